Source: an optimization exercise on an open RTL-to-GDS flow (aim: small area, a short achievable clock period and few clock cycles). Production flows keep margins and buffers that such runs may drop.
Function was checked by simulation only, so behaviour that the tests miss may differ from the original.
Runs are listed by start time; runs that overlapped did not see each other's results, and the first one shown may already differ from the original design.
Some runs may be left out. An edit can pass the tests and still lose a function that they never use.
Power figures rest on the tool's default switching activity, not on a simulated workload.

**design.v**
```verilog
module mem_ctrl_param #(
  parameter int DATA_W = 8,
  parameter int ADDR_W = 8,
  parameter int DEPTH  = 256,
  parameter int RD_LAT = 1
) (
  input  logic                clk,
  input  logic                rst,
  input  logic                req_valid,
  output logic                req_ready,
  input  logic                req_we,
  input  logic [ADDR_W-1:0]   req_addr,
  input  logic [DATA_W-1:0]   req_wdata,
  input  logic [DATA_W/8-1:0] req_be,
  output logic                rsp_valid,
  input  logic                rsp_ready,
  output logic [DATA_W-1:0]   rsp_rdata,
  output logic                rsp_err,
  output logic                busy
);
  localparam int NB = DATA_W / 8;
  localparam logic [ADDR_W:0] DEPTH_L = (ADDR_W+1)'(DEPTH);
  localparam int QD = 3;
  logic              accept, take;
  logic              ready_q, busy_q;
  logic [1:0]        outs_q, outs_d;
  logic              a_valid;           
  logic              a_wr;              
  logic              a_we, a_oor;
  logic [DEPTH-1:0]  a_sel;             
  logic [DATA_W-1:0] a_wdata;
  logic [NB-1:0]     a_be;
  logic [DEPTH*DATA_W-1:0] mem_flat;
  logic [DATA_W-1:0] rd_word, res_data;
  logic              res_err, rd_perr;
  logic [QD-1:0]     q_v;
  logic [DATA_W-1:0] q_d [QD];
  logic              q_e [QD];
  assign req_ready = ready_q;
  assign busy      = busy_q;
  assign rsp_valid = q_v[0];
  assign rsp_rdata = q_d[0];
  assign rsp_err   = q_e[0];
  assign accept = req_valid && ready_q;
  assign take   = q_v[0] && rsp_ready;
  always_ff @(posedge clk) begin
    a_wr    <= accept && req_we && ({1'b0, req_addr} < DEPTH_L);
    a_we    <= req_we;
    a_oor   <= ({1'b0, req_addr} >= DEPTH_L);
    a_wdata <= req_wdata;
    a_be    <= req_be;
    for (int w = 0; w < DEPTH; w++) a_sel[w] <= (req_addr == ADDR_W'(w));
  end
  for (genvar w = 0; w < DEPTH; w++) begin : g_word
    logic [DATA_W-1:0] word_q;
    always_ff @(posedge clk) begin
      for (int b = 0; b < NB; b++) begin
        if (a_wr && a_sel[w] && a_be[b]) word_q[8*b +: 8] <= a_wdata[8*b +: 8];
      end
    end
    assign mem_flat[w*DATA_W +: DATA_W] = word_q;
  end
  always_comb begin
    rd_word = '0;
    for (int w = 0; w < DEPTH; w++)
      rd_word = rd_word | ({DATA_W{a_sel[w]}} & mem_flat[w*DATA_W +: DATA_W]);
  end
  assign rd_perr = 1'b0;
  assign res_data = a_we ? '0 : rd_word;
  assign res_err  = a_oor || (!a_we && rd_perr);
  always_comb begin
    outs_d = outs_q + 2'(accept) - 2'(take);
  end
  always_ff @(posedge clk or posedge rst) begin
    if (rst) begin
      a_valid <= 1'b0;
      ready_q <= 1'b1;
      busy_q  <= 1'b0;
      outs_q  <= '0;
    end else begin
      a_valid <= accept;
      ready_q <= (outs_d < 2'(QD));
      busy_q  <= (outs_d != 2'd0);
      outs_q  <= outs_d;
    end
  end
  logic [QD-1:0] sv, ins;
  always_comb begin
    for (int i = 0; i < QD; i++) begin
      sv[i] = take ? ((i < QD-1) ? q_v[(i+1)%QD] : 1'b0) : q_v[i];
    end
    for (int i = 0; i < QD; i++) begin
      ins[i] = a_valid && !sv[i] && ((i == 0) || sv[(i+QD-1)%QD]);
    end
  end
  always_ff @(posedge clk or posedge rst) begin
    if (rst) q_v <= '0;
    else     q_v <= sv | ins;
  end
  always_ff @(posedge clk) begin
    for (int i = 0; i < QD; i++) begin
      if (ins[i]) begin
        q_d[i] <= res_data;
        q_e[i] <= res_err;
      end else if (take && (i < QD-1)) begin
        q_d[i] <= q_d[(i+1)%QD];
        q_e[i] <= q_e[(i+1)%QD];
      end
    end
  end
endmodule
module mem_ctrl_top (
  input  logic        clk,
  input  logic        rst,
  input  logic        req_valid,
  output logic        req_ready,
  input  logic        req_we,
  input  logic [7:0]  req_addr,
  input  logic [31:0] req_wdata,
  input  logic [3:0]  req_be,
  output logic        rsp_valid,
  input  logic        rsp_ready,
  output logic [31:0] rsp_rdata,
  output logic        rsp_err,
  output logic        busy
);
  mem_ctrl_param #(.DATA_W(32), .ADDR_W(8), .DEPTH(200), .RD_LAT(3)) u_ctrl (
    .clk(clk), .rst(rst), .req_valid(req_valid), .req_ready(req_ready), .req_we(req_we),
    .req_addr(req_addr), .req_wdata(req_wdata), .req_be(req_be), .rsp_valid(rsp_valid),
    .rsp_ready(rsp_ready), .rsp_rdata(rsp_rdata), .rsp_err(rsp_err), .busy(busy));
endmodule
```
**constraint.sdc**
```tcl
create_clock -name core_clock -period 6.0 [get_ports {clk}]
set_input_delay 1.2000 -clock core_clock [delete_from_list [all_inputs] [get_ports {clk}]]
set_output_delay 1.2000 -clock core_clock [all_outputs]
set_load 0.01 [all_outputs]
```
**run.sh**
```bash
#!/bin/bash
# synth_recipe.tcl (not shown) runs the flow's synth.tcl, then flattens the netlist and writes it again
# the make line also repeats each setting of config.mk as NAME=value (left out here)
make -C /OpenROAD-flow-scripts/flow DESIGN_CONFIG=/design/flow/config.mk WORK_HOME=/design/flow/orfs CLKGATE_MAP_FILE= SYNTH_SCRIPT=/design/flow/synth_recipe.tcl finish
```
**config.mk**
```make
export PLATFORM = sky130hd
export DESIGN_NAME = mem_ctrl_top
export DESIGN_NICKNAME = mem_ctrl_top
export VERILOG_FILES = /design/flow/design.v
export SDC_FILE = /design/flow/constraint.sdc
export NUM_CORES = 4
export LEC_CHECK = 0
export CAP_MARGIN = 20
export CORE_MARGIN = 2
export CORE_UTILIZATION = 60
export SETUP_SLACK_MARGIN = 3.0
export SLEW_MARGIN = 20
export SYNTH_MEMORY_MAX_BITS = 8192
```
==> results of run 1 <==
-- worst min path at each step --
stage | endpoint | slack [ps] | depth (start not counted)
4_1_cts | u_ctrl.q_v[1]$_DFF_PP0_ | 320 | 2
3_5_place_dp | u_ctrl.q_e[2]$_DFFE_PP_ | 450 | 0
3_3_place_gp | u_ctrl.q_e[2]$_DFFE_PP_ | 440 | 0
2_1_floorplan | u_ctrl.q_e[2]$_DFFE_PP_ | 420 | 0
-- power groups by stage --
| stage | clock, mW | sequential (mW) | combinational (mW) |
|---|---|---|---|
| 2_1_floorplan | 0 | 53.5 | 0.847 |
| 3_3_place_gp | 0 | 53.5 | 2.70 |
| 3_5_place_dp | 0 | 53.5 | 2.75 |
| 4_1_cts | 41.3 | 52.5 | 2.97 |
-- stage by stage --
step	total power, mW	area (sq um)
after CTS	96.74	289200
after detailed placement	56.28	253200
after floorplan	54.31	244500
after global placement	56.24	252700
-- per-layer routing --
layer / global-route usage / GRT overflow
met3: 0.6336 / 0
met1: 0.7458 / 0
met5: 0.4145 / 3
met4: 0.7110 / 0
met2: 0.8464 / 0
-- cells by family after synthesis --
group                      after synthesis
and+or+nand+nor                       1827
adders and majority gates                2
DFF                                   6746
muxes                                    2
buffers and inverters                 1027
xor gates and xnor gates                 2
AOI/OAI and AO/OA                     3272
-- timing repair --
item	in CTS
setup buffers	766
setup endpoints to repair	575
gates cloned	6
pin swaps	238
endpoints found under the hold margin	0
resized for setup	1299
==> results.txt, run 1 <==
* Per-instance average area after synthesis at 18.98 sq um
* Leading cell type by number of instances after synthesis: sky130_fd_sc_hd__edfxtp_1
* Async S/R FF share, synth at 0.001186
* Stage at which the run stopped: global routing
* Combinational family with the most area after synthesis: compound AO/OA/AOI/OAI gates
* Number of placement rows at 234
* Effective utilization at floorplan at 0.6020
* Global placer's final weighted congestion at 1.145
* Hpwl dp at 863.5 mm
* Maximum number of pins on one net before global-route repair at 201
* CTS root buffer: sky130_fd_sc_hd__clkbuf_16
* Largest cells by area after synthesis: sky130_fd_sc_hd__edfxtp_1 80%, sky130_fd_sc_hd__a22o_1 4.5%, sky130_fd_sc_hd__a221oi_1 4.2%
* Post-Syn Nets at 12930
* Tool Error: [ERROR GRT-0232] Routing congestion too high. Check the congestion heatmap in the GUI.
* Clock Sinks at 6746
* Cell area after technology mapping at 244500 sq um
* Total number of yosys warnings at 3
* Number of synthesized register bits at 6746
* Largest area contributor in the synthesized netlist: sky130_fd_sc_hd__edfxtp_1
* Total clock buffers created by CTS at 665
* Port Buffers at 84
* Number of enable-type register cells in the synthesized netlist at 6499
* Register area share after synthesis at 0.8187
* Height of the die at 642.3 um
* Simple-gate share of the synthesized area at 0.04584
* Synthesized-area fraction occupied by ao, oa, aoi and oai cells at 0.1141
* Io pins at 85
* Outcome: stopped before the end
* Cells after Synth at 12880
* Maximum number of buffers from clock root to sink at 4
* Placed cell count at 17960
* Width of the chip at 642.3 um
* Overall routing resource usage at 0.7355
* Level count of the clock H-tree at 6
* Top cell types by occurrence after synthesis: 6499 x sky130_fd_sc_hd__edfxtp_1, 1245 x sky130_fd_sc_hd__a22o_1, 1186 x sky130_fd_sc_hd__a221oi_1
* GRT overflow at 3
* Worst-case setup slack after placement at 1524 ps
* Count of distinct cell types in the synthesized netlist at 39
* Hold-fix buffers, CTS at 0
* Post-synthesis adder-cell area fraction at 0.0001024
* Xor/xnor cell area share of the yosys netlist at 0.00007165
* Ys flop type: sky130_fd_sc_hd__edfxtp_1
* Multiplexer fraction of the synthesized cell area at 0.00009212
* Portion of synthesized cell area occupied by the leading cell type at 0.7983
Testbench counts, summed over its fixed seeds: cycles 4,816.
==> inputs of run 2 (changes only) <==
--- a/design.v
+++ b/design.v
@@ -19,19 +19,29 @@
   output logic                busy
 );
   localparam int NB = DATA_W / 8;
+  localparam int PB = 0;
+  localparam int SW = DATA_W + PB;      
   localparam logic [ADDR_W:0] DEPTH_L = (ADDR_W+1)'(DEPTH);
-  localparam int QD = 3;
+  localparam int NG = 4;                            
+  localparam int GS = (DEPTH + NG - 1) / NG;        
+  localparam int QD = 4;
+  localparam int OW = $clog2(QD + 1);
   logic              accept, take;
   logic              ready_q, busy_q;
-  logic [1:0]        outs_q, outs_d;
+  logic [OW-1:0]     outs_q, outs_d;
   logic              a_valid;           
   logic              a_wr;              
   logic              a_we, a_oor;
   logic [DEPTH-1:0]  a_sel;             
   logic [DATA_W-1:0] a_wdata;
   logic [NB-1:0]     a_be;
-  logic [DEPTH*DATA_W-1:0] mem_flat;
-  logic [DATA_W-1:0] rd_word, res_data;
+  logic              b_valid;
+  logic              b_we, b_oor;
+  logic [SW-1:0]     b_grp [NG];
+  logic [DEPTH*SW-1:0] mem_flat;
+  logic [SW-1:0]     grp_d [NG];
+  logic [SW-1:0]     rd_word;
+  logic [DATA_W-1:0] res_data;
   logic              res_err, rd_perr;
   logic [QD-1:0]     q_v;
   logic [DATA_W-1:0] q_d [QD];
@@ -52,35 +62,53 @@
     for (int w = 0; w < DEPTH; w++) a_sel[w] <= (req_addr == ADDR_W'(w));
   end
   for (genvar w = 0; w < DEPTH; w++) begin : g_word
-    logic [DATA_W-1:0] word_q;
+    logic [SW-1:0] word_q;
     always_ff @(posedge clk) begin
       for (int b = 0; b < NB; b++) begin
-        if (a_wr && a_sel[w] && a_be[b]) word_q[8*b +: 8] <= a_wdata[8*b +: 8];
+        if (a_wr && a_sel[w] && a_be[b]) begin
+          word_q[8*b +: 8] <= a_wdata[8*b +: 8];
+          if (PB != 0) word_q[DATA_W + (b % (PB + 1))] <= ^a_wdata[8*b +: 8];
+        end
       end
     end
-    assign mem_flat[w*DATA_W +: DATA_W] = word_q;
+    assign mem_flat[w*SW +: SW] = word_q;
+  end
+  always_comb begin
+    for (int g = 0; g < NG; g++) begin
+      grp_d[g] = '0;
+      for (int w = g * GS; w < (g + 1) * GS && w < DEPTH; w++)
+        grp_d[g] = grp_d[g] | ({SW{a_sel[w]}} & mem_flat[w*SW +: SW]);
+    end
+  end
+  always_ff @(posedge clk) begin
+    b_we  <= a_we;
+    b_oor <= a_oor;
+    for (int g = 0; g < NG; g++) b_grp[g] <= grp_d[g];
   end
   always_comb begin
     rd_word = '0;
-    for (int w = 0; w < DEPTH; w++)
-      rd_word = rd_word | ({DATA_W{a_sel[w]}} & mem_flat[w*DATA_W +: DATA_W]);
+    for (int g = 0; g < NG; g++) rd_word = rd_word | b_grp[g];
+    rd_perr = 1'b0;
+    for (int b = 0; b < PB; b++)
+      rd_perr = rd_perr | (^{rd_word[8*b +: 8], rd_word[DATA_W + b]});
   end
-  assign rd_perr = 1'b0;
-  assign res_data = a_we ? '0 : rd_word;
-  assign res_err  = a_oor || (!a_we && rd_perr);
+  assign res_data = b_we ? '0 : rd_word[DATA_W-1:0];
+  assign res_err  = b_oor || (!b_we && rd_perr);
   always_comb begin
-    outs_d = outs_q + 2'(accept) - 2'(take);
+    outs_d = outs_q + OW'(accept) - OW'(take);
   end
   always_ff @(posedge clk or posedge rst) begin
     if (rst) begin
       a_valid <= 1'b0;
+      b_valid <= 1'b0;
       ready_q <= 1'b1;
       busy_q  <= 1'b0;
       outs_q  <= '0;
     end else begin
       a_valid <= accept;
-      ready_q <= (outs_d < 2'(QD));
-      busy_q  <= (outs_d != 2'd0);
+      b_valid <= a_valid;
+      ready_q <= (outs_d < OW'(QD));
+      busy_q  <= (outs_d != '0);
       outs_q  <= outs_d;
     end
   end
@@ -90,7 +118,7 @@
       sv[i] = take ? ((i < QD-1) ? q_v[(i+1)%QD] : 1'b0) : q_v[i];
     end
     for (int i = 0; i < QD; i++) begin
-      ins[i] = a_valid && !sv[i] && ((i == 0) || sv[(i+QD-1)%QD]);
+      ins[i] = b_valid && !sv[i] && ((i == 0) || sv[(i+QD-1)%QD]);
     end
   end
   always_ff @(posedge clk or posedge rst) begin
--- a/config.mk
+++ b/config.mk
@@ -7,7 +7,6 @@
 export LEC_CHECK = 0
 export CAP_MARGIN = 20
 export CORE_MARGIN = 2
-export CORE_UTILIZATION = 60
-export SETUP_SLACK_MARGIN = 3.0
+export CORE_UTILIZATION = 45
 export SLEW_MARGIN = 20
 export SYNTH_MEMORY_MAX_BITS = 8192
==> run 2 against run 1 <==
Compared with the run above:
- now clean on timing, DRC and antenna
- synthesized cell count rose by 1.9%
- synthesized area increased by 1.6%
==> results.txt, run 2 <==
* Total number of yosys warnings at 5 (was 3)
* Portion of total power attributed to sequential cells at 0.550
* Core area at 549300 sq um
* Worst hold slack across all endpoints at 326.0 ps
* Effective utilization at floorplan at 0.4521 (was 0.6020)
* Placed cell count at 19730 (was 17960)
* Hold-fix buffers, CTS at 0 (unchanged)
* Resized cells post-CTS at 0 (was 1299)
* Post-CTS setup repair buffer count at 0 (was 766)
* Combinational fraction of design power at 0.025
* Most common cell after layout, fill and taps aside: sky130_fd_sc_hd__edfxtp_1
* Maximum clock rate at 0.2707 GHz
* Startpoint of the worst-slack reg-to-reg timing path: u_ctrl.a_wr$_DFF_P_
* Via count of the routed design at 139000
* Clock input transition at the sequential cells of the worst setup and hold paths at 60 ps
* Max FO, Critical Path at 1
* Setup TNS at 0 ps
* Power density normalized to cell area at 354.2 nW/um^2
* Number of cells on the critical path at 1
* Worst min-delay path category: register to register
* Classification of the worst setup path: register to output pin
* Int Power at 77.52 mW
* Slowest-stage cell, CP: sky130_fd_sc_hd__edfxtp_1
* Share of post-route cells with drive strength above 1 at 0.1122
* Clk network pwr share at 0.425
* Top reg by flops: u_ctrl.g_word.word_q
* Worst reg2reg setup slack at 3050 ps
* Number of standard cells in the final layout excluding fillers at 20990
* Unrepaired setup endpoints after global routing: false
* R2R Path End: u_ctrl.g_word[143].word_q[5]$_DFFE_PP_
* Depth of the worst register-to-register path at 2
* Width of the chip at 746.8 um (was 642.3 um)
* Per-instance average area after synthesis at 18.93 sq um (was 18.98 sq um)
* CTS root buffer: sky130_fd_sc_hd__clkbuf_16 (unchanged)
* Count of final max-slew check failures at 0
* Max transition margin at 0.1712
* Initial DRC count at 22640
* Hold violation total from the final report at 0
* Largest area contributor in the synthesized netlist: sky130_fd_sc_hd__edfxtp_1 (unchanged)
* Cells after Synth at 13120 (was 12880)
* Port Buffers at 84 (unchanged)
* Number of filler cells placed in the layout at 43820
* GRT overflow at 0
* Maximum capacitance violations at 0
* Post-route cell area at 277100 sq um
* First-pass GRT wire length at 1046 mm
* Hpwl dp at 456.4 mm (was 863.5 mm)
* Count of distinct cell types in the synthesized netlist at 38 (was 39)
* Clock Sinks at 6912 (was 6746)
* Worst Setup Start Kind: register
* Finish-stage setup viols at 0
* Portion of synthesized cell area occupied by the leading cell type at 0.7899 (was 0.7983)
* Area of the multi-input gates at 38800 sq um
* Area after DPL at 255500 sq um (was 253200 sq um)
* Final routed wire length divided by cell count at 36.35 um
* Top cell family by delay on the critical path: flip-flops
* Switching share of power at 0.2102
* Max IR drop VDD at 0.3696 mV
* Register area share after synthesis at 0.8208 (was 0.8187)
* Worst-Margin Slew at 1243 ps
* Synthesis-to-layout area growth at 11.59%
* Met3 capacity usage during global routing at 0.05082
* Post-Syn Nets at 13170 (was 12930)
* Global placer's final weighted congestion at 0.8479 (was 1.145)
* Leading cell type by number of instances after synthesis: sky130_fd_sc_hd__edfxtp_1 (unchanged)
* End of the critical path: rsp_rdata[20]
* Clock latency reported for the late side of the worst-skew pair at 1130 ps
* Async S/R FF share, synth at 0.001591 (was 0.001186)
* Number of nets with antenna violations after detailed routing at 0
* GRT met2 Usage at 0.4076
* Io pins at 85 (unchanged)
* Wirelength, routed at 762.9 mm
* Total clock buffers created by CTS at 677 (was 665)
* Largest cells by area after synthesis: sky130_fd_sc_hd__edfxtp_1 79%, sky130_fd_sc_hd__a22o_1 4.5%, sky130_fd_sc_hd__a221oi_1 4.5% (was sky130_fd_sc_hd__edfxtp_1 80%, sky130_fd_sc_hd__a22o_1 4.5%, sky130_fd_sc_hd__a221oi_1 4.2%)
* Final critical-path required period at 3694 ps
* Height of the die at 746.8 um (was 642.3 um)
* WP data arrival at 2490 ps
* NetSw at 20.64 mW
* Number of global-route vias before repair at 130300
* Ys flop type: sky130_fd_sc_hd__edfxtp_1 (unchanged)
* Leak pwr at 89.88 nW
* Level count of the clock H-tree at 6 (unchanged)
* Buf/Inv on CP at 1
* Clock tree from TritonCTS: built
* Global-route track usage on met1 at 0.3835
* Die area at 557800 sq um
* Worst stage delay on the critical path at 740 ps
* Top cell types by occurrence after synthesis: 6532 x sky130_fd_sc_hd__edfxtp_1, 1280 x sky130_fd_sc_hd__a22o_1, 1278 x sky130_fd_sc_hd__a221oi_1 (was 6499 x sky130_fd_sc_hd__edfxtp_1, 1245 x sky130_fd_sc_hd__a22o_1, 1186 x sky130_fd_sc_hd__a221oi_1)
* Required time of the worst setup path at 4800 ps
* Vias per cell at 6.621
* Number of synthesized register bits at 6912 (was 6746)
* Post-route DRC violation count at 0
* Number of instances on the worst hold path at 0
* Final nets at 13200
* Number of antenna violations at the first check in global routing at 69
* Number of placement rows at 272 (was 234)
* CP Capture Type: output pin
* Maximum number of buffers from clock root to sink at 4 (unchanged)
* GR peak layer: met2
* Fraction of the cycle the final worst path needs at 0.6157
* Highest-count cells in the layout ignoring fill and taps: 6532 x sky130_fd_sc_hd__edfxtp_1, 1280 x sky130_fd_sc_hd__a22o_1, 1278 x sky130_fd_sc_hd__a221oi_1
* Reg area at 204200 sq um
* Number of flip-flops in the largest register at 6400
* Largest registers in the final layout: u_ctrl.g_word.word_q x6400, u_ctrl.a_sel x200
* Launching element of the worst setup path: u_ctrl.q_d[0][20]$_DFFE_PP_
* Number of iterations in the first detailed-routing pass at 8
* Setup clock skew after layout at 50.71 ps
* Overall routing resource usage at 0.2639
* Maximum number of pins on one net before global-route repair at 178
* Cell area after technology mapping at 248300 sq um (was 244500 sq um)
* Critical hold path startpoint: u_ctrl.a_oor$_DFF_P_
* Cell breakdown of the critical path: clkdlybuf4s50_1
* Outcome: timing/DRC/antenna clean (was stopped before the end)
* Number of enable-type register cells in the synthesized netlist at 6532 (was 6499)
run 2: changes by cell type after synthesis, sizes merged, moves of 34 or more:
cell / before / now
clkbuf: 539 / 614
a22oi: 704 / 640
inv: 6 / 40
buf: 481 / 411
dfxtp: 239 / 369
run 2: layer usage:
layer  part of all wire  wire [um]  vias to the layer above
met5            0.00016        123                        -
met4              0.033      24900                       20
met3               0.11      85270                     1155
met2               0.46     349000                     8671
met1               0.40     303600                    73370
li1                   -          -                    55750
run 2: layout make-up:
| cell class | count | area share |
|---|---|---|
| multi-input cells | 5141 | 0.1400 |
| flip-flops and latches | 6912 | 0.7369 |
| repair buffers | 378 | 0.01190 |
| clock inverters | 322 | 0.009374 |
| clock buffers | 914 | 0.06826 |
| diodes | 20 | 0.0001806 |
| well taps | 7261 | 0.03278 |
| inverters | 40 | 0.0005418 |
run 2: worst min path at each step:
stage | end
floorplan | u_ctrl.b_oor$_DFF_P_
global placement | u_ctrl.b_we$_DFF_P_
detailed placement | u_ctrl.b_oor$_DFF_P_
CTS | u_ctrl.b_oor$_DFF_P_
global route | u_ctrl.b_oor$_DFF_P_
finish | u_ctrl.b_oor$_DFF_P_
run 2: logic make-up after synthesis:
kind of cell | share of synthesized area
compound gates | 0.1113
xor+xnor | 0.00007055
fa+ha+maj | 0.0001814
buf+inv | 0.02312
flops | 0.8208
mux | 0.001587
simple gates | 0.04299
run 2: power by group through the flow:
stage | registers [mW] | clock network [mW] | logic (mW)
final | 54.0 | 41.7 | 2.49
after global routing | 54.0 | 43.6 | 2.63
after CTS | 54.0 | 41.8 | 2.45
after detailed placement | 55.0 | 0 | 2.45
after global placement | 55.0 | 0 | 2.40
after floorplan | 54.9 | 0 | 0.877
run 2: through the flow:
step                      total power, mW    util  worst slack, ps
after detailed placement            57.44  0.4652             1940
after global placement              57.40  0.4652             1823
after floorplan                     55.75       -             2539
after CTS                           98.26  0.5043             2237
final                               98.15  0.5045             2306
after global routing                100.2  0.5044             2324
Testbench counts for the RTL of run 2, summed over its fixed seeds: cycles 4,824.
==> inputs of run 3 (changes only) <==
--- a/design.v
+++ b/design.v
@@ -43,16 +43,17 @@
   logic [SW-1:0]     rd_word;
   logic [DATA_W-1:0] res_data;
   logic              res_err, rd_perr;
-  logic [QD-1:0]     q_v;
   logic [DATA_W-1:0] q_d [QD];
   logic              q_e [QD];
+  logic              out_valid, out_err;
+  logic [DATA_W-1:0] out_data;
   assign req_ready = ready_q;
   assign busy      = busy_q;
-  assign rsp_valid = q_v[0];
-  assign rsp_rdata = q_d[0];
-  assign rsp_err   = q_e[0];
+  assign rsp_valid = out_valid;
+  assign rsp_rdata = out_data;
+  assign rsp_err   = out_err;
   assign accept = req_valid && ready_q;
-  assign take   = q_v[0] && rsp_ready;
+  assign take   = out_valid && rsp_ready;
   always_ff @(posedge clk) begin
     a_wr    <= accept && req_we && ({1'b0, req_addr} < DEPTH_L);
     a_we    <= req_we;
@@ -112,28 +113,35 @@
       outs_q  <= outs_d;
     end
   end
-  logic [QD-1:0] sv, ins;
-  always_comb begin
-    for (int i = 0; i < QD; i++) begin
-      sv[i] = take ? ((i < QD-1) ? q_v[(i+1)%QD] : 1'b0) : q_v[i];
-    end
-    for (int i = 0; i < QD; i++) begin
-      ins[i] = b_valid && !sv[i] && ((i == 0) || sv[(i+QD-1)%QD]);
+  localparam int PW = $clog2(QD);
+  logic [PW-1:0] wr_ptr, rd_ptr, rd_ptr_d;
+  logic [OW-1:0] q_n, q_left;
+  assign rd_ptr_d = rd_ptr + PW'(take);
+  assign q_left   = q_n - OW'(take);
+  always_ff @(posedge clk or posedge rst) begin
+    if (rst) begin
+      wr_ptr    <= '0;
+      rd_ptr    <= '0;
+      q_n       <= '0;
+      out_valid <= 1'b0;
+    end else begin
+      wr_ptr    <= wr_ptr + PW'(b_valid);
+      rd_ptr    <= rd_ptr_d;
+      q_n       <= q_left + OW'(b_valid);
+      out_valid <= (q_left != '0) || b_valid;
     end
   end
-  always_ff @(posedge clk or posedge rst) begin
-    if (rst) q_v <= '0;
-    else     q_v <= sv | ins;
-  end
   always_ff @(posedge clk) begin
-    for (int i = 0; i < QD; i++) begin
-      if (ins[i]) begin
-        q_d[i] <= res_data;
-        q_e[i] <= res_err;
-      end else if (take && (i < QD-1)) begin
-        q_d[i] <= q_d[(i+1)%QD];
-        q_e[i] <= q_e[(i+1)%QD];
-      end
+    if (b_valid) begin
+      q_d[wr_ptr] <= res_data;
+      q_e[wr_ptr] <= res_err;
+    end
+    if (q_left == '0) begin
+      out_data <= res_data;
+      out_err  <= res_err;
+    end else begin
+      out_data <= q_d[rd_ptr_d];
+      out_err  <= q_e[rd_ptr_d];
     end
   end
 endmodule
--- a/config.mk
+++ b/config.mk
@@ -8,5 +8,9 @@
 export CAP_MARGIN = 20
 export CORE_MARGIN = 2
 export CORE_UTILIZATION = 45
+export CTS_BUF_LIST = sky130_fd_sc_hd__clkbuf_8 sky130_fd_sc_hd__clkbuf_16
+export CTS_CLUSTER_DIAMETER = 100
+export CTS_CLUSTER_SIZE = 30
+export SETUP_SLACK_MARGIN = 3.0
 export SLEW_MARGIN = 20
 export SYNTH_MEMORY_MAX_BITS = 8192
==> run 3 against run 2 <==
Compared with the run above:
- now fails the layout checks on max-slew violations
- via count is 1.7% lower
- die area increased by 0.26%
- clock power fell by 44%
- synthesized cell count down 0.21%
- core utilization is 2.5 points lower
- critical path depth did not move
- sequential cell count is 37 higher
- global-route usage is 0.25 points higher
- cell area is 4.4% lower
- sequential share of layout area increased by 3.8 points
- hold slack worse by 3.2 ps
- critical endpoint is now req_ready
==> results.txt, run 3 <==
* Outcome: complete, but fails checks (was timing/DRC/antenna clean)
* Violated checks: max-slew violations
* Max transition margin at -0.03055 (was 0.1712)
* Max FO, Critical Path at 2 (was 1)
* Via count of the routed design at 136600 (was 139000)
* GRT overflow at 0 (unchanged)
* Count of final max-slew check failures at 47 (was 0)
* Overall routing resource usage at 0.2664 (was 0.2639)
* Synthesis-to-layout area growth at 6.355% (was 11.59%)
* Sum of internal, switching and leakage power at 81.17 mW (was 98.15 mW)
* Highest-count cells in the layout ignoring fill and taps: 6532 x sky130_fd_sc_hd__edfxtp_1, 1280 x sky130_fd_sc_hd__a22o_1, 1270 x sky130_fd_sc_hd__a221oi_1 (was 6532 x sky130_fd_sc_hd__edfxtp_1, 1280 x sky130_fd_sc_hd__a22o_1, 1278 x sky130_fd_sc_hd__a221oi_1)
* Ys flop type: sky130_fd_sc_hd__edfxtp_1 (unchanged)
* Clock input transition at the sequential cells of the worst setup and hold paths at 110 ps (was 60 ps)
* Placed cell count at 19740 (was 19730)
* Wirelength, routed at 772.7 mm (was 762.9 mm)
* Count of distinct cell types in the synthesized netlist at 37 (was 38)
* Depth of the worst register-to-register path at 5 (was 2)
* Worst-Margin Slew at 1546 ps (was 1243 ps)
* Post-route cell area at 264800 sq um (was 277100 sq um)
* Cell area after technology mapping at 249000 sq um (was 248300 sq um)
* Port Buffers at 84 (unchanged)
* CTS root buffer: sky130_fd_sc_hd__clkbuf_16 (unchanged)
* Slack of the critical path at 2902 ps (was 2306 ps)
* First-pass GRT wire length at 1052 mm (was 1046 mm)
* Top cell types by occurrence after synthesis: 6532 x sky130_fd_sc_hd__edfxtp_1, 1280 x sky130_fd_sc_hd__a22o_1, 1270 x sky130_fd_sc_hd__a221oi_1 (was 6532 x sky130_fd_sc_hd__edfxtp_1, 1280 x sky130_fd_sc_hd__a22o_1, 1278 x sky130_fd_sc_hd__a221oi_1)
* Worst hold path endpoint: u_ctrl.b_we$_DFF_P_ (was u_ctrl.b_oor$_DFF_P_)
* Leading cell type by number of instances after synthesis: sky130_fd_sc_hd__edfxtp_1 (unchanged)
* CP Capture Type: output pin (unchanged)
* Effective utilization at floorplan at 0.4511 (was 0.4521)
* Die area at 559200 sq um (was 557800 sq um)
* Maximum number of buffers from clock root to sink at 4 (unchanged)
* Clock tree from TritonCTS: built (unchanged)
* Unrepaired setup endpoints after global routing: true (was false)
* Fraction of the cycle the final worst path needs at 0.5164 (was 0.6157)
* Worst min-delay path category: register to register (unchanged)
* Number of instances on the worst hold path at 0 (unchanged)
* Top cell family by delay on the critical path: flip-flops (unchanged)
* Largest registers in the final layout: u_ctrl.g_word.word_q x6400, u_ctrl.a_sel x200 (unchanged)
* Io pins at 85 (unchanged)
* Per-instance average area after synthesis at 19.02 sq um (was 18.93 sq um)
* Max IR drop VDD at 0.4719 mV (was 0.3696 mV)
* Vias per cell at 6.739 (was 6.621)
* Async S/R FF share, synth at 0.002159 (was 0.001591)
* R2R Path End: u_ctrl.b_grp[0][3]$_DFF_P_ (was u_ctrl.g_word[143].word_q[5]$_DFFE_PP_)
* Finish-stage setup viols at 0 (unchanged)
* Total number of yosys warnings at 3 (was 5)
* Most common cell after layout, fill and taps aside: sky130_fd_sc_hd__edfxtp_1 (unchanged)
* Global placer's final weighted congestion at 0.8580 (was 0.8479)
* Number of standard cells in the final layout excluding fillers at 20260 (was 20990)
* Setup clock skew after layout at 54.95 ps (was 50.71 ps)
* Final routed wire length divided by cell count at 38.13 um (was 36.35 um)
* Height of the die at 747.8 um (was 746.8 um)
* Hold violation total from the final report at 0 (unchanged)
* Worst Setup Start Kind: register (unchanged)
* Setup TNS at 0 ps (unchanged)
* Maximum clock rate at 0.3227 GHz (was 0.2707 GHz)
* Initial DRC count at 22740 (was 22640)
* Number of global-route vias before repair at 127600 (was 130300)
* Number of nets with antenna violations after detailed routing at 0 (unchanged)
* Total clock buffers created by CTS at 272 (was 677)
* Number of enable-type register cells in the synthesized netlist at 6532 (unchanged)
* Clock latency reported for the late side of the worst-skew pair at 1010 ps (was 1130 ps)
* Critical hold path startpoint: u_ctrl.a_we$_DFF_P_ (was u_ctrl.a_oor$_DFF_P_)
* Maximum capacitance violations at 0 (unchanged)
* Level count of the clock H-tree at 5 (was 6)
* Number of synthesized register bits at 6949 (was 6912)
* Startpoint of the worst-slack reg-to-reg timing path: u_ctrl.a_sel[30]$_DFF_P_ (was u_ctrl.a_wr$_DFF_P_)
* Cells after Synth at 13090 (was 13120)
* Worst-case setup slack after placement at 1405 ps (was 1940 ps)
* Required time of the worst setup path at 4800 ps (about the same)
* WP data arrival at 1900 ps (was 2490 ps)
* Final nets at 12790 (was 13200)
* Area after DPL at 256500 sq um (was 255500 sq um)
* Leak pwr at 84.01 nW (was 89.88 nW)
* Number of iterations in the first detailed-routing pass at 8 (unchanged)
* Number of placement rows at 273 (was 272)
* Power density normalized to cell area at 306.5 nW/um^2 (was 354.2 nW/um^2)
* Cell breakdown of the critical path: clkbuf_4 (was clkdlybuf4s50_1)
* Width of the chip at 747.8 um (was 746.8 um)
* Worst hold slack across all endpoints at 322.8 ps (was 326.0 ps)
* Post-Syn Nets at 13150 (was 13170)
* Worst stage delay on the critical path at 580 ps (was 740 ps)
* Maximum number of pins on one net before global-route repair at 179 (was 178)
* Buf/Inv on CP at 1 (unchanged)
* Worst reg2reg setup slack at 2920 ps (was 3050 ps)
* Portion of synthesized cell area occupied by the leading cell type at 0.7878 (was 0.7899)
* Number of antenna violations at the first check in global routing at 98 (was 69)
* Top reg by flops: u_ctrl.g_word.word_q (unchanged)
* Number of flip-flops in the largest register at 6400 (unchanged)
* Share of post-route cells with drive strength above 1 at 0.07404 (was 0.1122)
* Slowest-stage cell, CP: sky130_fd_sc_hd__dfstp_2 (was sky130_fd_sc_hd__edfxtp_1)
* Final critical-path required period at 3098 ps (was 3694 ps)
* Hpwl dp at 470.7 mm (was 456.4 mm)
* Final Util at 0.4797 (was 0.5045)
* Core area at 552000 sq um (was 549300 sq um)
* Largest area contributor in the synthesized netlist: sky130_fd_sc_hd__edfxtp_1 (unchanged)
* Register area share after synthesis at 0.8217 (was 0.8208)
* Largest cells by area after synthesis: sky130_fd_sc_hd__edfxtp_1 79%, sky130_fd_sc_hd__a22o_1 4.5%, sky130_fd_sc_hd__a221oi_1 4.5% (unchanged)
* Clock Sinks at 6949 (was 6912)
* Post-route DRC violation count at 0 (unchanged)
* Classification of the worst setup path: register to output pin (unchanged)
==> run 3: worst max path at each step <==
| stage | startpoint | endpoint | slack (ps) | depth (start not counted) |
|---|---|---|---|---|
| after floorplan | rsp_ready | u_ctrl.busy_q$_DFF_PP0_ | 3110 | 9 |
| after global placement | rsp_ready | u_ctrl.out_data[18]$_DFF_P_ | 1310 | 8 |
| after detailed placement | rsp_ready | u_ctrl.out_data[20]$_DFF_P_ | 1400 | 8 |
| after CTS | u_ctrl.ready_q$_DFF_PP1_ | req_ready | 2820 | 1 |
| after global routing | u_ctrl.ready_q$_DFF_PP1_ | req_ready | 2870 | 1 |
| final | u_ctrl.ready_q$_DFF_PP1_ | req_ready | 2900 | 1 |
==> run 3: repair_timing <==
item	4_1_cts	5_1_grt
setup buffers	1	2
gates resized for setup	170	3
hold buffers	0	0
cloned	2	0
setup endpoints to repair	69	15
pin swaps	1	1
==> run 3: cells by family after synthesis <==
| group | share of synthesized area |
|---|---|
| fa+ha+maj | 0.0004825 |
| simple gates | 0.04152 |
| compound gates | 0.1112 |
| mux | 0.002819 |
| flops | 0.8217 |
| buf+inv | 0.02209 |
| xor+xnor | 0.0002462 |
==> run 3: layer usage <==
metal / vias up / GRT usage / routed length (um)
li1: 54480 / - / -
met1: 72560 / 0.3806 / 304200
met2: 8450 / 0.4174 / 356100
met3: 1041 / 0.05023 / 84120
met4: 28 / 0.08235 / 28090
met5: - / 0 / 185
==> run 3: cell type report <==
type                    count  area, sq um
well taps                7287         9117
clock inverters           187        948.4
flip-flops and latches   6949       205100
clock buffers             281         7032
inverters                  10        37.54
multi-input cells        5110        39020
diodes                     51        127.6
fillers                 45200       287200
repair buffers            389         3426
==> run 3: report_power, final <==
group	switching, mW	internal (mW)
sequential	0.996	53.4
clock	14.6	8.80
combinational	2.37	0.976
Testbench counts for the RTL of run 3, summed over its fixed seeds: cycles 4,824.
==> inputs of run 4 (changes only) <==
--- a/design.v
+++ b/design.v
@@ -28,6 +28,7 @@
   localparam int OW = $clog2(QD + 1);
   logic              accept, take;
   logic              ready_q, busy_q;
+  logic              full_q;            
   logic [OW-1:0]     outs_q, outs_d;
   logic              a_valid;           
   logic              a_wr;              
@@ -52,8 +53,8 @@
   assign rsp_valid = out_valid;
   assign rsp_rdata = out_data;
   assign rsp_err   = out_err;
-  assign accept = req_valid && ready_q;
-  assign take   = out_valid && rsp_ready;
+  assign accept = req_valid && !full_q;
+  assign take   = (q_n != '0) && rsp_ready;    
   always_ff @(posedge clk) begin
     a_wr    <= accept && req_we && ({1'b0, req_addr} < DEPTH_L);
     a_we    <= req_we;
@@ -103,12 +104,14 @@
       a_valid <= 1'b0;
       b_valid <= 1'b0;
       ready_q <= 1'b1;
+      full_q  <= 1'b0;
       busy_q  <= 1'b0;
       outs_q  <= '0;
     end else begin
       a_valid <= accept;
       b_valid <= a_valid;
       ready_q <= (outs_d < OW'(QD));
+      full_q  <= (outs_d >= OW'(QD));
       busy_q  <= (outs_d != '0);
       outs_q  <= outs_d;
     end
==> run 4 against run 3 <==
Compared with the run above:
- now clean on timing, DRC and antenna
- clock power is essentially flat
- count of clock-buffer cells in the layout rose by 4
- synthesized cell count about the same
- synthesized area is essentially flat
- sequential cell count is 1 higher
- non-clock buffer count shrank 13
- cell area is 0.10% lower
- fmax grew 2.5%
- worst setup slack better by 77 ps
- total power down 0.16%
- sequential share of layout area grew 0.091 points
- highest routed layer unchanged
- first-iteration DRC count fell by 1.4%
==> results.txt, run 4 <==
* Number of placement rows at 273 (unchanged)
* Setup clock skew after layout at 76.49 ps (was 54.95 ps)
* Post-route cell area at 264500 sq um (was 264800 sq um)
* Top cell types by occurrence after synthesis: 6532 x sky130_fd_sc_hd__edfxtp_1, 1280 x sky130_fd_sc_hd__a22o_1, 1269 x sky130_fd_sc_hd__a221oi_1 (was 6532 x sky130_fd_sc_hd__edfxtp_1, 1280 x sky130_fd_sc_hd__a22o_1, 1270 x sky130_fd_sc_hd__a221oi_1)
* Fraction of the cycle the final worst path needs at 0.5036 (was 0.5164)
* Cells after Synth at 13090 (about the same)
* Outcome: timing/DRC/antenna clean (was complete, but fails checks)
* Required time of the worst setup path at 4800 ps (about the same)
* Number of synthesized register bits at 6950 (was 6949)
* Total clock buffers created by CTS at 271 (was 272)
* Setup TNS at 0 ps (unchanged)
* Share of post-route cells with drive strength above 1 at 0.07254 (was 0.07404)
* Core area at 552000 sq um (unchanged)
* Worst stage delay on the critical path at 640 ps (was 580 ps)
* Clock latency reported for the late side of the worst-skew pair at 1060 ps (was 1010 ps)
* Unrepaired setup endpoints after global routing: false (was true)
* Portion of total power attributed to sequential cells at 0.672 (was 0.671)
* GRT overflow at 0 (unchanged)
* Final nets at 12780 (was 12790)
* WP data arrival at 1820 ps (was 1900 ps)
* Finish-stage setup viols at 0 (unchanged)
* Global placer's final weighted congestion at 0.8494 (was 0.8580)
* Per-instance average area after synthesis at 19.03 sq um (was 19.02 sq um)
* Die area at 559600 sq um (was 559200 sq um)
* Clock input transition at the sequential cells of the worst setup and hold paths at 110 ps (about the same)
* Number of enable-type register cells in the synthesized netlist at 6532 (unchanged)
* Clock tree from TritonCTS: built (unchanged)
* First-pass GRT wire length at 1028 mm (was 1052 mm)
* Count of distinct cell types in the synthesized netlist at 38 (was 37)
* Classification of the worst setup path: register to output pin (unchanged)
* Count of final max-slew check failures at 0 (was 47)
* Number of nets with antenna violations after detailed routing at 0 (unchanged)
* Overall routing resource usage at 0.2586 (was 0.2664)
* Leading cell type by number of instances after synthesis: sky130_fd_sc_hd__edfxtp_1 (unchanged)
* CTS root buffer: sky130_fd_sc_hd__clkbuf_16 (unchanged)
* Total number of yosys warnings at 3 (unchanged)
* Final routed wire length divided by cell count at 37.09 um (was 38.13 um)
* Power density normalized to cell area at 306.4 nW/um^2 (was 306.5 nW/um^2)
* Top cell family by delay on the critical path: flip-flops (unchanged)
* Slowest-stage cell, CP: sky130_fd_sc_hd__dfstp_2 (unchanged)
* Switching share of power at 0.2194 (was 0.2214)
* Worst min-delay path category: register to register (unchanged)
* Most common cell after layout, fill and taps aside: sky130_fd_sc_hd__edfxtp_1 (unchanged)
* Clock Sinks at 6950 (was 6949)
* Register area share after synthesis at 0.8213 (was 0.8217)
* Max transition margin at 0.2267 (was -0.03055)
* Post-route DRC violation count at 0 (unchanged)
* Sum of internal, switching and leakage power at 81.04 mW (was 81.17 mW)
* Ys flop type: sky130_fd_sc_hd__edfxtp_1 (unchanged)
* Level count of the clock H-tree at 5 (unchanged)
* Final critical-path required period at 3022 ps (was 3098 ps)
* Highest-count cells in the layout ignoring fill and taps: 6532 x sky130_fd_sc_hd__edfxtp_1, 1280 x sky130_fd_sc_hd__a22o_1, 1269 x sky130_fd_sc_hd__a221oi_1 (was 6532 x sky130_fd_sc_hd__edfxtp_1, 1280 x sky130_fd_sc_hd__a22o_1, 1270 x sky130_fd_sc_hd__a221oi_1)
* Io pins at 85 (unchanged)
* Maximum clock rate at 0.3310 GHz (was 0.3227 GHz)
* Top reg by flops: u_ctrl.g_word.word_q (unchanged)
* NetSw at 17.78 mW (was 17.97 mW)
* Max IR drop VDD at 0.2649 mV (was 0.4719 mV)
* Width of the chip at 748.0 um (was 747.8 um)
* Maximum number of pins on one net before global-route repair at 167 (was 179)
* Port Buffers at 84 (unchanged)
* Number of global-route vias before repair at 125700 (was 127600)
* Number of iterations in the first detailed-routing pass at 8 (unchanged)
* Number of filler cells placed in the layout at 45320 (was 45200)
* Portion of synthesized cell area occupied by the leading cell type at 0.7874 (was 0.7878)
* Worst-Margin Slew at 1160 ps (was 1546 ps)
* Initial DRC count at 22420 (was 22740)
* Number of flip-flops in the largest register at 6400 (unchanged)
* CP Capture Type: output pin (unchanged)
* Int Power at 63.26 mW (was 63.20 mW)
* Worst Setup Start Kind: register (unchanged)
* Worst-case setup slack after placement at 1526 ps (was 1405 ps)
* Post-Syn Nets at 13150 (about the same)
* Cell breakdown of the critical path: buf_6 (was clkbuf_4)
* Synthesis-to-layout area growth at 6.181% (was 6.355%)
* Async S/R FF share, synth at 0.002302 (was 0.002159)
* Wirelength, routed at 750.0 mm (was 772.7 mm)
* Maximum number of buffers from clock root to sink at 4 (unchanged)
* Largest registers in the final layout: u_ctrl.g_word.word_q x6400, u_ctrl.a_sel x200 (unchanged)
* Maximum capacitance violations at 0 (unchanged)
* Clk network pwr share at 0.287 (was 0.288)
* Slack of the critical path at 2978 ps (was 2902 ps)
* Cell area after technology mapping at 249100 sq um (was 249000 sq um)
* Largest area contributor in the synthesized netlist: sky130_fd_sc_hd__edfxtp_1 (unchanged)
* Largest cells by area after synthesis: sky130_fd_sc_hd__edfxtp_1 79%, sky130_fd_sc_hd__a22o_1 4.5%, sky130_fd_sc_hd__a221oi_1 4.5% (unchanged)
* Via count of the routed design at 135300 (was 136600)
* Area after DPL at 256500 sq um (about the same)
* Hold-fix buffers, CTS at 0 (unchanged)
* Height of the die at 748.0 um (was 747.8 um)
* Leak pwr at 83.87 nW (was 84.01 nW)
* Number of antenna violations at the first check in global routing at 79 (was 98)
* Combinational fraction of design power at 0.041 (about the same)
* Vias per cell at 6.691 (was 6.739)
* Max FO, Critical Path at 1 (was 2)
* Hpwl dp at 452.6 mm (was 470.7 mm)
* Effective utilization at floorplan at 0.4513 (was 0.4511)
* Worst reg2reg setup slack at 3090 ps (was 2920 ps)
* Hold violation total from the final report at 0 (unchanged)
* Buf/Inv on CP at 1 (unchanged)
-- run 4: timing repair --
action	4_1_cts	5_1_grt
pin swaps	1	0
setup buffers	1	0
gates resized for setup	145	2
setup endpoints to repair	70	1
-- run 4: through the flow --
stage / cells / hold WS, ps / util
2_1_floorplan: 13090 / 309.6 / -
3_3_place_gp: 19730 / 310.9 / 0.4646
3_5_place_dp: 19730 / 318.3 / 0.4646
4_1_cts: 20190 / 338.1 / 0.4791
5_1_grt: 20200 / 352.7 / 0.4791
6_report: 20220 / 339.0 / 0.4792
-- run 4: layer usage --
metal | GRT usage | vias up | wire [um]
li1 | - | 54440 | -
met1 | 0.3794 | 71910 | 302000
met2 | 0.4041 | 8019 | 346600
met3 | 0.04189 | 904 | 78680
met4 | 0.06941 | 26 | 22500
met5 | 0 | - | 175
-- run 4: area by class of cell --
class / count / area (sq um) / area share
Multi-Input combinational cell: 5110 / 38990 / 0.1474
Tap cell: 7287 / 9117 / 0.03447
Clock buffer: 285 / 7132 / 0.02696
Timing Repair Buffer: 376 / 3291 / 0.01244
Inverter: 10 / 37.54 / 0.0001419
Antenna cell: 30 / 75.07 / 0.0002838
Clock inverter: 173 / 760.7 / 0.002876
Sequential cell: 6950 / 205100 / 0.7754
-- run 4: worst paths after layout --
check / startpoint / cells after the start / endpoint
setup reg to reg: u_ctrl.a_sel[105]$_DFF_P_ / 5 / u_ctrl.b_grp[2][5]$_DFF_P_
setup / recovery: u_ctrl.ready_q$_DFF_PP1_ / 1 / req_ready
hold / removal: u_ctrl.a_we$_DFF_P_ / 0 / u_ctrl.b_we$_DFF_P_
max in group asynchronous: rst / 2 / u_ctrl.out_valid$_DFF_PP0_
min in group asynchronous: rst / 2 / u_ctrl.q_n[1]$_DFF_PP0_
hold reg to reg: u_ctrl.a_we$_DFF_P_ / 0 / u_ctrl.b_we$_DFF_P_
-- run 4: cells by family (layout without fill, tap and decap cells) --
kind of cell	after synthesis	count (layout)	share of synthesized area
adders and majority gates	9	9	0.0004822
other	0	30	0
AOI/OAI and AO/OA	3270	3270	0.1112
muxes	66	66	0.002818
buffers and inverters	1034	844	0.02249
and+or+nand+nor	1757	1757	0.04148
xor gates and xnor gates	8	8	0.0002813
DFF	6950	6950	0.8213
-- run 4: power by group through the flow --
stage          registers (mW)  logic, mW  clock network, mW
3_3_place_gp             55.5       3.26                  0
3_5_place_dp             55.4       3.33                  0
6_report                 54.4       3.30               23.3
2_1_floorplan            55.0       1.51                  0
4_1_cts                  54.4       3.28               23.4
5_1_grt                  54.5       3.48               24.8
Testbench counts for the RTL of run 4, summed over its fixed seeds: cycles 4,824.
==> inputs of run 5 (changes only) <==
--- a/design.v
+++ b/design.v
@@ -27,8 +27,8 @@
   localparam int QD = 4;
   localparam int OW = $clog2(QD + 1);
   logic              accept, take;
-  logic              ready_q, busy_q;
-  logic              full_q;            
+  logic              full_q, busy_q;    
+  logic              ready_q;           
   logic [OW-1:0]     outs_q, outs_d;
   logic              a_valid;           
   logic              a_wr;              
@@ -48,12 +48,12 @@
   logic              q_e [QD];
   logic              out_valid, out_err;
   logic [DATA_W-1:0] out_data;
-  assign req_ready = ready_q;
+  assign req_ready = !full_q;
   assign busy      = busy_q;
   assign rsp_valid = out_valid;
   assign rsp_rdata = out_data;
   assign rsp_err   = out_err;
-  assign accept = req_valid && !full_q;
+  assign accept = req_valid && ready_q;
   assign take   = (q_n != '0) && rsp_ready;    
   always_ff @(posedge clk) begin
     a_wr    <= accept && req_we && ({1'b0, req_addr} < DEPTH_L);
==> flow/run.sh (new file) <==
#!/bin/bash
# Standard layout, except that after placement the registers that drive output ports are
# moved next to their output buffers (flow/move_out.tcl). Each tool's output goes to a log here.
set -euo pipefail
bash standard.sh place > log_place.txt 2>&1
res=orfs/results/${FLOW_PLATFORM}/mem_ctrl_top/base
PLACE_ODB=$res/3_place.odb openroad -no_init -exit flow/move_out.tcl > log_move_out.txt 2>&1
bash standard.sh finish > log_finish.txt 2>&1
==> flow/move_out.tcl (new file) <==
# Move each register that drives an output port's buffer next to that buffer, so that the
# register-to-output path does not cross the die; then legalize the placement.
read_db $::env(PLACE_ODB)
set block [ord::get_db_block]
set moved 0
foreach bt [$block getBTerms] {
  if {[$bt getIoType] ne "OUTPUT"} continue
  set net [$bt getNet]
  if {$net eq "NULL"} continue
  set buf ""
  foreach it [$net getITerms] { if {[$it isOutputSignal]} { set buf [$it getInst] } }
  if {$buf eq ""} continue
  set in ""
  foreach it [$buf getITerms] { if {[$it isInputSignal]} { set in $it } }
  if {$in eq "" || [$in getNet] eq "NULL"} continue
  # walk back from the buffer through single-load inverters and buffers to a register
  set chain {}
  set ff ""
  while {1} {
    set inet [$in getNet]
    set drv ""
    set nload 0
    foreach it [$inet getITerms] {
      if {[$it isOutputSignal]} { set drv [$it getInst] } elseif {[$it isInputSignal]} { incr nload }
    }
    if {$drv eq "" || $nload != 1 || [llength [$inet getBTerms]] != 0} break
    set m [[$drv getMaster] getName]
    if {[string match "*__df*" $m]} { set ff $drv; break }
    if {![string match "*__inv_*" $m] && ![string match "*__buf_*" $m]} break
    lappend chain $drv
    set in ""
    foreach it [$drv getITerms] { if {[$it isInputSignal]} { set in $it } }
    if {$in eq "" || [$in getNet] eq "NULL"} break
  }
  if {$ff eq ""} continue
  set loc [$buf getLocation]
  $ff setLocation [lindex $loc 0] [lindex $loc 1]
  $ff setPlacementStatus PLACED
  foreach c $chain { $c setLocation [lindex $loc 0] [lindex $loc 1]; $c setPlacementStatus PLACED }
  incr moved
  puts "moved [$ff getName] to $loc for [$bt getName]"
}
puts "moved $moved registers"
detailed_placement
check_placement -verbose
write_db $::env(PLACE_ODB)
==> standard.sh (new file) <==
#!/bin/bash
# synth_recipe.tcl (not shown) runs the flow's synth.tcl, then flattens the netlist and writes it again
# the make line also repeats each setting of config.mk as NAME=value (left out here)
make -C /OpenROAD-flow-scripts/flow DESIGN_CONFIG=/design/flow/config.mk WORK_HOME=/design/flow/orfs CLKGATE_MAP_FILE= SYNTH_SCRIPT=/design/flow/synth_recipe.tcl "${@:-finish}"
==> config.mk (replaced) <==
export PLATFORM = sky130hd
export DESIGN_NAME = mem_ctrl_top
export DESIGN_NICKNAME = mem_ctrl_top
export VERILOG_FILES = /design/flow/design.v
export SDC_FILE = /design/flow/constraint.sdc
export NUM_CORES = 4
export LEC_CHECK = 0
export CAP_MARGIN = 30
export CORE_MARGIN = 2
export CORE_UTILIZATION = 45
export CTS_BUF_LIST = sky130_fd_sc_hd__clkbuf_8 sky130_fd_sc_hd__clkbuf_16
export CTS_CLUSTER_DIAMETER = 100
export CTS_CLUSTER_SIZE = 30
export SETUP_SLACK_MARGIN = 3.3
export SLEW_MARGIN = 40
export SYNTH_MEMORY_MAX_BITS = 8192
removed: run.sh
==> run 5 against run 4 <==
Compared with the run above:
- clock skew down 12 ps
- die area about the same
- clock power up 2%
- cell area up 0.75%
- sequential share of layout area down 0.61 points
- synthesized cell count unchanged
- register-to-register slack better by 130 ps
- sequential cell count unchanged
- non-clock buffer count up 51
- first-iteration DRC count down 1.2%
- core utilization up 0.36 points
==> results.txt, run 5 <==
* GRT overflow at 0 (unchanged)
* Global placer's final weighted congestion at 0.8430 (was 0.8494)
* Die area at 559200 sq um (was 559600 sq um)
* Final routed wire length divided by cell count at 37.46 um (was 37.09 um)
* Number of iterations in the first detailed-routing pass at 6 (was 8)
* Slowest-stage cell, CP: sky130_fd_sc_hd__or4_1 (was sky130_fd_sc_hd__dfstp_2)
* Total number of yosys warnings at 3 (unchanged)
* Int Power at 63.80 mW (was 63.26 mW)
* Max FO, Critical Path at 36 (was 1)
* Worst stage delay on the critical path at 660 ps (was 640 ps)
* Final Util at 0.4828 (was 0.4792)
* Final nets at 12830 (was 12780)
* Worst min-delay path category: register to register (unchanged)
* Portion of total power attributed to sequential cells at 0.649 (was 0.672)
* Number of antenna violations at the first check in global routing at 97 (was 79)
* Largest cells by area after synthesis: sky130_fd_sc_hd__edfxtp_1 79%, sky130_fd_sc_hd__a22o_1 4.5%, sky130_fd_sc_hd__a221oi_1 4.5% (unchanged)
* Portion of synthesized cell area occupied by the leading cell type at 0.7878 (was 0.7874)
* Largest area contributor in the synthesized netlist: sky130_fd_sc_hd__edfxtp_1 (unchanged)
* Clock latency reported for the late side of the worst-skew pair at 1040 ps (was 1060 ps)
* Final critical-path required period at 2776 ps (was 3022 ps)
* Width of the chip at 747.8 um (was 748.0 um)
* Clock tree from TritonCTS: built (unchanged)
* Max IR drop VDD at 0.3045 mV (was 0.2649 mV)
* Total clock buffers created by CTS at 276 (was 271)
* Cell area after technology mapping at 249000 sq um (was 249100 sq um)
* Clock input transition at the sequential cells of the worst setup and hold paths at 120 ps (was 110 ps)
* CTS root buffer: sky130_fd_sc_hd__clkbuf_16 (unchanged)
* Highest-count cells in the layout ignoring fill and taps: 6532 x sky130_fd_sc_hd__edfxtp_1, 1280 x sky130_fd_sc_hd__a22o_1, 1244 x sky130_fd_sc_hd__a221oi_1 (was 6532 x sky130_fd_sc_hd__edfxtp_1, 1280 x sky130_fd_sc_hd__a22o_1, 1269 x sky130_fd_sc_hd__a221oi_1)
* Cells after Synth at 13090 (unchanged)
* Number of nets with antenna violations after detailed routing at 0 (unchanged)
* Hpwl dp at 462.0 mm (was 452.6 mm)
* Level count of the clock H-tree at 5 (unchanged)
* Power density normalized to cell area at 311.3 nW/um^2 (was 306.4 nW/um^2)
* Post-Syn Nets at 13150 (unchanged)
* Count of final max-slew check failures at 0 (unchanged)
* Top cell types by occurrence after synthesis: 6532 x sky130_fd_sc_hd__edfxtp_1, 1280 x sky130_fd_sc_hd__a22o_1, 1275 x sky130_fd_sc_hd__a221oi_1 (was 6532 x sky130_fd_sc_hd__edfxtp_1, 1280 x sky130_fd_sc_hd__a22o_1, 1269 x sky130_fd_sc_hd__a221oi_1)
* CP Capture Type: register (was output pin)
* Via count of the routed design at 136300 (was 135300)
* Leak pwr at 84.66 nW (was 83.87 nW)
* Maximum clock rate at 0.3602 GHz (was 0.3310 GHz)
* Unrepaired setup endpoints after global routing: true (was false)
* Number of placement rows at 273 (unchanged)
* Setup TNS at 0 ps (unchanged)
* Slack of the critical path at 3224 ps (was 2978 ps)
* Leading cell type by number of instances after synthesis: sky130_fd_sc_hd__edfxtp_1 (unchanged)
* Fraction of the cycle the final worst path needs at 0.4627 (was 0.5036)
* Cell breakdown of the critical path: buf_4, a22o_1, a221oi_1, nand4_1, or4_1 (was buf_6)
* Finish-stage setup viols at 0 (unchanged)
* Maximum number of pins on one net before global-route repair at 182 (was 167)
* Worst hold slack across all endpoints at 345.8 ps (was 339.0 ps)
* Required time of the worst setup path at 6900 ps (was 4800 ps)
* Hold violation total from the final report at 0 (unchanged)
* Number of flip-flops in the largest register at 6400 (unchanged)
* First-pass GRT wire length at 1042 mm (was 1028 mm)
* Maximum number of buffers from clock root to sink at 4 (unchanged)
* Register area share after synthesis at 0.8218 (was 0.8213)
* Max transition margin at 0.3654 (was 0.2267)
* Combinational fraction of design power at 0.064 (was 0.041)
* Height of the die at 747.8 um (was 748.0 um)
* Per-instance average area after synthesis at 19.01 sq um (was 19.03 sq um)
* Share of post-route cells with drive strength above 1 at 0.08398 (was 0.07254)
* Maximum capacitance violations at 0 (unchanged)
* Outcome: timing/DRC/antenna clean (unchanged)
* Io pins at 85 (unchanged)
* Worst-case setup slack after placement at 1741 ps (was 1526 ps)
* Number of global-route vias before repair at 127000 (was 125700)
* Port Buffers at 84 (unchanged)
* Number of synthesized register bits at 6950 (unchanged)
* Setup clock skew after layout at 64.86 ps (was 76.49 ps)
* Top cell family by delay on the critical path: simple AND/OR/NAND/NOR gates (was flip-flops)
* Ys flop type: sky130_fd_sc_hd__edfxtp_1 (unchanged)
* Clock Sinks at 6950 (unchanged)
* NetSw at 19.17 mW (was 17.78 mW)
* Synthesis-to-layout area growth at 7.046% (was 6.181%)
* Post-route DRC violation count at 0 (unchanged)
* Most common cell after layout, fill and taps aside: sky130_fd_sc_hd__edfxtp_1 (unchanged)
* Async S/R FF share, synth at 0.002302 (unchanged)
* Largest registers in the final layout: u_ctrl.g_word.word_q x6400, u_ctrl.a_sel x200 (unchanged)
* Effective utilization at floorplan at 0.4510 (was 0.4513)
* Core area at 552000 sq um (unchanged)
* Classification of the worst setup path: register to register (was register to output pin)
* Initial DRC count at 22140 (was 22420)
* Worst Setup Start Kind: register (unchanged)
* Worst-Margin Slew at 951.9 ps (was 1160 ps)
* Clk network pwr share at 0.287 (about the same)
* Overall routing resource usage at 0.2626 (was 0.2586)
* Top reg by flops: u_ctrl.g_word.word_q (unchanged)
* Switching share of power at 0.2311 (was 0.2194)
* Count of distinct cell types in the synthesized netlist at 37 (was 38)
* WP data arrival at 3670 ps (was 1820 ps)
* Vias per cell at 6.704 (was 6.691)
* Wirelength, routed at 761.5 mm (was 750.0 mm)
* Number of enable-type register cells in the synthesized netlist at 6532 (unchanged)
* Buf/Inv on CP at 1 (unchanged)
==> run 5: cell count changes in the layout (fill, tap and decap cells not counted), moves of 15 or more <==
cell                            delta
sky130_fd_sc_hd__dfxtp_1          +15
sky130_fd_sc_hd__dfxtp_4          -20
sky130_fd_sc_hd__diode_2          +32
sky130_fd_sc_hd__a21oi_1          -22
sky130_fd_sc_hd__a21oi_4          +19
sky130_fd_sc_hd__buf_12           +17
sky130_fd_sc_hd__a221oi_2         +25
sky130_fd_sc_hd__dlygate4sd2_1    -17
sky130_fd_sc_hd__a221oi_1         -25
sky130_fd_sc_hd__buf_6            +36
==> run 5: path summary, 6_finish.rpt <==
kind	end	slack (ps)	from	cells past startpoint
worst max-delay path	u_ctrl.b_grp[2][27]$_DFF_P_	3220	u_ctrl.a_sel[104]$_DFF_P_	5
worst min-delay path	u_ctrl.b_we$_DFF_P_	350	u_ctrl.a_we$_DFF_P_	0
worst max register to register	u_ctrl.b_grp[2][27]$_DFF_P_	3220	u_ctrl.a_sel[104]$_DFF_P_	5
worst min register to register	u_ctrl.b_we$_DFF_P_	350	u_ctrl.a_we$_DFF_P_	0
max in group asynchronous	u_ctrl.busy_q$_DFF_PP0_	4430	rst	2
min in group asynchronous	u_ctrl.wr_ptr[0]$_DFF_PP0_	1120	rst	2
==> run 5: power by group through the flow <==
stage | registers (mW) | clock network, mW | logic [mW]
3_5_place_dp | 55.3 | 0 | 3.54
6_report | 53.9 | 23.8 | 5.32
3_3_place_gp | 55.4 | 0 | 3.34
5_1_grt | 53.9 | 25.3 | 5.53
4_1_cts | 53.9 | 23.9 | 5.10
2_1_floorplan | 55.0 | 0 | 1.52
==> run 5: worst reg2reg max path, delay by kind of cell (launching register included) <==
kind | cells | cell delay [ps]
and+or+nand+nor | 2 | 1080
AOI/OAI and AO/OA | 2 | 990
DFF | 1 | 330
buffers and inverters | 1 | 270
==> run 5: final cells by class <==
type / count / area (sq um)
multi-input combinational: 5110 / 39550
clock inverter: 197 / 1219
timing repair buffer: 427 / 4285
antenna: 62 / 155.1
inverter: 11 / 41.29
fill: 45190 / 285500
sequential: 6950 / 205000
tap: 7287 / 9117
clock buffer: 284 / 7107
==> run 5: logic make-up after synthesis <==
logic type,share of synthesized area
fa+ha+maj,0.0004825
flops,0.8218
buf+inv,0.02207
xor+xnor,0.0002814
mux,0.002819
compound gates,0.1111
simple gates,0.04149
==> run 5: through the flow <==
| step | std cells | cell area, sq um | power, mW |
|---|---|---|---|
| after floorplan | 13090 | 249000 | 56.51 |
| after global placement | 19730 | 256400 | 58.74 |
| after detailed placement | 19750 | 256800 | 58.87 |
| after CTS | 20250 | 265600 | 82.85 |
| after global routing | 20310 | 266500 | 84.76 |
| final | 20330 | 266500 | 82.97 |
==> run 5: repair_timing <==
action	in CTS	in global routing
hold buffers	0	0
setup endpoints to repair	104	156
setup buffers	11	1
pin swaps	16	11
cloned	2	0
resized for setup	279	53
==> run 5: per-layer routing <==
layer,wire length (um),GRT usage,vias up
li1,-,-,54610
met1,305000,0.3790,72600
met2,349300,0.4075,7996
met3,81100,0.05175,1036
met4,25770,0.07696,52
met5,342,0,-
Testbench counts for the RTL of run 5, summed over its fixed seeds: cycles 4,824.
==> inputs of run 6 (changes only) <==
--- a/design.v
+++ b/design.v
@@ -27,8 +27,8 @@
   localparam int QD = 4;
   localparam int OW = $clog2(QD + 1);
   logic              accept, take;
-  logic              full_q, busy_q;    
-  logic              ready_q;           
+  logic              ready_q, busy_q;
+  logic              full_q;            
   logic [OW-1:0]     outs_q, outs_d;
   logic              a_valid;           
   logic              a_wr;              
@@ -48,12 +48,12 @@
   logic              q_e [QD];
   logic              out_valid, out_err;
   logic [DATA_W-1:0] out_data;
-  assign req_ready = !full_q;
+  assign req_ready = ready_q;
   assign busy      = busy_q;
   assign rsp_valid = out_valid;
   assign rsp_rdata = out_data;
   assign rsp_err   = out_err;
-  assign accept = req_valid && ready_q;
+  assign accept = req_valid && !full_q;
   assign take   = (q_n != '0) && rsp_ready;    
   always_ff @(posedge clk) begin
     a_wr    <= accept && req_we && ({1'b0, req_addr} < DEPTH_L);
==> run.sh (new file) <==
#!/bin/bash
# synth_recipe.tcl (not shown) runs the flow's synth.tcl, then flattens the netlist and writes it again
# the make line also repeats each setting of config.mk as NAME=value (left out here)
make -C /OpenROAD-flow-scripts/flow DESIGN_CONFIG=/design/flow/config.mk WORK_HOME=/design/flow/orfs CLKGATE_MAP_FILE= SYNTH_SCRIPT=/design/flow/synth_recipe.tcl finish
removed: flow/run.sh
removed: flow/move_out.tcl
removed: standard.sh
==> run 6 against run 5 <==
Compared with the run above:
- still clean on timing, DRC and antenna
- die area hardly changed
- global-route usage decreased by 0.22 points
- cell count decreased by 0.20%
- sequential share of layout area is 0.21 points higher
- combinational power down 27%
- first-iteration DRC count increased by 1.0%
- synthesized area hardly changed
- sequential power is 0.9% higher
- via count shrank 0.33%
- cell area decreased by 0.22%
- hold slack better by 15 ps
- largest power group unchanged
- highest routed layer unchanged
==> results.txt, run 6 <==
* Setup clock skew after layout at 55.88 ps (was 64.86 ps)
* Clock latency reported for the late side of the worst-skew pair at 1020 ps (was 1040 ps)
* Hold-fix buffers, CTS at 0 (unchanged)
* Portion of total power attributed to sequential cells at 0.667 (was 0.649)
* Global placer's final weighted congestion at 0.8436 (was 0.8430)
* Number of synthesized register bits at 6950 (unchanged)
* Largest registers in the final layout: u_ctrl.g_word.word_q x6400, u_ctrl.a_sel x200 (unchanged)
* Maximum clock rate at 0.3415 GHz (was 0.3602 GHz)
* CP Capture Type: output pin (was register)
* Top cell types by occurrence after synthesis: 6532 x sky130_fd_sc_hd__edfxtp_1, 1280 x sky130_fd_sc_hd__a22o_1, 1269 x sky130_fd_sc_hd__a221oi_1 (was 6532 x sky130_fd_sc_hd__edfxtp_1, 1280 x sky130_fd_sc_hd__a22o_1, 1275 x sky130_fd_sc_hd__a221oi_1)
* Highest-count cells in the layout ignoring fill and taps: 6532 x sky130_fd_sc_hd__edfxtp_1, 1280 x sky130_fd_sc_hd__a22o_1, 1259 x sky130_fd_sc_hd__a221oi_1 (was 6532 x sky130_fd_sc_hd__edfxtp_1, 1280 x sky130_fd_sc_hd__a22o_1, 1244 x sky130_fd_sc_hd__a221oi_1)
* Register area share after synthesis at 0.8213 (was 0.8218)
* Clock input transition at the sequential cells of the worst setup and hold paths at 120 ps (about the same)
* Classification of the worst setup path: register to output pin (was register to register)
* Total clock buffers created by CTS at 271 (was 276)
* Global-route track usage on met1 at 0.3797 (was 0.3790)
* Top reg by flops: u_ctrl.g_word.word_q (unchanged)
* Number of flip-flops in the largest register at 6400 (unchanged)
* Wirelength, routed at 756.3 mm (was 761.5 mm)
* Io pins at 85 (unchanged)
* Synthesized-area fraction occupied by ao, oa, aoi and oai cells at 0.1112 (was 0.1111)
* Via count of the routed design at 135800 (was 136300)
* Clk network pwr share at 0.286 (was 0.287)
* Port Buffers at 84 (unchanged)
* First-pass GRT wire length at 1034 mm (was 1042 mm)
* Unrepaired setup endpoints after global routing: true (unchanged)
* Worst-case setup slack after placement at 1853 ps (was 1741 ps)
* Int Power at 63.54 mW (was 63.80 mW)
* Total number of yosys warnings at 3 (unchanged)
* Outcome: timing/DRC/antenna clean (unchanged)
* Cell breakdown of the critical path: buf_6 (was buf_4, a22o_1, a221oi_1, nand4_1, or4_1)
* Buf/Inv on CP at 1 (unchanged)
* Number of placement rows at 273 (unchanged)
* Core area at 552000 sq um (unchanged)
* Async S/R FF share, synth at 0.002302 (unchanged)
* CTS root buffer: sky130_fd_sc_hd__clkbuf_16 (unchanged)
* Combinational fraction of design power at 0.048 (was 0.064)
* Slack of the critical path at 3072 ps (was 3224 ps)
* Largest cells by area after synthesis: sky130_fd_sc_hd__edfxtp_1 79%, sky130_fd_sc_hd__a22o_1 4.5%, sky130_fd_sc_hd__a221oi_1 4.5% (unchanged)
* Finish-stage setup viols at 0 (unchanged)
* GRT met2 Usage at 0.4060 (was 0.4075)
* Number of iterations in the first detailed-routing pass at 9 (was 6)
* Max FO, Critical Path at 1 (was 36)
* Worst Setup Start Kind: register (unchanged)
* Effective utilization at floorplan at 0.4513 (was 0.4510)
* Most common cell after layout, fill and taps aside: sky130_fd_sc_hd__edfxtp_1 (unchanged)
* Number of antenna violations at the first check in global routing at 71 (was 97)
* Cells after Synth at 13090 (unchanged)
* Xor/xnor cell area share of the yosys netlist at 0.0002813 (was 0.0002814)
* Worst-Margin Slew at 937.3 ps (was 951.9 ps)
* Setup TNS at 0 ps (unchanged)
* GRT overflow at 0 (unchanged)
* Max transition margin at 0.3752 (was 0.3654)
* Post-synthesis adder-cell area fraction at 0.0004822 (was 0.0004824)
* Post-route DRC violation count at 0 (unchanged)
* Required time of the worst setup path at 4800 ps (was 6900 ps)
* Number of enable-type register cells in the synthesized netlist at 6532 (unchanged)
* Max IR drop VDD at 0.2321 mV (was 0.3045 mV)
* Cell area after technology mapping at 249100 sq um (was 249000 sq um)
* Die area at 559600 sq um (was 559200 sq um)
* Combinational family with the most area after synthesis: compound AO/OA/AOI/OAI gates (unchanged)
* NetSw at 17.98 mW (was 19.17 mW)
* Power density normalized to cell area at 306.6 nW/um^2 (was 311.3 nW/um^2)
* Leading cell type by number of instances after synthesis: sky130_fd_sc_hd__edfxtp_1 (unchanged)
* WP data arrival at 1730 ps (was 3670 ps)
* Worst min-delay path category: register to register (unchanged)
* Count of final max-slew check failures at 0 (unchanged)
* Worst stage delay on the critical path at 530 ps (was 660 ps)
* Number of global-route vias before repair at 126900 (was 127000)
* Count of distinct cell types in the synthesized netlist at 38 (was 37)
* Maximum capacitance violations at 0 (unchanged)
* Vias per cell at 6.696 (was 6.704)
* Largest area contributor in the synthesized netlist: sky130_fd_sc_hd__edfxtp_1 (unchanged)
* Per-instance average area after synthesis at 19.03 sq um (was 19.01 sq um)
* Area after DPL at 257000 sq um (was 256800 sq um)
* Final critical-path required period at 2928 ps (was 2776 ps)
* Final routed wire length divided by cell count at 37.28 um (was 37.46 um)
* Clock tree from TritonCTS: built (unchanged)
* Simple-gate share of the synthesized area at 0.04148 (was 0.04149)
* Width of the chip at 748.0 um (was 747.8 um)
* Clock Sinks at 6950 (unchanged)
* Post-route cell area at 265900 sq um (was 266500 sq um)
* Synthesis-to-layout area growth at 6.742% (was 7.046%)
* Top cell family by delay on the critical path: flip-flops (was simple AND/OR/NAND/NOR gates)
* Hold violation total from the final report at 0 (unchanged)
* Worst hold slack across all endpoints at 361.0 ps (was 345.8 ps)
* Hpwl dp at 458.9 mm (was 462.0 mm)
* Initial DRC count at 22360 (was 22140)
* Placed cell count at 19760 (was 19750)
* Slowest-stage cell, CP: sky130_fd_sc_hd__dfxtp_4 (was sky130_fd_sc_hd__or4_1)
* Switching share of power at 0.2206 (was 0.2311)
* Fraction of the cycle the final worst path needs at 0.4881 (was 0.4627)
* Level count of the clock H-tree at 5 (unchanged)
* GR peak layer: met2 (unchanged)
* Maximum number of buffers from clock root to sink at 4 (unchanged)
* Final nets at 12830 (about the same)
* Height of the die at 748.0 um (was 747.8 um)
* Share of post-route cells with drive strength above 1 at 0.08038 (was 0.08398)
* Multiplexer fraction of the synthesized cell area at 0.002818 (was 0.002819)
* Post-Syn Nets at 13150 (unchanged)
* Number of nets with antenna violations after detailed routing at 0 (unchanged)
* Ys flop type: sky130_fd_sc_hd__edfxtp_1 (unchanged)
* Portion of synthesized cell area occupied by the leading cell type at 0.7874 (was 0.7878)
* Number of standard cells in the final layout excluding fillers at 20290 (was 20330)
* Number of filler cells placed in the layout at 44930 (was 45190)
* Met3 capacity usage during global routing at 0.04345 (was 0.05175)
* Maximum number of pins on one net before global-route repair at 158 (was 182)
* Overall routing resource usage at 0.2604 (was 0.2626)
* Leak pwr at 84.46 nW (was 84.66 nW)
[run 6: power by group through the flow]
stage / combinational [mW] / clock [mW] / sequential [mW]
3_3_place_gp: 3.28 / 0 / 55.5
5_1_grt: 4.07 / 24.8 / 54.4
2_1_floorplan: 1.52 / 0 / 55.0
3_5_place_dp: 3.55 / 0 / 55.4
6_report: 3.89 / 23.3 / 54.4
4_1_cts: 3.77 / 23.3 / 54.4
[run 6: final timing paths]
check	startpoint	endpoint	slack (ps)	cells past startpoint
max	u_ctrl.out_data[26]$_DFF_P_	rsp_rdata[26]	3070	1
max in group asynchronous	rst	u_ctrl.out_valid$_DFF_PP0_	5070	2
min	u_ctrl.a_valid$_DFF_PP0_	u_ctrl.b_valid$_DFF_PP0_	360	0
min reg2reg	u_ctrl.a_valid$_DFF_PP0_	u_ctrl.b_valid$_DFF_PP0_	360	0
max reg2reg	u_ctrl.a_sel[185]$_DFF_P_	u_ctrl.b_grp[3][29]$_DFF_P_	3250	5
min in group asynchronous	rst	u_ctrl.outs_q[2]$_DFF_PP0_	530	2
[run 6: cell families after synthesis]
logic type / Yosys count
DFF: 6950
muxes: 66
buffers and inverters: 1034
xor gates and xnor gates: 8
AOI/OAI and AO/OA: 3270
adders and majority gates: 9
and+or+nand+nor: 1757
[run 6: repair_timing]
action	CTS	global route
pin swaps	5	6
gates resized for setup	276	21
setup buffers	4	2
gates cloned	2	0
setup endpoints to repair	153	232
[run 6: metal layers]
layer / part of all wire / routed length (um)
met2: 0.46 / 347600
met1: 0.40 / 304000
met5: 0.00032 / 245
met4: 0.033 / 25100
met3: 0.10 / 79300
[run 6: through the flow]
stage                 util  total power, mW
floorplan                -            56.51
detailed placement  0.4655            58.92
global placement    0.4645            58.73
finish              0.4817            81.52
global route        0.4816            83.24
CTS                 0.4805            81.48
[run 6: area by class of cell]
type                       instances  area (sq um)  share of cell area
antenna                           37         92.59           0.0003482
clock buffer                     286          7134             0.02683
clock inverter                   180         809.5            0.003044
inverter                          10         37.54           0.0001412
multi-input combinational       5111         39170              0.1473
sequential                      6950        205100              0.7714
tap                             7287          9117             0.03429
timing repair buffer             426          4418             0.01661
Testbench counts for the RTL of run 6, summed over its fixed seeds: cycles 4,824.
==> inputs of run 7 (changes only) <==
--- a/design.v
+++ b/design.v
@@ -27,8 +27,8 @@
   localparam int QD = 4;
   localparam int OW = $clog2(QD + 1);
   logic              accept, take;
-  logic              ready_q, busy_q;
-  logic              full_q;            
+  logic              full_q, busy_q;    
+  logic              ready_q;           
   logic [OW-1:0]     outs_q, outs_d;
   logic              a_valid;           
   logic              a_wr;              
@@ -48,12 +48,12 @@
   logic              q_e [QD];
   logic              out_valid, out_err;
   logic [DATA_W-1:0] out_data;
-  assign req_ready = ready_q;
+  assign req_ready = !full_q;
   assign busy      = busy_q;
   assign rsp_valid = out_valid;
   assign rsp_rdata = out_data;
   assign rsp_err   = out_err;
-  assign accept = req_valid && !full_q;
+  assign accept = req_valid && ready_q;
   assign take   = (q_n != '0) && rsp_ready;    
   always_ff @(posedge clk) begin
     a_wr    <= accept && req_we && ({1'b0, req_addr} < DEPTH_L);
==> flow/run.sh (new file) <==
#!/bin/bash
# Standard layout, except that after placement the registers that drive output ports are
# moved next to their output buffers (flow/move_out.tcl). Each tool's output goes to a log here.
set -euo pipefail
bash standard.sh place > log_place.txt 2>&1
res=orfs/results/${FLOW_PLATFORM}/mem_ctrl_top/base
PLACE_ODB=$res/3_place.odb openroad -no_init -exit flow/move_out.tcl > log_move_out.txt 2>&1
bash standard.sh finish > log_finish.txt 2>&1
==> flow/move_out.tcl (new file) <==
# Move each register that drives an output port's buffer next to that buffer, so that the
# register-to-output path does not cross the die; then legalize the placement.
read_db $::env(PLACE_ODB)
set block [ord::get_db_block]
set moved 0
foreach bt [$block getBTerms] {
  if {[$bt getIoType] ne "OUTPUT"} continue
  set net [$bt getNet]
  if {$net eq "NULL"} continue
  set buf ""
  foreach it [$net getITerms] { if {[$it isOutputSignal]} { set buf [$it getInst] } }
  if {$buf eq ""} continue
  set in ""
  foreach it [$buf getITerms] { if {[$it isInputSignal]} { set in $it } }
  if {$in eq "" || [$in getNet] eq "NULL"} continue
  # walk back from the buffer through single-load inverters and buffers to a register
  set chain {}
  set ff ""
  while {1} {
    set inet [$in getNet]
    set drv ""
    set nload 0
    foreach it [$inet getITerms] {
      if {[$it isOutputSignal]} { set drv [$it getInst] } elseif {[$it isInputSignal]} { incr nload }
    }
    if {$drv eq "" || $nload != 1 || [llength [$inet getBTerms]] != 0} break
    set m [[$drv getMaster] getName]
    if {[string match "*__df*" $m]} { set ff $drv; break }
    if {![string match "*__inv_*" $m] && ![string match "*__buf_*" $m]} break
    lappend chain $drv
    set in ""
    foreach it [$drv getITerms] { if {[$it isInputSignal]} { set in $it } }
    if {$in eq "" || [$in getNet] eq "NULL"} break
  }
  if {$ff eq ""} continue
  set loc [$buf getLocation]
  $ff setLocation [lindex $loc 0] [lindex $loc 1]
  $ff setPlacementStatus PLACED
  foreach c $chain { $c setLocation [lindex $loc 0] [lindex $loc 1]; $c setPlacementStatus PLACED }
  incr moved
  puts "moved [$ff getName] to $loc for [$bt getName]"
}
puts "moved $moved registers"
detailed_placement
check_placement -verbose
write_db $::env(PLACE_ODB)
==> standard.sh (new file) <==
#!/bin/bash
# synth_recipe.tcl (not shown) runs the flow's synth.tcl, then flattens the netlist and writes it again
# the make line also repeats each setting of config.mk as NAME=value (left out here)
make -C /OpenROAD-flow-scripts/flow DESIGN_CONFIG=/design/flow/config.mk WORK_HOME=/design/flow/orfs CLKGATE_MAP_FILE= SYNTH_SCRIPT=/design/flow/synth_recipe.tcl "${@:-finish}"
--- a/config.mk
+++ b/config.mk
@@ -11,6 +11,6 @@
 export CTS_BUF_LIST = sky130_fd_sc_hd__clkbuf_8 sky130_fd_sc_hd__clkbuf_16
 export CTS_CLUSTER_DIAMETER = 100
 export CTS_CLUSTER_SIZE = 30
-export SETUP_SLACK_MARGIN = 3.3
+export SETUP_SLACK_MARGIN = 3.5
 export SLEW_MARGIN = 40
 export SYNTH_MEMORY_MAX_BITS = 8192
removed: run.sh
==> run 7 against run 6 <==
Compared with the run above:
- still clean
- critical path depth is 9 higher
- count of clock-buffer cells in the layout rose by 4
- cell count rose by 0.72%
- worst setup slack improved by 110 ps
- clock skew rose by 12 ps
- clock power is 3% higher
- core utilization rose by 0.54 points
- die area about the same
- cell area grew 1.1%
- global-route usage up 0.61 points
- synthesized area barely moved
==> results.txt, run 7 <==
* CP Capture Type: register (was output pin)
* Power density normalized to cell area at 314.4 nW/um^2 (was 306.6 nW/um^2)
* Io pins at 85 (unchanged)
* Share of post-route cells with drive strength above 1 at 0.1086 (was 0.08038)
* Post-Syn Nets at 13150 (unchanged)
* Depth of the worst register-to-register path at 10 (was 5)
* Setup clock skew after layout at 67.41 ps (was 55.88 ps)
* Hold violation total from the final report at 0 (unchanged)
* Clock latency reported for the late side of the worst-skew pair at 1040 ps (was 1020 ps)
* Largest cells by area after synthesis: sky130_fd_sc_hd__edfxtp_1 79%, sky130_fd_sc_hd__a22o_1 4.5%, sky130_fd_sc_hd__a221oi_1 4.5% (unchanged)
* WP data arrival at 3670 ps (was 1730 ps)
* R2R Path End: u_ctrl.out_data[22]$_DFF_P_ (was u_ctrl.b_grp[3][29]$_DFF_P_)
* Synthesis-to-layout area growth at 8.006% (was 6.742%)
* Initial DRC count at 22760 (was 22360)
* Finish-stage setup viols at 0 (unchanged)
* Final nets at 12880 (was 12830)
* Final routed wire length divided by cell count at 37.89 um (was 37.28 um)
* Hpwl dp at 472.3 mm (was 458.9 mm)
* GRT overflow at 0 (unchanged)
* Hold-fix buffers, CTS at 0 (unchanged)
* Leading cell type by number of instances after synthesis: sky130_fd_sc_hd__edfxtp_1 (unchanged)
* Ys flop type: sky130_fd_sc_hd__edfxtp_1 (unchanged)
* Worst-case setup slack after placement at 1979 ps (was 1853 ps)
* Top reg by flops: u_ctrl.g_word.word_q (unchanged)
* Number of iterations in the first detailed-routing pass at 6 (was 9)
* Maximum capacitance violations at 0 (unchanged)
* Setup TNS at 0 ps (unchanged)
* Count of final max-slew check failures at 0 (unchanged)
* Vias per cell at 6.703 (was 6.696)
* Highest-count cells in the layout ignoring fill and taps: 6532 x sky130_fd_sc_hd__edfxtp_1, 1280 x sky130_fd_sc_hd__a22o_1, 1158 x sky130_fd_sc_hd__a221oi_1 (was 6532 x sky130_fd_sc_hd__edfxtp_1, 1280 x sky130_fd_sc_hd__a22o_1, 1259 x sky130_fd_sc_hd__a221oi_1)
* Post-route cell area at 268900 sq um (was 265900 sq um)
* Portion of synthesized cell area occupied by the leading cell type at 0.7878 (was 0.7874)
* Register area share after synthesis at 0.8218 (was 0.8213)
* Top cell types by occurrence after synthesis: 6532 x sky130_fd_sc_hd__edfxtp_1, 1280 x sky130_fd_sc_hd__a22o_1, 1275 x sky130_fd_sc_hd__a221oi_1 (was 6532 x sky130_fd_sc_hd__edfxtp_1, 1280 x sky130_fd_sc_hd__a22o_1, 1269 x sky130_fd_sc_hd__a221oi_1)
* Number of standard cells in the final layout excluding fillers at 20430 (was 20290)
* Fraction of the cycle the final worst path needs at 0.4694 (was 0.4881)
* Worst reg2reg setup slack at 3180 ps (was 3250 ps)
* Per-instance average area after synthesis at 19.01 sq um (was 19.03 sq um)
* Placed cell count at 19760 (about the same)
* Number of nets with antenna violations after detailed routing at 0 (unchanged)
* Unrepaired setup endpoints after global routing: true (unchanged)
* Total clock buffers created by CTS at 279 (was 271)
* Clock input transition at the sequential cells of the worst setup and hold paths at 120 ps (about the same)
* Most common cell after layout, fill and taps aside: sky130_fd_sc_hd__edfxtp_1 (unchanged)
* Max transition margin at 0.3479 (was 0.3752)
* Final critical-path required period at 2816 ps (was 2928 ps)
* Post-route DRC violation count at 0 (unchanged)
* Largest area contributor in the synthesized netlist: sky130_fd_sc_hd__edfxtp_1 (unchanged)
* Height of the die at 747.8 um (was 748.0 um)
* Number of antenna violations at the first check in global routing at 84 (was 71)
* Total number of yosys warnings at 3 (unchanged)
* Number of global-route vias before repair at 127200 (was 126900)
* Via count of the routed design at 137000 (was 135800)
* Number of placement rows at 273 (unchanged)
* Number of flip-flops in the largest register at 6400 (unchanged)
* Global placer's final weighted congestion at 0.8747 (was 0.8436)
* Clock Sinks at 6950 (unchanged)
* Largest registers in the final layout: u_ctrl.g_word.word_q x6400, u_ctrl.a_sel x200 (unchanged)
* Die area at 559200 sq um (was 559600 sq um)
* Core area at 552000 sq um (unchanged)
* Number of enable-type register cells in the synthesized netlist at 6532 (unchanged)
* Count of distinct cell types in the synthesized netlist at 37 (was 38)
* Cell area after technology mapping at 249000 sq um (was 249100 sq um)
* Leak pwr at 85.32 nW (was 84.46 nW)
* Slack of the critical path at 3184 ps (was 3072 ps)
* Width of the chip at 747.8 um (was 748.0 um)
* Clock tree from TritonCTS: built (unchanged)
* Overall routing resource usage at 0.2665 (was 0.2604)
* Startpoint of the worst-slack reg-to-reg timing path: u_ctrl.q_n[2]$_DFF_PP0_ (was u_ctrl.a_sel[185]$_DFF_P_)
* CTS root buffer: sky130_fd_sc_hd__clkbuf_16 (unchanged)
* Outcome: timing/DRC/antenna clean (unchanged)
* Maximum number of buffers from clock root to sink at 4 (unchanged)
* Maximum number of pins on one net before global-route repair at 135 (was 158)
* Worst hold path endpoint: u_ctrl.b_we$_DFF_P_ (was u_ctrl.b_valid$_DFF_PP0_)
* Max IR drop VDD at 0.4448 mV (was 0.2321 mV)
* Port Buffers at 84 (unchanged)
* Max FO, Critical Path at 27 (was 1)
* Number of synthesized register bits at 6950 (unchanged)
* Critical hold path startpoint: u_ctrl.a_we$_DFF_P_ (was u_ctrl.a_valid$_DFF_PP0_)
* Worst min-delay path category: register to register (unchanged)
* First-pass GRT wire length at 1053 mm (was 1034 mm)
* Worst-Margin Slew at 978.2 ps (was 937.3 ps)
* Cells after Synth at 13090 (unchanged)
* Async S/R FF share, synth at 0.002302 (unchanged)
* Classification of the worst setup path: register to register (was register to output pin)
* Area after DPL at 256800 sq um (was 257000 sq um)
* Worst Setup Start Kind: register (unchanged)
* Required time of the worst setup path at 6850 ps (was 4800 ps)
* Maximum clock rate at 0.3551 GHz (was 0.3415 GHz)
* Level count of the clock H-tree at 5 (unchanged)
* Effective utilization at floorplan at 0.4510 (was 0.4513)
* Number of instances on the worst hold path at 0 (unchanged)
* Wirelength, routed at 774.2 mm (was 756.3 mm)
==> run 7: cell types whose count changed in the layout (fill, tap and decap cells not counted), moves of 28 or more <==
| cell | before | now |
|---|---|---|
| sky130_fd_sc_hd__a21oi_1 | 33 | 5 |
| sky130_fd_sc_hd__buf_6 | 58 | 100 |
| sky130_fd_sc_hd__and3_1 | 789 | 684 |
| sky130_fd_sc_hd__a221oi_2 | 21 | 119 |
| sky130_fd_sc_hd__diode_2 | 37 | 112 |
| sky130_fd_sc_hd__and3_2 | 11 | 116 |
| sky130_fd_sc_hd__a221oi_1 | 1259 | 1158 |
==> run 7: how the worst max path moves through the flow <==
stage	endpoint	depth (start not counted)	startpoint	slack, ps
2_1_floorplan	u_ctrl.busy_q$_DFF_PP0_	8	rsp_ready	3190
3_3_place_gp	u_ctrl.out_data[11]$_DFF_P_	8	rsp_ready	1530
3_5_place_dp	u_ctrl.out_data[9]$_DFF_P_	8	rsp_ready	1980
4_1_cts	busy	1	u_ctrl.busy_q$_DFF_PP0_	3180
5_1_grt	busy	1	u_ctrl.busy_q$_DFF_PP0_	3190
6_report	u_ctrl.out_data[22]$_DFF_P_	10	u_ctrl.q_n[2]$_DFF_PP0_	3180
==> run 7: routing by layer <==
layer  vias to the layer above  track usage  routed length (um)  share of wire
li1                      54800            -                   -              -
met1                     72890       0.3910              309900           0.40
met2                      8317       0.4065              350500           0.45
met3                       934      0.05023               87240           0.11
met4                        26      0.08198               26430          0.034
met5                         -            0                 161        0.00021
==> run 7: final cells by class <==
class | instances | area, sq um
Tap cell | 7287 | 9117
Antenna cell | 112 | 280.3
Sequential cell | 6950 | 205200
Multi-Input combinational cell | 5111 | 40830
Timing Repair Buffer | 473 | 5042
Inverter | 11 | 42.54
Fill cell | 44880 | 283100
Clock inverter | 199 | 1201
Clock buffer | 290 | 7246
==> run 7: cells by family after synthesis <==
kind of cell	share of synthesized area
AND/OR/NAND/NOR	0.04149
adder cells (fa/ha/maj)	0.0004825
buffers and inverters	0.02207
AO/OA/AOI/OAI	0.1111
XOR/XNOR	0.0002814
multiplexers	0.002819
flip-flops	0.8218
==> run 7: worst max-delay path, stage by stage (launching register included) <==
cell	delay, ps
sky130_fd_sc_hd__dfrtp_2	430
sky130_fd_sc_hd__o31a_1	330
sky130_fd_sc_hd__buf_6	150
sky130_fd_sc_hd__ha_4	160
sky130_fd_sc_hd__ha_4	190
sky130_fd_sc_hd__xor2_4	170
sky130_fd_sc_hd__o21ai_4	200
sky130_fd_sc_hd__buf_6	130
sky130_fd_sc_hd__buf_12	120
sky130_fd_sc_hd__o22ai_2	90
sky130_fd_sc_hd__a21oi_4	680
==> run 7: repair_timing <==
item	4_1_cts	5_1_grt
endpoints found under the setup margin	2285	643
setup buffers	23	25
resized for setup	547	192
pin swaps	46	47
cloned	9	0
==> run 7: report_power, final <==
part | switching, mW | internal (mW)
Sequential | 0.555 | 53.3
Clock | 14.9 | 9.10
Combinational | 4.40 | 2.23
Total | 19.9 | 64.7
==> run 7: through the flow <==
| step | utilization | power [mW] | hold WS, ps |
|---|---|---|---|
| floorplan | - | 56.64 | 309.6 |
| global placement | 0.4645 | 58.79 | 314.5 |
| detailed placement | 0.4653 | 58.93 | 313.8 |
| CTS | 0.4838 | 83.66 | 339.2 |
| global route | 0.4869 | 86.29 | 355.6 |
| finish | 0.4872 | 84.54 | 351.4 |
Testbench counts for the RTL of run 7, summed over its fixed seeds: cycles 4,824.
==> inputs of run 8 (changes only) <==
--- a/design.v
+++ b/design.v
@@ -22,7 +22,7 @@
   localparam int PB = 0;
   localparam int SW = DATA_W + PB;      
   localparam logic [ADDR_W:0] DEPTH_L = (ADDR_W+1)'(DEPTH);
-  localparam int NG = 4;                            
+  localparam int NG = 8;                            
   localparam int GS = (DEPTH + NG - 1) / NG;        
   localparam int QD = 4;
   localparam int OW = $clog2(QD + 1);
--- a/config.mk
+++ b/config.mk
@@ -11,6 +11,6 @@
 export CTS_BUF_LIST = sky130_fd_sc_hd__clkbuf_8 sky130_fd_sc_hd__clkbuf_16
 export CTS_CLUSTER_DIAMETER = 100
 export CTS_CLUSTER_SIZE = 30
-export SETUP_SLACK_MARGIN = 3.5
+export SETUP_SLACK_MARGIN = 3.3
 export SLEW_MARGIN = 40
 export SYNTH_MEMORY_MAX_BITS = 8192
==> run 8 against run 7 <==
Compared with the run above:
- cell area is 0.31% lower
- non-clock buffer count is 63 lower
- cell count increased by 1.2%
- register-to-register slack better by 96 ps
- routed wire length is 7.3% lower
- highest routed layer unchanged
- count of clock-buffer cells in the layout is 1 lower
- first-iteration DRC count fell by 7.4%
- total power fell by 1.8%
- critical endpoint is now req_ready
==> results.txt, run 8 <==
* Outcome: timing/DRC/antenna clean (unchanged)
* Worst-case setup slack after placement at 1283 ps (was 1979 ps)
* Via count of the routed design at 133900 (was 137000)
* Highest-count cells in the layout ignoring fill and taps: 6532 x sky130_fd_sc_hd__edfxtp_1, 1792 x sky130_fd_sc_hd__a22oi_1, 801 x sky130_fd_sc_hd__and3_1 (was 6532 x sky130_fd_sc_hd__edfxtp_1, 1280 x sky130_fd_sc_hd__a22o_1, 1158 x sky130_fd_sc_hd__a221oi_1)
* Slack of the critical path at 3179 ps (was 3184 ps)
* Largest area contributor in the synthesized netlist: sky130_fd_sc_hd__edfxtp_1 (unchanged)
* Worst Setup Start Kind: register (unchanged)
* Hold violation total from the final report at 0 (unchanged)
* Number of filler cells placed in the layout at 45140 (was 44880)
* Number of iterations in the first detailed-routing pass at 10 (was 6)
* Total clock buffers created by CTS at 279 (unchanged)
* Hold-fix buffers, CTS at 0 (unchanged)
* Setup clock skew after layout at 76.43 ps (was 67.41 ps)
* Largest registers in the final layout: u_ctrl.g_word.word_q x6400, u_ctrl.b_grp x256, u_ctrl.a_sel x200 (was u_ctrl.g_word.word_q x6400, u_ctrl.a_sel x200)
* Wirelength, routed at 717.3 mm (was 774.2 mm)
* Die area at 560200 sq um (was 559200 sq um)
* Area of the multi-input gates at 38850 sq um (was 40830 sq um)
* Global placer's final weighted congestion at 0.8551 (was 0.8747)
* Largest cells by area after synthesis: sky130_fd_sc_hd__edfxtp_1 79%, sky130_fd_sc_hd__a22oi_1 5.4%, sky130_fd_sc_hd__dfxtp_1 4.3% (was sky130_fd_sc_hd__edfxtp_1 79%, sky130_fd_sc_hd__a22o_1 4.5%, sky130_fd_sc_hd__a221oi_1 4.5%)
* Max transition margin at 0.2591 (was 0.3479)
* Overall routing resource usage at 0.2471 (was 0.2665)
* GRT overflow at 0 (unchanged)
* CTS root buffer: sky130_fd_sc_hd__clkbuf_16 (unchanged)
* Max IR drop VDD at 0.2775 mV (was 0.4448 mV)
* Count of distinct cell types in the synthesized netlist at 40 (was 37)
* Maximum number of buffers from clock root to sink at 4 (unchanged)
* Number of flip-flops in the largest register at 6400 (unchanged)
* Required time of the worst setup path at 4800 ps (was 6850 ps)
* Clock input transition at the sequential cells of the worst setup and hold paths at 120 ps (about the same)
* Classification of the worst setup path: register to output pin (was register to register)
* Final nets at 13170 (was 12880)
* Maximum clock rate at 0.3545 GHz (was 0.3551 GHz)
* Io pins at 85 (unchanged)
* Initial DRC count at 21070 (was 22760)
* Leading cell type by number of instances after synthesis: sky130_fd_sc_hd__edfxtp_1 (unchanged)
* Leak pwr at 84.43 nW (was 85.32 nW)
* Cell area after technology mapping at 249400 sq um (was 249000 sq um)
* Most common cell after layout, fill and taps aside: sky130_fd_sc_hd__edfxtp_1 (unchanged)
* Maximum number of pins on one net before global-route repair at 157 (was 135)
* Number of synthesized register bits at 7078 (was 6950)
* Total number of yosys warnings at 3 (unchanged)
* Top reg by flops: u_ctrl.g_word.word_q (unchanged)
* Post-Syn Nets at 13500 (was 13150)
* Power density normalized to cell area at 309.5 nW/um^2 (was 314.4 nW/um^2)
* Max FO, Critical Path at 1 (was 27)
* Worst min-delay path category: register to register (unchanged)
* Register area share after synthesis at 0.8306 (was 0.8218)
* Per-instance average area after synthesis at 18.56 sq um (was 19.01 sq um)
* Count of final max-slew check failures at 0 (unchanged)
* Final critical-path required period at 2821 ps (was 2816 ps)
* Reg area at 207500 sq um (was 205200 sq um)
* Height of the die at 748.5 um (was 747.8 um)
* Worst-Margin Slew at 1111 ps (was 978.2 ps)
* Maximum capacitance violations at 0 (unchanged)
* Level count of the clock H-tree at 5 (unchanged)
* Hpwl dp at 437.5 mm (was 472.3 mm)
* Clock Sinks at 7078 (was 6950)
* Number of nets with antenna violations after detailed routing at 0 (unchanged)
* Setup TNS at 0 ps (unchanged)
* Clock tree from TritonCTS: built (unchanged)
* Top cell types by occurrence after synthesis: 6532 x sky130_fd_sc_hd__edfxtp_1, 1792 x sky130_fd_sc_hd__a22oi_1, 963 x sky130_fd_sc_hd__clkbuf_1 (was 6532 x sky130_fd_sc_hd__edfxtp_1, 1280 x sky130_fd_sc_hd__a22o_1, 1275 x sky130_fd_sc_hd__a221oi_1)
* CP Capture Type: output pin (was register)
* Synthesis-to-layout area growth at 7.482% (was 8.006%)
* Fraction of the cycle the final worst path needs at 0.4702 (was 0.4694)
* Ys flop type: sky130_fd_sc_hd__edfxtp_1 (unchanged)
* Portion of synthesized cell area occupied by the leading cell type at 0.7865 (was 0.7878)
* Width of the chip at 748.5 um (was 747.8 um)
* Number of placement rows at 273 (unchanged)
* Worst reg2reg setup slack at 3280 ps (was 3180 ps)
* Finish-stage setup viols at 0 (unchanged)
* Core area at 552300 sq um (was 552000 sq um)
* Effective utilization at floorplan at 0.4516 (was 0.4510)
* Depth of the worst register-to-register path at 2 (was 10)
* First-pass GRT wire length at 995.5 mm (was 1053 mm)
* Clock latency reported for the late side of the worst-skew pair at 1050 ps (was 1040 ps)
* Cells after Synth at 13440 (was 13090)
* Port Buffers at 84 (unchanged)
* Vias per cell at 6.477 (was 6.703)
* Number of instances on the worst hold path at 0 (unchanged)
* WP data arrival at 1620 ps (was 3670 ps)
* Unrepaired setup endpoints after global routing: true (unchanged)
* Number of enable-type register cells in the synthesized netlist at 6532 (unchanged)
* Number of antenna violations at the first check in global routing at 60 (was 84)
* Final routed wire length divided by cell count at 34.70 um (was 37.89 um)
* Async S/R FF share, synth at 0.002261 (was 0.002302)
* Share of post-route cells with drive strength above 1 at 0.07398 (was 0.1086)
* Number of global-route vias before repair at 127600 (was 127200)
* Post-route DRC violation count at 0 (unchanged)
[run 8: cell families after synthesis]
kind of cell,count (synthesis),share of synthesized area
adders and majority gates,9,0.0004816
and+or+nand+nor,2142,0.04757
muxes,66,0.004450
DFF,7078,0.8306
xor gates and xnor gates,7,0.0002759
buffers and inverters,1029,0.01568
AOI/OAI and AO/OA,3107,0.1009
[run 8: final timing paths]
kind	to	startpoint
worst max-delay path	req_ready	u_ctrl.full_q$_DFF_PP0_
worst min-delay path	u_ctrl.b_we$_DFF_P_	u_ctrl.a_we$_DFF_P_
worst max register to register	u_ctrl.g_word[10].word_q[27]$_DFFE_PP_	u_ctrl.a_wr$_DFF_P_
worst min register to register	u_ctrl.b_we$_DFF_P_	u_ctrl.a_we$_DFF_P_
max in group asynchronous	u_ctrl.q_n[2]$_DFF_PP0_	rst
min in group asynchronous	u_ctrl.outs_q[1]$_DFF_PP0_	rst
[run 8: metal layers]
| layer | vias up | global-route usage | wire length, um |
|---|---|---|---|
| li1 | 55330 | - | - |
| met4 | 10 | 0.07582 | 23770 |
| met3 | 784 | 0.02938 | 61820 |
| met1 | 70950 | 0.3531 | 287900 |
| met5 | - | 0 | 68 |
| met2 | 6849 | 0.4005 | 343700 |
[run 8: area by class of cell]
type	instances	area share
diodes	47	0.0004387
clock buffers	289	0.02698
clock inverters	221	0.004327
inverters	11	0.0001540
multi-input cells	5332	0.1449
flip-flops and latches	7078	0.7741
well taps	7287	0.03401
repair buffers	410	0.01505
[run 8: timing repair]
item / CTS / global route
cloned: 2 / 0
setup buffers: 5 / 3
pin swaps: 2 / 2
endpoints found under the setup margin: 255 / 702
resized for setup: 213 / 16
[run 8: power by group]
part	switching, mW	internal, mW
combinational	3.08	1.33
sequential	0.439	54.2
clock	14.9	9.06
[run 8: critical path, stage by stage, from the launching register on]
cell and delay, ps:
sky130_fd_sc_hd__dfrtp_1 400, sky130_fd_sc_hd__inv_1 80, sky130_fd_sc_hd__buf_6 100
[run 8: stage by stage]
step                      power [mW]  utilization  hold WS [ps]  instances  instance area, sq um
after floorplan                57.35            -         309.6      13440                249500
after global placement         59.44       0.4684         319.7      20100                258700
after detailed placement       59.51       0.4692         320.6      20100                259100
after CTS                      83.16       0.4846         347.0      20620                267700
after global routing           84.89       0.4852         359.4      20650                268000
final                          82.97       0.4853         349.3      20680                268100
Testbench counts for the RTL of run 8, summed over its fixed seeds: cycles 4,824.

-- separate check: timing with driven ports --
Ports are ideal in the flow. The routed layouts listed here were re-timed in OpenROAD.
Step 1 assumes that a clkbuf_16 drives the clock port and a buf_2 every other input.
Step 2 times the ports against the registers' clock, not the clock port: input delays grow and output delays shrink by t, the midpoint of the rising clock arrivals with the driver on.
a / b / c = ideal ports / drivers / drivers and shift; a / b = the first two.
run	t, ns	slack for setup (ns)	worst setup path after step 2	slew at the worst register clock pin (ns)	worst slew at a driven data input, ns
run 2	1.218	2.306 / 2.192 / 1.758	input to register	0.07 / 0.07	0.27
run 3	1.110	2.902 / 2.791 / 2.071	input to register	0.12 / 0.12	0.39
run 4	1.131	2.978 / 2.877 / 2.088	input to register	0.12 / 0.12	0.37
run 5	1.123	3.224 / 3.115 / 2.453	input to register	0.12 / 0.12	0.36
run 6	1.130	3.072 / 2.934 / 2.458	input to register	0.12 / 0.12	0.35
run 7	1.131	3.184 / 3.128 / 2.200	input to register	0.12 / 0.12	0.34
run 8	1.132	3.179 / 3.062 / 2.305	input to register	0.12 / 0.12	0.33
The setup slack of run 7, which loses most, moves by -0.056 ns with the drivers and by -0.984 ns with both steps.
